Source: an optimization exercise on an open RTL-to-GDS flow (aim: small area). Production flows keep margins and buffers that such runs may drop.
Where RTL was checked, it was by simulation tests only, not by an equivalence proof against the original.
Order is by start time. A run may have started before the one above it ended, and the first run may already hold edits.
The series may have gaps, and a smaller design here may also do less where the tests do not look.
The RTL of runs 1 and 3 was laid out without a check of its function.
Power and IR drop assume default switching activity. The flow treats the clock pin as an ideal source, which a real chip does not have.

==> design.v <==
module prop_delay_meter #(
  parameter int CNT_W    = 16,
  parameter int TIMEOUT  = 1000,
  parameter int NBSLOPES = 7,
  parameter int NBCAPA   = 7
) (
  input  logic                  clk,
  input  logic                  rst,
  input  logic                  start_i,
  input  logic                  arc_i,
  input  logic [2:0]            slope_idx_i,
  input  logic [2:0]            capa_idx_i,
  input  logic                  stim_i,
  input  logic                  resp_i,
  input  logic                  rd_en_i,
  input  logic                  rd_arc_i,
  input  logic [2:0]            rd_slope_i,
  input  logic [2:0]            rd_capa_i,
  output logic                  busy_o,
  output logic                  done_o,
  output logic                  timeout_o,
  output logic                  err_o,
  output logic [CNT_W-1:0]      delay_o,
  output logic                  rd_valid_o,
  output logic [CNT_W-1:0]      rd_data_o
);
  localparam int DW = $clog2(TIMEOUT + 2);
  localparam logic [DW-1:0] TMO_LAST = DW'(TIMEOUT - 1);
  localparam logic [3:0]    NS_LIM   = 4'(NBSLOPES);
  localparam logic [3:0]    NC_LIM   = 4'(NBCAPA);
  logic [1:0]    state;
  logic          arc_q;
  logic [2:0]    slope_q;
  logic [2:0]    capa_q;
  logic          stim_base;
  logic          resp_base;
  logic [DW-1:0] cnt;         
  logic [DW-1:0] dly_q;       
  logic [DW-1:0] rdd_q;       
  logic idle, wstim, wresp, store;
  assign idle  = (state == 2'b00);
  assign wstim = (state == 2'b01);
  assign wresp = (state == 2'b10);
  assign store = (state == 2'b11);
  logic start_ok, rd_ok, stim_chg, resp_chg, tmo_hit, tmo_ev, wr_ev;
  assign start_ok = ({1'b0, slope_idx_i} < NS_LIM) && ({1'b0, capa_idx_i} < NC_LIM);
  assign rd_ok    = ({1'b0, rd_slope_i}  < NS_LIM) && ({1'b0, rd_capa_i}  < NC_LIM);
  assign stim_chg = (stim_i != stim_base);
  assign resp_chg = (resp_i != resp_base);
  assign tmo_hit  = (cnt == TMO_LAST);
  assign tmo_ev   = tmo_hit && ((wstim && !stim_chg) || (wresp && !resp_chg));
  assign wr_ev    = store || tmo_ev;
  logic [DW-1:0] wdata;
  assign wdata = cnt | {DW{tmo_ev}};
  assign busy_o    = (state != 2'b00);
  assign delay_o   = {{(CNT_W-DW){&dly_q}}, dly_q};
  assign rd_data_o = {{(CNT_W-DW){&rdd_q}}, rdd_q};
  always_ff @(posedge clk) begin
    if (rst) begin
      state      <= 2'b00;
      done_o     <= 1'b0;
      timeout_o  <= 1'b0;
      err_o      <= 1'b0;
      rd_valid_o <= 1'b0;
      dly_q      <= '0;
      rdd_q      <= '0;
    end else begin
      done_o     <= store;
      timeout_o  <= tmo_ev;
      err_o      <= (idle && start_i && !start_ok) || (rd_en_i && !rd_ok);
      rd_valid_o <= rd_en_i && rd_ok;
      if (wr_ev) dly_q <= wdata;
      if (rd_en_i && rd_ok) rdd_q <= rd_mux;
      case (state)
        2'b00: if (start_i && start_ok) state <= 2'b01;
        2'b01: if (stim_chg) state <= resp_chg ? 2'b11 : 2'b10;
               else if (tmo_hit) state <= 2'b00;
        2'b10: if (resp_chg) state <= 2'b11;
               else if (tmo_hit) state <= 2'b00;
        default: state <= 2'b00;
      endcase
    end
  end
  always_ff @(posedge clk) begin
    if (idle) begin
      arc_q     <= arc_i;
      slope_q   <= slope_idx_i;
      capa_q    <= capa_idx_i;
      stim_base <= stim_i;
    end
    if (idle || (wstim && !stim_chg)) resp_base <= resp_i;
    if (idle || (wstim && stim_chg)) cnt <= '0;
    else if (!store) cnt <= cnt + 1'b1;
  end
  logic [DW-1:0] tdata;
  assign tdata = wdata | {DW{rst}};
  logic [2*NBSLOPES-1:0] rsel;
  logic [NBCAPA-1:0]     csel;
  logic [DW-1:0]         rd_mux;
  for (genvar r = 0; r < 2 * NBSLOPES; r++) begin : g_rsel
    assign rsel[r] = (rd_arc_i == 1'(r / NBSLOPES)) && (rd_slope_i == 3'(r % NBSLOPES));
  end
  for (genvar c = 0; c < NBCAPA; c++) begin : g_csel
    assign csel[c] = (rd_capa_i == 3'(c));
  end
  logic [2*NBSLOPES*NBCAPA-1:0][DW-1:0] hit;
  for (genvar a = 0; a < 2; a++) begin : g_a
    for (genvar s = 0; s < NBSLOPES; s++) begin : g_s
      for (genvar c = 0; c < NBCAPA; c++) begin : g_c
        localparam int E = (a * NBSLOPES + s) * NBCAPA + c;
        logic [DW-1:0] q;
        logic          we;
        assign we = rst || (wr_ev && arc_q == 1'(a) && slope_q == 3'(s) && capa_q == 3'(c));
        always_ff @(posedge clk) if (we) q <= tdata;
        assign hit[E] = q & {DW{rsel[a * NBSLOPES + s] & csel[c]}};
      end
    end
  end
  always_comb begin
    rd_mux = '0;
    for (int e = 0; e < 2 * NBSLOPES * NBCAPA; e++) rd_mux = rd_mux | hit[e];
  end
endmodule
==> run.sh <==
#!/bin/bash
# synth_recipe.tcl (not shown) runs the flow's synth.tcl, then flattens the netlist and writes it again
# the make line also repeats each setting of config.mk as NAME=value (left out here)
make -C /OpenROAD-flow-scripts/flow DESIGN_CONFIG=/design/flow/config.mk WORK_HOME=/design/flow/orfs CLKGATE_MAP_FILE= SYNTH_SCRIPT=/design/flow/synth_recipe.tcl finish
==> config.mk <==
export PLATFORM = sky130hd
export DESIGN_NAME = prop_delay_meter
export DESIGN_NICKNAME = prop_delay_meter
export VERILOG_FILES = /design/flow/design.v
export SDC_FILE = /design/flow/constraint.sdc
export NUM_CORES = 4
export LEC_CHECK = 0
export CAP_MARGIN = 20
export CORE_MARGIN = 2
export CORE_UTILIZATION = 40
export SLEW_MARGIN = 20
==> constraint.sdc <==
create_clock -name core_clock -period 10.0 [get_ports {clk}]
set_input_delay 2.0000 -clock core_clock [delete_from_list [all_inputs] [get_ports {clk}]]
set_output_delay 2.0000 -clock core_clock [all_outputs]
set_load 0.01 [all_outputs]
==> results of run 1 <==
## synth_stat cells, types with 6 or more instances
master / count
sky130_fd_sc_hd__a22oi_1: 169
sky130_fd_sc_hd__nor2b_1: 10
sky130_fd_sc_hd__clkbuf_1: 76
sky130_fd_sc_hd__or3_1: 10
sky130_fd_sc_hd__buf_1: 27
sky130_fd_sc_hd__o21bai_1: 33
sky130_fd_sc_hd__nand2_1: 49
sky130_fd_sc_hd__nor4bb_1: 7
sky130_fd_sc_hd__dfxtp_1: 36
sky130_fd_sc_hd__and4_1: 8
sky130_fd_sc_hd__or2_2: 7
sky130_fd_sc_hd__a21oi_1: 39
sky130_fd_sc_hd__a222oi_1: 44
sky130_fd_sc_hd__edfxtp_1: 989
sky130_fd_sc_hd__nor4_1: 30
sky130_fd_sc_hd__buf_4: 15
sky130_fd_sc_hd__o2bb2ai_1: 6
sky130_fd_sc_hd__o21ai_0: 12
sky130_fd_sc_hd__nor3_1: 20
sky130_fd_sc_hd__a22o_1: 40
sky130_fd_sc_hd__a21o_1: 70
sky130_fd_sc_hd__nand4b_1: 6
sky130_fd_sc_hd__a221oi_1: 16
sky130_fd_sc_hd__a31oi_1: 19
sky130_fd_sc_hd__nor2_1: 81
sky130_fd_sc_hd__nand4_1: 63
sky130_fd_sc_hd__o2111ai_1: 7
sky130_fd_sc_hd__or4_1: 14
sky130_fd_sc_hd__mux2_2: 13
sky130_fd_sc_hd__mux2i_1: 15
sky130_fd_sc_hd__nand3b_1: 9
sky130_fd_sc_hd__and3_1: 24
sky130_fd_sc_hd__buf_2: 88
sky130_fd_sc_hd__xor2_1: 7
sky130_fd_sc_hd__nand2b_1: 6
sky130_fd_sc_hd__o22ai_1: 59
sky130_fd_sc_hd__o211ai_1: 9
sky130_fd_sc_hd__nand3_1: 207
sky130_fd_sc_hd__a32oi_1: 57
## sequential cells by signal, indices dropped and copies added, names as in the netlist
register,cells
stim_base,1
timeout_o,1
rd_valid_o,1
resp_base,1
cnt,10
arc_q,1
slope_q,3
state,2
dly_q,10
done_o,1
rdd_q,10
capa_q,3
g_a.g_s.g_c.q,980
err_o,1
## worst reg2reg max path, delay by kind of cell (launching register included)
family / cells / cell delay (ns)
AOI/OAI and AO/OA: 3 / 1.75
DFF: 1 / 0.40
and+or+nand+nor: 3 / 1.17
## layout by cell type, fill, tap and decap left out, drive strengths merged, types with 15 or more instances in the layout
master | synthesis | routed
buf | 130 | 118
a22oi | 169 | 169
clkinv | 0 | 38
a22o | 40 | 40
nand2 | 49 | 49
clkdlybuf4s50 | 0 | 48
a32oi | 57 | 57
and3 | 24 | 24
nor2 | 81 | 81
o21bai | 34 | 34
edfxtp | 989 | 989
a221oi | 16 | 16
a222oi | 44 | 44
a31oi | 19 | 19
a21o | 70 | 70
o22ai | 59 | 59
dfxtp | 36 | 36
nand4 | 63 | 63
nor4 | 31 | 31
clkbuf | 76 | 134
a21oi | 39 | 39
mux2i | 15 | 15
nor3 | 20 | 20
nand3 | 207 | 207
## through the flow
stage	worst slack, ns	power (W)	utilization [%]	hold slack, ns
floorplan	5.662	0.005536	-	0.4583
CTS	4.706	0.009854	46.26	0.4946
detailed placement	3.997	0.005972	42.79	0.4778
finish	4.409	0.009927	46.30	0.5060
global placement	3.889	0.005950	42.56	0.4786
global route	4.636	0.01008	46.27	0.5179
## area by class of cell
class,instances,share of cell area (%)
inverter,3,0.02468
multi-input combinational,1246,19.06
timing repair buffer,166,3.172
clock inverter,58,1.368
tap,1287,3.529
sequential,1025,66.66
antenna,11,0.06032
clock buffer,134,6.128
## kinds of logic (layout without fill, tap and decap cells)
| family | count (synthesis) | count (layout) | synth area share, % |
|---|---|---|---|
| AND/OR/NAND/NOR | 588 | 588 | 8.309 |
| other | 0 | 11 | 0 |
| XOR/XNOR | 9 | 9 | 0.1980 |
| AO/OA/AOI/OAI | 620 | 620 | 11.92 |
| adder cells (fa/ha/maj) | 1 | 1 | 0.03142 |
| multiplexers | 28 | 28 | 0.7448 |
| flip-flops | 1025 | 1025 | 76.40 |
| buffers and inverters | 209 | 361 | 2.388 |
## how the worst max path moves through the flow
stage | startpoint | endpoint | slack [ns] | cells after the start
6_report | rd_capa_i[0] | rdd_q[5] | 4.41 | 9
3_5_place_dp | rd_capa_i[0] | rdd_q[5] | 4.00 | 9
3_3_place_gp | stim_i | g_a[0].g_s[0].g_c[2].q[9] | 3.89 | 7
2_1_floorplan | stim_i | g_a[0].g_s[0].g_c[0].q[0] | 5.66 | 4
5_1_grt | rd_capa_i[0] | rdd_q[5] | 4.64 | 9
4_1_cts | rd_capa_i[0] | rdd_q[5] | 4.71 | 9
## where the power goes
group,internal (W),switching [W],total [W]
Clock,0.00228,0.00170,0.00399
Sequential,0.00508,0.000112,0.00519
Combinational,0.000143,0.000602,0.000745
## metal layers
layer,up-vias,track usage [%]
met1,14194,43.76
li1,10410,-
met2,3074,48.40
met5,-,0
met3,685,14.05
met4,12,23.26
==> metrics.json, run 1 <==
{
  "critical-path-slowest-cell": {"value": "sky130_fd_sc_hd__nor3_1"},
  "post-route-period-util": {"value": 55.91, "unit": "%"},
  "floorplan.core_area": {"value": 98560, "unit": "um2"},
  "delay_of_the_slowest_critical_path_stage": {"value": 0.80, "unit": "ns"},
  "worstSkewPairLatency": {"value": 0.70, "unit": "ns"},
  "source_of_the_worst_register_to_register_timing_path": {"value": "cnt[9]"},
  "vias": {"value": 28375},
  "post-route-min-period": {"value": 5.591, "unit": "ns"},
  "synth.largest_area_cell": {"value": "sky130_fd_sc_hd__edfxtp_1"},
  "syn-mean-instance-area": {"value": 16.05, "unit": "um2"},
  "hpwlAfterDp": {"value": 109100, "unit": "um"},
  "final-setup-viol-count": {"value": 0},
  "fin_setup_tns": {"value": 0, "unit": "ns"},
  "postSynthRegisterBits": {"value": 1025},
  "detail_route.first_pass.iterations": {"value": 10},
  "rr_worst_depth": {"value": 6},
  "grt_util_all_layers": {"value": 34.52, "unit": "%"},
  "number_of_hold_buffers_added_after_cts": {"value": 0},
  "layout.nets": {"value": 2566},
  "highest_layer": {"value": "met5"},
  "layout-area-overhead-vs-synth": {"value": 14.62, "unit": "%"},
  "clk_pin_slew": {"value": 0.06, "unit": "ns"},
  "io_buffers": {"value": 56},
  "max-cap-violations": {"value": 0},
  "share_of_the_yosys_chip_area_belonging_to_registers": {"value": 76.40, "unit": "%"},
  "fin_worst_skew": {"value": 0.03244, "unit": "ns"},
  "timing_max_transition_violations_final": {"value": 0},
  "finalInstanceArea": {"value": 45630, "unit": "um2"},
  "hold_crit_start": {"value": "dly_q[8]"},
  "synth_ff_type": {"value": "sky130_fd_sc_hd__edfxtp_1"},
  "combined_area_of_the_multi_input_logic_cells": {"value": 8696, "unit": "um2"},
  "slew_headroom": {"value": 9.305, "unit": "%"},
  "top_level_ports": {"value": 57},
  "die-area": {"value": 102100, "unit": "um2"},
  "m1WireLength": {"value": 59930, "unit": "um"},
  "number_of_cts_inserted_buffers": {"value": 103},
  "cts.sinks": {"value": 1025},
  "async_flop_share": {"value": 0, "unit": "%"},
  "timing.final.hold_violations": {"value": 0},
  "hold_depth": {"value": 2},
  "synth.yosys.warnings": {"value": 1},
  "met3WireLength": {"value": 30920, "unit": "um"},
  "yosysUniqueCellTypes": {"value": 73},
  "arrival": {"value": 6.18, "unit": "ns"},
  "viasPerCell": {"value": 7.220},
  "mappedNetlistArea": {"value": 39810, "unit": "um2"},
  "grt_start_max_net_pins": {"value": 84},
  "root_buffer": {"value": "sky130_fd_sc_hd__clkbuf_16"},
  "run_status": {"value": "complete, no violations"},
  "grt_pass1_wl": {"value": 236300, "unit": "um"},
  "drt_drc_violations_left": {"value": 0},
  "routed_wire_length_per_instance": {"value": 45.85, "unit": "um"},
  "syn_nets": {"value": 2501},
  "critical_path.endpoint_type": {"value": "flop"},
  "clk_path_buf_depth": {"value": 3},
  "std_cell_rows": {"value": 115},
  "rsz0062_at_grt": {"value": "no"},
  "post_cts_resized": {"value": 0},
  "drt-initial-drc-count": {"value": 6430},
  "cts-htree-levels": {"value": 3},
  "met2_wirelength": {"value": 73980, "unit": "um"},
  "critical-path-top-cell-by-count": {"value": "sky130_fd_sc_hd__buf_4"},
  "crit_fanout": {"value": 47},
  "setup.reg_to_reg.worst_slack": {"value": 6.29, "unit": "ns"},
  "required": {"value": 10.59, "unit": "ns"},
  "placedInstanceArea": {"value": 42180, "unit": "um2"},
  "min_path_type": {"value": "reg -> reg"},
  "startpoint_type": {"value": "primary input"},
  "final.fill_count": {"value": 8328},
  "post_synth_edffs": {"value": 989},
  "antenna_left": {"value": 0},
  "power.ir.vdd_worst": {"value": 0.1995, "unit": "mV"},
  "final_cell_count_no_fill": {"value": 3930},
  "placed_cells_incl_taps": {"value": 3726},
  "starting_utilization_of_the_core_area": {"value": 40.39, "unit": "%"},
  "post_route_cells_drive_above_1_share": {"value": 12.99, "unit": "%"},
  "place.gp.congestion": {"value": 1.049},
  "cellLeakagePower": {"value": 14.97, "unit": "nW"},
  "cts_setup_buffers": {"value": 0},
  "path_delay_family": {"value": "simple AND/OR/NAND/NOR gates"},
  "power_density": {"value": 217.5, "unit": "nW/um2"},
  "grt_remaining_overflow": {"value": 0},
  "fmaxAchievable": {"value": 0.1788, "unit": "GHz"},
  "worst_r2r_endpoint": {"value": "g_a[1].g_s[3].g_c[4].q[2]"},
  "first_global_vias": {"value": 25962},
  "wl": {"value": 180200, "unit": "um"},
  "path_cells": {"value": "buf_2, buf_4, and3b_2, buf_4, a22oi_1, a21oi_1, nor3_1, nand3_1, o41a_1"},
  "floorplan.die.width": {"value": 319.5, "unit": "um"},
  "tightestPinTransition": {"value": 1.355, "unit": "ns"},
  "whs_endpoint": {"value": "dly_q[8]"},
  "cts_tree": {"value": "built"},
  "grt_antenna_before_repair": {"value": 13},
  "dieHeight": {"value": 319.5, "unit": "um"},
  "synth.top_cells.by_area": {"value": "sky130_fd_sc_hd__edfxtp_1 75%, sky130_fd_sc_hd__a22oi_1 3.2%, sky130_fd_sc_hd__nand3_1 2.6%"},
  "register_area": {"value": 30420, "unit": "um2"},
  "worst-setup-path-type": {"value": "in -> reg"},
  "area_fraction_of_the_dominant_cell_type_after_synthesis": {"value": 74.59, "unit": "%"},
  "timing.critical_path.buf_inv": {"value": 3},
  "syn_inst": {"value": 2480}
}
==> run 2: changes to the inputs <==
--- a/design.v
+++ b/design.v
@@ -25,5 +25,12 @@
   output logic [CNT_W-1:0]      rd_data_o
 );
-  localparam int DW = $clog2(TIMEOUT + 2);
+  function automatic int code_bits(input int n);
+    int b;
+    b = 1;
+    for (int i = 1; i < 31; i = i + 1)
+      if ((1 << i) < n) b = i + 1;
+    code_bits = b;
+  endfunction
+  localparam int DW = code_bits(TIMEOUT + 2);
   localparam logic [DW-1:0] TMO_LAST = DW'(TIMEOUT - 1);
   localparam logic [3:0]    NS_LIM   = 4'(NBSLOPES);
==> run 2 against run 1 <==
Still clean on timing, DRC and antenna. Combinational power about the same. Clock power about the same. Routed wire length unchanged. Area after synthesis unchanged. Synthesized cell count unchanged. Clock-buffer cell count unchanged. Largest power group unchanged.
==> metrics.json, run 2 <==
{
  "run_status": {"value": "complete, no violations"},
  "required": {"value": 10.59, "unit": "ns", "change": "about the same"},
  "power.ir.vdd_worst": {"value": 0.1995, "unit": "mV", "change": "unchanged"},
  "synth_ff_type": {"value": "sky130_fd_sc_hd__edfxtp_1"},
  "syn-mean-instance-area": {"value": 16.05, "unit": "um2", "change": "unchanged"},
  "post-route-period-util": {"value": 55.91, "unit": "%", "change": "unchanged"},
  "viasPerCell": {"value": 7.220, "change": "unchanged"},
  "number_of_hold_buffers_added_after_cts": {"value": 0, "change": "unchanged"},
  "synth-compound-area-share": {"value": 11.92, "unit": "%", "change": "unchanged"},
  "fin_worst_hold_slack": {"value": 0.5060, "unit": "ns", "change": "unchanged"},
  "yosysUniqueCellTypes": {"value": 73, "change": "unchanged"},
  "number_of_cts_inserted_buffers": {"value": 103, "change": "unchanged"},
  "top_level_ports": {"value": 57, "change": "unchanged"},
  "post_route_cells_drive_above_1_share": {"value": 12.99, "unit": "%", "change": "unchanged"},
  "place.gp.congestion": {"value": 1.049, "change": "unchanged"},
  "cellLeakagePower": {"value": 14.97, "unit": "nW", "change": "unchanged"},
  "cts.sinks": {"value": 1025, "change": "unchanged"},
  "vias": {"value": 28375, "change": "unchanged"},
  "async_flop_share": {"value": 0, "unit": "%", "change": "unchanged"},
  "syn_inst": {"value": 2480, "change": "unchanged"},
  "tightestPinTransition": {"value": 1.355, "unit": "ns", "change": "unchanged"},
  "timing.final.hold_violations": {"value": 0, "change": "unchanged"},
  "mappedNetlistArea": {"value": 39810, "unit": "um2", "change": "unchanged"},
  "rsz0062_at_grt": {"value": "no"},
  "worst-setup-path-type": {"value": "in -> reg"},
  "postSynthRegisterBits": {"value": 1025, "change": "unchanged"},
  "yosys-mux-area-fraction": {"value": 0.7448, "unit": "%", "change": "unchanged"},
  "clk_pin_slew": {"value": 0.06, "unit": "ns", "change": "about the same"},
  "crit_fanout": {"value": 47, "change": "unchanged"},
  "fin_setup_tns": {"value": 0, "unit": "ns", "change": "unchanged"},
  "grt_remaining_overflow": {"value": 0, "change": "unchanged"},
  "hpwlAfterDp": {"value": 109100, "unit": "um", "change": "unchanged"},
  "routed_wire_length_per_instance": {"value": 45.85, "unit": "um", "change": "unchanged"},
  "floorplan.die.width": {"value": 319.5, "unit": "um", "change": "unchanged"},
  "register_area": {"value": 30420, "unit": "um2", "change": "unchanged"},
  "synth.yosys.warnings": {"value": 1, "change": "unchanged"},
  "post_synth_edffs": {"value": 989, "change": "unchanged"},
  "dieHeight": {"value": 319.5, "unit": "um", "change": "unchanged"},
  "grt_util_all_layers": {"value": 34.52, "unit": "%", "change": "unchanged"},
  "largest_reg_flops": {"value": 980, "change": "unchanged"},
  "share_of_the_yosys_chip_area_belonging_to_registers": {"value": 76.40, "unit": "%", "change": "unchanged"},
  "yosys.area_share.adder": {"value": 0.03143, "unit": "%", "change": "unchanged"},
  "area_fraction_of_the_dominant_cell_type_after_synthesis": {"value": 74.59, "unit": "%", "change": "unchanged"},
  "timing_max_transition_violations_final": {"value": 0, "change": "unchanged"},
  "layout_commonest_cell": {"value": "sky130_fd_sc_hd__edfxtp_1"},
  "cts-htree-levels": {"value": 3, "change": "unchanged"},
  "detail_route.first_pass.iterations": {"value": 10, "change": "unchanged"},
  "drt-initial-drc-count": {"value": 6430, "change": "unchanged"},
  "die-area": {"value": 102100, "unit": "um2", "change": "unchanged"},
  "final-setup-viol-count": {"value": 0, "change": "unchanged"},
  "fin_worst_skew": {"value": 0.03244, "unit": "ns", "change": "unchanged"},
  "std_cell_rows": {"value": 115, "change": "unchanged"},
  "layout-area-overhead-vs-synth": {"value": 14.62, "unit": "%", "change": "unchanged"},
  "critical_path.endpoint_type": {"value": "flop"},
  "wl": {"value": 180200, "unit": "um", "change": "unchanged"},
  "floorplan.core_area": {"value": 98560, "unit": "um2", "change": "unchanged"},
  "slew_headroom": {"value": 9.305, "unit": "%", "change": "unchanged"},
  "cts_tree": {"value": "built"},
  "xor_xnor_portion_of_the_synthesized_cell_area": {"value": 0.1980, "unit": "%", "change": "unchanged"},
  "grt_start_max_net_pins": {"value": 84, "change": "unchanged"},
  "synthMostInstantiatedCell": {"value": "sky130_fd_sc_hd__edfxtp_1"},
  "most-common-layout-cells": {"value": "989 x sky130_fd_sc_hd__edfxtp_1, 207 x sky130_fd_sc_hd__nand3_1, 169 x sky130_fd_sc_hd__a22oi_1"},
  "largest_family_of_logic_cells_by_synthesized_area": {"value": "compound AO/OA/AOI/OAI gates"},
  "fmaxAchievable": {"value": 0.1788, "unit": "GHz", "change": "unchanged"},
  "register_ranked_first_by_flip_flop_count": {"value": "g_a.g_s.g_c.q"},
  "min_path_type": {"value": "reg -> reg"},
  "layout.nets": {"value": 2566, "change": "unchanged"},
  "io_buffers": {"value": 56, "change": "unchanged"},
  "worstSkewPairLatency": {"value": 0.70, "unit": "ns", "change": "about the same"},
  "post-route-min-period": {"value": 5.591, "unit": "ns", "change": "unchanged"},
  "synth.top_cells.by_area": {"value": "sky130_fd_sc_hd__edfxtp_1 75%, sky130_fd_sc_hd__a22oi_1 3.2%, sky130_fd_sc_hd__nand3_1 2.6%"},
  "post_synth_and_or_nand_nor_area_fraction": {"value": 8.309, "unit": "%", "change": "unchanged"},
  "startpoint_type": {"value": "primary input"},
  "post_cts_resized": {"value": 0, "change": "unchanged"},
  "syn_nets": {"value": 2501, "change": "unchanged"},
  "first_global_vias": {"value": 25962, "change": "unchanged"},
  "grt_antenna_before_repair": {"value": 13, "change": "unchanged"},
  "arrival": {"value": 6.18, "unit": "ns", "change": "about the same"},
  "drt_drc_violations_left": {"value": 0, "change": "unchanged"},
  "clk_path_buf_depth": {"value": 3, "change": "unchanged"},
  "power_density": {"value": 217.5, "unit": "nW/um2", "change": "unchanged"},
  "cts_setup_buffers": {"value": 0, "change": "unchanged"},
  "starting_utilization_of_the_core_area": {"value": 40.39, "unit": "%", "change": "unchanged"},
  "synth_top_cells_by_count": {"value": "989 x sky130_fd_sc_hd__edfxtp_1, 207 x sky130_fd_sc_hd__nand3_1, 169 x sky130_fd_sc_hd__a22oi_1"},
  "max-cap-violations": {"value": 0, "change": "unchanged"},
  "root_buffer": {"value": "sky130_fd_sc_hd__clkbuf_16"},
  "final.fill_count": {"value": 8328, "change": "unchanged"},
  "synth.largest_area_cell": {"value": "sky130_fd_sc_hd__edfxtp_1"},
  "grt_pass1_wl": {"value": 236300, "unit": "um", "change": "unchanged"},
  "antenna_left": {"value": 0, "change": "unchanged"},
  "combined_area_of_the_multi_input_logic_cells": {"value": 8696, "unit": "um2", "change": "unchanged"}
}
-- run 2: cell counts in the layout (fill, tap and decap cells not counted) --
No cell type changed its count.
-- run 2: per-layer routing --
| layer | part of all wire, % | GRT usage, % | vias up |
|---|---|---|---|
| met1 | 33 | 43.76 | 14194 |
| met5 | 0.074 | 0 | - |
| met2 | 41 | 48.40 | 3074 |
| met4 | 8.4 | 23.26 | 12 |
| li1 | - | - | 10410 |
| met3 | 17 | 14.05 | 685 |
-- run 2: critical path, stage by stage --
cell and delay (ns):
sky130_fd_sc_hd__buf_2 0.38, sky130_fd_sc_hd__buf_4 0.52, sky130_fd_sc_hd__and3b_2 0.47, sky130_fd_sc_hd__buf_4 0.46, sky130_fd_sc_hd__a22oi_1 0.49, sky130_fd_sc_hd__a21oi_1 0.13, sky130_fd_sc_hd__nor3_1 0.80, sky130_fd_sc_hd__nand3_1 0.40
sky130_fd_sc_hd__o41a_1 0.41
-- run 2: cell type report --
cell class | instances | area share [%]
Antenna cell | 11 | 0.06032
Clock buffer | 134 | 6.128
Clock inverter | 58 | 1.368
Inverter | 3 | 0.02468
Multi-Input combinational cell | 1246 | 19.06
Sequential cell | 1025 | 66.66
Tap cell | 1287 | 3.529
Timing Repair Buffer | 166 | 3.172
-- run 2: logic make-up (layout without fill, tap and decap cells) --
family / count (synthesis) / in the layout
AOI/OAI and AO/OA: 620 / 620
adders and majority gates: 1 / 1
and+or+nand+nor: 588 / 588
DFF: 1025 / 1025
muxes: 28 / 28
xor gates and xnor gates: 9 / 9
other: 0 / 11
buffers and inverters: 209 / 361
-- run 2: per-stage QoR --
stage | std cells | cell area (um2) | utilization [%] | power [W] | worst slack (ns)
after floorplan | 2480 | 39810 | - | 0.005536 | 5.662
after global placement | 3714 | 41950 | 42.56 | 0.005950 | 3.889
after global routing | 3919 | 45610 | 46.27 | 0.01008 | 4.636
after detailed placement | 3726 | 42180 | 42.79 | 0.005972 | 3.997
after CTS | 3918 | 45600 | 46.26 | 0.009854 | 4.706
final | 3930 | 45630 | 46.30 | 0.009927 | 4.409
-- run 2: path summary, 6_finish.rpt --
| check | start | to | slack, ns | depth (start not counted) |
|---|---|---|---|---|
| max | rd_capa_i[0] | rdd_q[5] | 4.41 | 9 |
| max reg2reg | cnt[9] | g_a[1].g_s[3].g_c[4].q[2] | 6.29 | 6 |
| min reg2reg | dly_q[8] | dly_q[8] | 0.51 | 2 |
| min | dly_q[8] | dly_q[8] | 0.51 | 2 |
-- run 2: power by group --
group | internal, W | switching (W) | total [W]
clock network | 0.00228 | 0.00170 | 0.00399
logic | 0.000143 | 0.000602 | 0.000745
registers | 0.00508 | 0.000112 | 0.00519
==> run 3: changes to the inputs <==
--- a/design.v
+++ b/design.v
@@ -33,7 +33,27 @@
   endfunction
   localparam int DW = code_bits(TIMEOUT + 2);
+  localparam int NR = 2 * NBSLOPES;           
+  localparam int NE = NR * NBCAPA;            
   localparam logic [DW-1:0] TMO_LAST = DW'(TIMEOUT - 1);
   localparam logic [3:0]    NS_LIM   = 4'(NBSLOPES);
   localparam logic [3:0]    NC_LIM   = 4'(NBCAPA);
+  typedef struct packed {
+    logic       a;
+    logic [2:0] s;
+    logic [2:0] c;
+  } pt_t;
+  function automatic pt_t pt_add(input pt_t x, input pt_t y);
+    logic [3:0] cs, ss;
+    logic       cc, sc;
+    pt_t        r;
+    cs = {1'b0, x.c} + {1'b0, y.c};
+    cc = (cs >= 4'(NBCAPA));
+    r.c = cc ? 3'(cs - 4'(NBCAPA)) : cs[2:0];
+    ss = {1'b0, x.s} + {1'b0, y.s} + {3'b000, cc};
+    sc = (ss >= 4'(NBSLOPES));
+    r.s = sc ? 3'(ss - 4'(NBSLOPES)) : ss[2:0];
+    r.a = x.a ^ y.a ^ sc;
+    pt_add = r;
+  endfunction
   logic [1:0]    state;
   logic          arc_q;
@@ -43,6 +63,11 @@
   logic          resp_base;
   logic [DW-1:0] cnt;         
-  logic [DW-1:0] dly_q;       
+  logic [DW-1:0] wr_val;      
+  logic          dly_zero;    
   logic [DW-1:0] rdd_q;       
+  pt_t           ph;          
+  pt_t           wr_pt;       
+  logic          pend;        
+  logic [2:0]    clr_q;       
   logic idle, wstim, wresp, store;
   assign idle  = (state == 2'b00);
@@ -50,7 +75,8 @@
   assign wresp = (state == 2'b10);
   assign store = (state == 2'b11);
-  logic start_ok, rd_ok, stim_chg, resp_chg, tmo_hit, tmo_ev, wr_ev;
+  logic start_ok, rd_ok, rd_go, stim_chg, resp_chg, tmo_hit, tmo_ev, wr_ev;
   assign start_ok = ({1'b0, slope_idx_i} < NS_LIM) && ({1'b0, capa_idx_i} < NC_LIM);
   assign rd_ok    = ({1'b0, rd_slope_i}  < NS_LIM) && ({1'b0, rd_capa_i}  < NC_LIM);
+  assign rd_go    = rd_en_i && rd_ok;
   assign stim_chg = (stim_i != stim_base);
   assign resp_chg = (resp_i != resp_base);
@@ -58,10 +84,59 @@
   assign tmo_ev   = tmo_hit && ((wstim && !stim_chg) || (wresp && !resp_chg));
   assign wr_ev    = store || tmo_ev;
-  logic [DW-1:0] wdata;
-  assign wdata = cnt | {DW{tmo_ev}};
   assign busy_o    = (state != 2'b00);
-  assign delay_o   = {{(CNT_W-DW){&dly_q}}, dly_q};
+  assign delay_o   = {{(CNT_W-DW){&wr_val & !dly_zero}}, wr_val & {DW{!dly_zero}}};
   assign rd_data_o = {{(CNT_W-DW){&rdd_q}}, rdd_q};
+  pt_t rd_pt, rd_slot, wr_slot;
+  assign rd_pt   = {rd_arc_i, rd_slope_i, rd_capa_i};
+  assign rd_slot = pt_add(rd_pt, ph);
+  assign wr_slot = pt_add(wr_pt, ph);
+  logic [NR-1:0]     rd_rsel, wr_rsel;
+  logic [NBCAPA-1:0] rd_csel, wr_csel;
+  for (genvar r = 0; r < NR; r++) begin : g_rsel
+    assign rd_rsel[r] = ({rd_slot.a, rd_slot.s} == {1'(r / NBSLOPES), 3'(r % NBSLOPES)});
+    assign wr_rsel[r] = ({wr_slot.a, wr_slot.s} == {1'(r / NBSLOPES), 3'(r % NBSLOPES)});
+  end
+  for (genvar c = 0; c < NBCAPA; c++) begin : g_csel
+    assign rd_csel[c] = (rd_slot.c == 3'(c));
+    assign wr_csel[c] = (wr_slot.c == 3'(c));
+  end
+  logic [NE-1:0] at_slot;     
+  logic [NE-1:0] ld;          
+  logic          commit;
+  logic          clr;
+  assign clr = |clr_q;
+  always_comb begin
+    commit = 1'b0;
+    for (int k = 0; k < NE; k++) begin
+      at_slot[k] = wr_rsel[k / NBCAPA] && wr_csel[k % NBCAPA];
+      ld[k]      = 1'b0;
+    end
+    for (int k = 0; k < NE; k += 3) begin
+      ld[k]  = clr || (pend && at_slot[(k + NE - 1) % NE]);
+      commit = commit || at_slot[(k + NE - 1) % NE];
+    end
+    commit = commit && pend;
+  end
+  logic [NE-1:0][DW-1:0] slot;
+  logic [NE-1:0][DW-1:0] hit;
+  logic [DW-1:0]         rd_mux;
+  for (genvar k = 0; k < NE; k++) begin : g_slot
+    if (k % 3 == 0) begin : g_port
+      always_ff @(posedge clk) slot[k] <= ld[k] ? wr_val : slot[(k + NE - 1) % NE];
+    end else begin : g_pass
+      always_ff @(posedge clk) slot[k] <= slot[k - 1];
+    end
+    assign hit[k] = slot[k] & {DW{rd_rsel[k / NBCAPA] & rd_csel[k % NBCAPA]}};
+  end
+  always_comb begin
+    rd_mux = '0;
+    for (int k = 0; k < NE; k++) rd_mux = rd_mux | hit[k];
+  end
+  logic          rd_byp;
+  logic [DW-1:0] rd_val;
+  assign rd_byp = pend && (rd_pt == wr_pt);
+  assign rd_val = clr ? '1 : rd_byp ? wr_val : rd_mux;
   always_ff @(posedge clk) begin
+    clr_q <= {clr_q[1:0], rst};
     if (rst) begin
       state      <= 2'b00;
@@ -70,13 +145,29 @@
       err_o      <= 1'b0;
       rd_valid_o <= 1'b0;
-      dly_q      <= '0;
+      wr_val     <= '1;
+      dly_zero   <= 1'b1;
       rdd_q      <= '0;
+      pend       <= 1'b0;
+      ph         <= '0;
     end else begin
       done_o     <= store;
       timeout_o  <= tmo_ev;
       err_o      <= (idle && start_i && !start_ok) || (rd_en_i && !rd_ok);
-      rd_valid_o <= rd_en_i && rd_ok;
-      if (wr_ev) dly_q <= wdata;
-      if (rd_en_i && rd_ok) rdd_q <= rd_mux;
+      rd_valid_o <= rd_go;
+      if (wr_ev) begin
+        wr_val   <= cnt | {DW{tmo_ev}};
+        dly_zero <= 1'b0;
+      end
+      if (rd_go) rdd_q <= rd_val;
+      pend <= wr_ev || (pend && !commit);
+      if (ph.c != 3'(NBCAPA - 1)) ph.c <= ph.c + 3'd1;
+      else begin
+        ph.c <= '0;
+        if (ph.s != 3'(NBSLOPES - 1)) ph.s <= ph.s + 3'd1;
+        else begin
+          ph.s <= '0;
+          ph.a <= !ph.a;
+        end
+      end
       case (state)
         2'b00: if (start_i && start_ok) state <= 2'b01;
@@ -99,32 +190,5 @@
     if (idle || (wstim && stim_chg)) cnt <= '0;
     else if (!store) cnt <= cnt + 1'b1;
-  end
-  logic [DW-1:0] tdata;
-  assign tdata = wdata | {DW{rst}};
-  logic [2*NBSLOPES-1:0] rsel;
-  logic [NBCAPA-1:0]     csel;
-  logic [DW-1:0]         rd_mux;
-  for (genvar r = 0; r < 2 * NBSLOPES; r++) begin : g_rsel
-    assign rsel[r] = (rd_arc_i == 1'(r / NBSLOPES)) && (rd_slope_i == 3'(r % NBSLOPES));
-  end
-  for (genvar c = 0; c < NBCAPA; c++) begin : g_csel
-    assign csel[c] = (rd_capa_i == 3'(c));
-  end
-  logic [2*NBSLOPES*NBCAPA-1:0][DW-1:0] hit;
-  for (genvar a = 0; a < 2; a++) begin : g_a
-    for (genvar s = 0; s < NBSLOPES; s++) begin : g_s
-      for (genvar c = 0; c < NBCAPA; c++) begin : g_c
-        localparam int E = (a * NBSLOPES + s) * NBCAPA + c;
-        logic [DW-1:0] q;
-        logic          we;
-        assign we = rst || (wr_ev && arc_q == 1'(a) && slope_q == 3'(s) && capa_q == 3'(c));
-        always_ff @(posedge clk) if (we) q <= tdata;
-        assign hit[E] = q & {DW{rsel[a * NBSLOPES + s] & csel[c]}};
-      end
-    end
-  end
-  always_comb begin
-    rd_mux = '0;
-    for (int e = 0; e < 2 * NBSLOPES * NBCAPA; e++) rd_mux = rd_mux | hit[e];
+    if (wr_ev) wr_pt <= {arc_q, slope_q, capa_q};
   end
 endmodule
--- a/config.mk
+++ b/config.mk
@@ -8,4 +8,7 @@
 export CAP_MARGIN = 20
 export CORE_MARGIN = 2
-export CORE_UTILIZATION = 40
+export CORE_UTILIZATION = 50
+export CTS_BUF_LIST = sky130_fd_sc_hd__clkbuf_16
+export CTS_CLUSTER_DIAMETER = 100
+export CTS_CLUSTER_SIZE = 30
 export SLEW_MARGIN = 20
==> run 3 against run 2 <==
Still clean. Global-route usage increased by 9.7 points. Sequential power decreased by 12%. Design area decreased by 16%. Via count decreased by 1.5%. Power decreased by 15%. Combinational power increased by 130%. Critical endpoint is now rdd_q[0]. Highest routed layer unchanged.
==> metrics.json, run 3 <==
{
  "mappedNetlistArea": {"value": 34690, "unit": "um2", "change": "-13%"},
  "cellLeakagePower": {"value": 13.52, "unit": "nW", "change": "-9.7%"},
  "required": {"value": 10.56, "unit": "ns", "change": "-0.03 ns"},
  "max-cap-violations": {"value": 0, "change": "unchanged"},
  "grt_antenna_before_repair": {"value": 8, "change": "-5"},
  "clk_pin_slew": {"value": 0.12, "unit": "ns", "change": "+0.06 ns"},
  "wl": {"value": 160600, "unit": "um", "change": "-11%"},
  "timing.final.hold_violations": {"value": 0, "change": "unchanged"},
  "cts-htree-levels": {"value": 2, "change": "-1"},
  "cts_setup_buffers": {"value": 0, "change": "unchanged"},
  "drt_drc_violations_left": {"value": 0, "change": "unchanged"},
  "synth_top_cells_by_count": {"value": "1028 x sky130_fd_sc_hd__dfxtp_1, 335 x sky130_fd_sc_hd__mux2_2, 205 x sky130_fd_sc_hd__a22oi_1"},
  "root_buffer": {"value": "sky130_fd_sc_hd__clkbuf_16"},
  "dieHeight": {"value": 267.4, "unit": "um", "change": "-16%"},
  "syn_inst": {"value": 2920, "change": "+18%"},
  "routed_wire_length_per_instance": {"value": 41.12, "unit": "um", "change": "-10%"},
  "grt_pass1_wl": {"value": 217000, "unit": "um", "change": "-8.1%"},
  "tightestPinTransition": {"value": 1.287, "unit": "ns", "change": "-0.06782 ns"},
  "grt_start_max_net_pins": {"value": 61, "change": "-27%"},
  "slew_headroom": {"value": 13.74, "unit": "%", "change": "+4.4 points"},
  "rsz0062_at_grt": {"value": "no"},
  "number_of_cts_inserted_buffers": {"value": 42, "change": "-59%"},
  "postSynthRegisterBits": {"value": 1044, "change": "+1.9%"},
  "worst-setup-path-type": {"value": "in -> reg"},
  "rr_worst_depth": {"value": 23, "change": "+17"},
  "largest_reg_flops": {"value": 980, "change": "unchanged"},
  "post_cts_resized": {"value": 0, "change": "unchanged"},
  "viasPerCell": {"value": 7.157, "change": "-0.87%"},
  "first_global_vias": {"value": 26443, "change": "+1.9%"},
  "antenna_left": {"value": 0, "change": "unchanged"},
  "starting_utilization_of_the_core_area": {"value": 50.57, "unit": "%", "change": "+10 points"},
  "detail_route.first_pass.iterations": {"value": 8, "change": "-2"},
  "share_of_the_yosys_chip_area_belonging_to_registers": {"value": 60.71, "unit": "%", "change": "-16 points"},
  "timing.critical_path.buf_inv": {"value": 8, "change": "+5"},
  "fin_setup_tns": {"value": 0, "unit": "ns", "change": "unchanged"},
  "netSwitchingPower": {"value": 0.002678, "unit": "W", "change": "+11%"},
  "synth.largest_area_cell": {"value": "sky130_fd_sc_hd__dfxtp_1"},
  "power_frac_clock": {"value": 25.9, "unit": "%", "change": "-14 points"},
  "drt-initial-drc-count": {"value": 4508, "change": "-30%"},
  "io_buffers": {"value": 56, "change": "unchanged"},
  "crit_fanout": {"value": 14, "change": "-70%"},
  "power.switching_fraction": {"value": 31.76, "unit": "%", "change": "+7.4 points"},
  "syn_nets": {"value": 2963, "change": "+18%"},
  "post_route_cells_drive_above_1_share": {"value": 20.24, "unit": "%", "change": "+7.2 points"},
  "path_delay_family": {"value": "adder cells"},
  "critical-path-top-cell-by-count": {"value": "sky130_fd_sc_hd__inv_1"},
  "most-common-layout-cells": {"value": "1028 x sky130_fd_sc_hd__dfxtp_1, 335 x sky130_fd_sc_hd__mux2_2, 205 x sky130_fd_sc_hd__a22oi_1"},
  "layout.nets": {"value": 3003, "change": "+17%"},
  "number_of_logic_stages_on_the_critical_path_including_buffering": {"value": 24, "change": "+15"},
  "grt_util_all_layers": {"value": 44.27, "unit": "%", "change": "+9.7 points"},
  "post_synth_edffs": {"value": 16, "change": "-98%"},
  "place.gp.congestion": {"value": 1.073, "change": "+2.3%"},
  "yosysUniqueCellTypes": {"value": 75, "change": "+2.7%"},
  "critical-path-slowest-cell": {"value": "sky130_fd_sc_hd__o32a_1"},
  "worstSkewPairLatency": {"value": 0.68, "unit": "ns", "change": "-0.02 ns"},
  "synth_ff_type": {"value": "sky130_fd_sc_hd__dfxtp_1"},
  "final-setup-viol-count": {"value": 0, "change": "unchanged"},
  "min_path_type": {"value": "reg -> reg"},
  "fmaxAchievable": {"value": 0.1166, "unit": "GHz", "change": "-35%"},
  "floorplan.die.width": {"value": 267.4, "unit": "um", "change": "-16%"},
  "area_fraction_of_the_dominant_cell_type_after_synthesis": {"value": 59.33, "unit": "%", "change": "-15 points"},
  "synthMostInstantiatedCell": {"value": "sky130_fd_sc_hd__dfxtp_1"},
  "arrival": {"value": 9.13, "unit": "ns", "change": "+2.95 ns"},
  "vias": {"value": 27956, "change": "-1.5%"},
  "grt_remaining_overflow": {"value": 0, "change": "unchanged"},
  "seq_power_share": {"value": 53.9, "unit": "%", "change": "+1.6 points"},
  "layout_commonest_cell": {"value": "sky130_fd_sc_hd__dfxtp_1"},
  "std_cell_rows": {"value": 96, "change": "-17%"},
  "top_level_ports": {"value": 57, "change": "unchanged"},
  "startpoint_type": {"value": "primary input"},
  "cts_tree": {"value": "built"},
  "number_of_hold_buffers_added_after_cts": {"value": 0, "change": "unchanged"},
  "power.ir.vdd_worst": {"value": 0.1573, "unit": "mV", "change": "-21%"},
  "run_status": {"value": "complete, no violations"},
  "post-route-min-period": {"value": 8.573, "unit": "ns", "change": "+2.981 ns"},
  "power_density": {"value": 219.5, "unit": "nW/um2", "change": "+0.89%"},
  "syn-mean-instance-area": {"value": 11.88, "unit": "um2", "change": "-26%"},
  "async_flop_share": {"value": 0, "unit": "%", "change": "unchanged"},
  "internal-power": {"value": 0.005754, "unit": "W", "change": "-23%"},
  "fin_worst_skew": {"value": 0.05553, "unit": "ns", "change": "+0.02309 ns"},
  "hold_depth": {"value": 0, "change": "-2"},
  "synth.top_cells.by_area": {"value": "sky130_fd_sc_hd__dfxtp_1 59%, sky130_fd_sc_hd__mux2_2 11%, sky130_fd_sc_hd__a22oi_1 4.4%"},
  "power_frac_comb": {"value": 20.2, "unit": "%", "change": "+13 points"},
  "hpwlAfterDp": {"value": 110100, "unit": "um", "change": "+0.92%"},
  "timing_max_transition_violations_final": {"value": 0, "change": "unchanged"},
  "synth.yosys.warnings": {"value": 1, "change": "unchanged"},
  "cts.sinks": {"value": 1044, "change": "+1.9%"},
  "final.fill_count": {"value": 5774, "change": "-31%"},
  "layout-area-overhead-vs-synth": {"value": 10.76, "unit": "%"},
  "die-area": {"value": 71500, "unit": "um2", "change": "-30%"},
  "register_ranked_first_by_flip_flop_count": {"value": "slot"},
  "fin_worst_hold_slack": {"value": 0.3322, "unit": "ns", "change": "-0.1738 ns"},
  "delay_of_the_slowest_critical_path_stage": {"value": 0.72, "unit": "ns", "change": "-0.08 ns"},
  "critical_path.endpoint_type": {"value": "flop"},
  "path_cells": {"value": "clkdlybuf4s50_1, ha_1, inv_1, fa_1, inv_1, ha_1, nand2_1, nand3_1, fa_1, inv_1, fa_1, inv_1, ha_1, inv_1, o21ai_0, o32a_1, buf_4, nor2_2, buf_4, a22oi_1, a21oi_1, or4_1, nor4_1, a31oi_1"},
  "floorplan.core_area": {"value": 68590, "unit": "um2", "change": "-30%"},
  "clk_path_buf_depth": {"value": 3, "change": "unchanged"},
  "post-route-period-util": {"value": 85.73, "unit": "%", "change": "+30 points"}
}
## run 3: cell count changes after synthesis, moves of 54 or more
cell	before	now
sky130_fd_sc_hd__clkbuf_1	76	133
sky130_fd_sc_hd__nor2_1	81	135
sky130_fd_sc_hd__dfxtp_1	36	1028
sky130_fd_sc_hd__buf_2	88	23
sky130_fd_sc_hd__nand2_1	49	121
sky130_fd_sc_hd__edfxtp_1	989	16
sky130_fd_sc_hd__a21o_1	70	7
sky130_fd_sc_hd__mux2_2	13	335
sky130_fd_sc_hd__nand3_1	207	80
## run 3: path summary, 6_finish.rpt
check	from	to	slack, ns
max reg2reg	ph[0]	rdd_q[0]	2.88
max	rd_capa_i[0]	rdd_q[0]	1.43
min reg2reg	slot[245]	slot[255]	0.33
min	slot[245]	slot[255]	0.33
## run 3: kinds of logic after synthesis
| logic type | share of synthesized area [%] |
|---|---|
| AND/OR/NAND/NOR | 7.741 |
| multiplexers | 11.24 |
| flip-flops | 60.71 |
| XOR/XNOR | 0.9667 |
| adder cells (fa/ha/maj) | 0.9595 |
| buffers and inverters | 2.496 |
| AO/OA/AOI/OAI | 15.89 |
## run 3: final cells by class
| type | count | area, um2 | share of cell area [%] |
|---|---|---|---|
| multi-input combinational | 1666 | 13310 | 34.64 |
| clock buffer | 43 | 1076 | 2.801 |
| timing repair buffer | 183 | 1562 | 4.064 |
| tap | 931 | 1165 | 3.032 |
| inverter | 23 | 86.33 | 0.2247 |
| sequential | 1044 | 21060 | 54.82 |
| clock inverter | 10 | 145.1 | 0.3778 |
| antenna | 6 | 15.01 | 0.03908 |
## run 3: power by group through the flow
stage	Combinational, W	Sequential (W)	Clock (W)
after global placement	0.00161	0.00463	0
after detailed placement	0.00161	0.00463	0
after CTS	0.00162	0.00453	0.00216
after floorplan	0.000889	0.00455	0
after global routing	0.00172	0.00456	0.00231
final	0.00170	0.00455	0.00218
## run 3: layer usage
| metal | wire [um] | global-route usage (%) |
|---|---|---|
| met1 | 62630 | 58.60 |
| met2 | 65830 | 63.88 |
| met3 | 20760 | 14.13 |
| met4 | 11370 | 24.57 |
| met5 | 7 | 0 |
## run 3: metrics by stage
stage | cell area [um2] | instances | total power, W | setup slack (ns) | utilization, %
2_1_floorplan | 34690 | 2920 | 0.005434 | 2.821 | -
3_3_place_gp | 37120 | 3845 | 0.006234 | 1.110 | 54.12
3_5_place_dp | 37170 | 3847 | 0.006238 | 0.9574 | 54.20
4_1_cts | 38390 | 3900 | 0.008316 | 1.651 | 55.98
5_1_grt | 38400 | 3900 | 0.008579 | 1.233 | 55.99
6_report | 38420 | 3906 | 0.008432 | 1.427 | 56.01
==> run 4: changes to the inputs <==
--- a/design.v
+++ b/design.v
@@ -63,11 +63,10 @@
   logic          resp_base;
   logic [DW-1:0] cnt;         
-  logic [DW-1:0] wr_val;      
-  logic          dly_zero;    
+  logic [DW-1:0] dly_q;       
   logic [DW-1:0] rdd_q;       
   pt_t           ph;          
   pt_t           wr_pt;       
   logic          pend;        
-  logic [2:0]    clr_q;       
+  logic          clr1, clr2;  
   logic idle, wstim, wresp, store;
   assign idle  = (state == 2'b00);
@@ -85,5 +84,5 @@
   assign wr_ev    = store || tmo_ev;
   assign busy_o    = (state != 2'b00);
-  assign delay_o   = {{(CNT_W-DW){&wr_val & !dly_zero}}, wr_val & {DW{!dly_zero}}};
+  assign delay_o   = {{(CNT_W-DW){&dly_q}}, dly_q};
   assign rd_data_o = {{(CNT_W-DW){&rdd_q}}, rdd_q};
   pt_t rd_pt, rd_slot, wr_slot;
@@ -105,5 +104,7 @@
   logic          commit;
   logic          clr;
-  assign clr = |clr_q;
+  logic [DW-1:0] ld_data;
+  assign clr     = rst || clr1 || clr2;
+  assign ld_data = dly_q | {DW{clr}};
   always_comb begin
     commit = 1'b0;
@@ -123,5 +124,5 @@
   for (genvar k = 0; k < NE; k++) begin : g_slot
     if (k % 3 == 0) begin : g_port
-      always_ff @(posedge clk) slot[k] <= ld[k] ? wr_val : slot[(k + NE - 1) % NE];
+      always_ff @(posedge clk) slot[k] <= ld[k] ? ld_data : slot[(k + NE - 1) % NE];
     end else begin : g_pass
       always_ff @(posedge clk) slot[k] <= slot[k - 1];
@@ -136,7 +137,8 @@
   logic [DW-1:0] rd_val;
   assign rd_byp = pend && (rd_pt == wr_pt);
-  assign rd_val = clr ? '1 : rd_byp ? wr_val : rd_mux;
+  assign rd_val = (clr1 || clr2) ? '1 : rd_byp ? dly_q : rd_mux;
   always_ff @(posedge clk) begin
-    clr_q <= {clr_q[1:0], rst};
+    clr1 <= rst;
+    clr2 <= clr1;
     if (rst) begin
       state      <= 2'b00;
@@ -145,6 +147,5 @@
       err_o      <= 1'b0;
       rd_valid_o <= 1'b0;
-      wr_val     <= '1;
-      dly_zero   <= 1'b1;
+      dly_q      <= '0;
       rdd_q      <= '0;
       pend       <= 1'b0;
@@ -155,8 +156,5 @@
       err_o      <= (idle && start_i && !start_ok) || (rd_en_i && !rd_ok);
       rd_valid_o <= rd_go;
-      if (wr_ev) begin
-        wr_val   <= cnt | {DW{tmo_ev}};
-        dly_zero <= 1'b0;
-      end
+      if (wr_ev) dly_q <= cnt | {DW{tmo_ev}};
       if (rd_go) rdd_q <= rd_val;
       pend <= wr_ev || (pend && !commit);
==> flow/run.sh (new file) <==
#!/bin/bash
# Standard layout (standard.sh) with three changes:
#  - synthesis maps the logic with an area-oriented ABC script (flow/synth.tcl,
#    flow/area.abc); flip-flops are mapped before that step and are unchanged
#  - clock tree: larger sink clusters and no dummy balancing loads
#  - port buffers use the smallest buffer cell
# make's full output goes to flow_make.log; ORFS keeps each step's log
# under orfs/logs.
set -euo pipefail
W=$(pwd)
export FLOW_SYNTH_TCL=$W/synth_recipe.tcl
export AREA_ABC_SCRIPT=$W/flow/area.abc
export CTS_ARGS="-sink_clustering_enable -repair_clock_nets -dont_use_dummy_load -buf_list sky130_fd_sc_hd__clkbuf_16 -sink_clustering_size 30 -sink_clustering_max_diameter 100"
export BUFFER_PORTS_ARGS="-buffer_cell sky130_fd_sc_hd__buf_1"
bash standard.sh SYNTH_SCRIPT=$W/flow/synth.tcl finish > $W/flow_make.log 2>&1
==> flow/area.abc (new file) <==
strash
&get -n
&fraig -x
&put
dc2
strash
&get -n
&dch -f
&nf -R 1000
&put
==> flow/synth.tcl (new file) <==
# The standard synthesis (synth_recipe.tcl) with one change: the final
# combinational mapping uses an area-oriented ABC script (flow/area.abc).
# Flip-flops are mapped before this step, so registers are unchanged.
proc abc {args} {
  set i [lsearch -exact $args -script]
  if {$i >= 0} {
    set args [lreplace $args $i [expr {$i + 1}] -script $::env(AREA_ABC_SCRIPT)]
  }
  yosys abc {*}$args
}
source $::env(FLOW_SYNTH_TCL)
==> standard.sh (new file) <==
#!/bin/bash
# synth_recipe.tcl (not shown) runs the flow's synth.tcl, then flattens the netlist and writes it again
# the make line also repeats each setting of config.mk as NAME=value (left out here)
make -C /OpenROAD-flow-scripts/flow DESIGN_CONFIG=/design/flow/config.mk WORK_HOME=/design/flow/orfs CLKGATE_MAP_FILE= SYNTH_SCRIPT=/design/flow/synth_recipe.tcl "${@:-finish}"
--- a/config.mk
+++ b/config.mk
@@ -8,7 +8,4 @@
 export CAP_MARGIN = 20
 export CORE_MARGIN = 2
-export CORE_UTILIZATION = 50
-export CTS_BUF_LIST = sky130_fd_sc_hd__clkbuf_16
-export CTS_CLUSTER_DIAMETER = 100
-export CTS_CLUSTER_SIZE = 30
+export CORE_UTILIZATION = 40
 export SLEW_MARGIN = 20
removed: run.sh
==> run 4 against run 3 <==
Non-clock buffer count is 5 higher. Utilization is 11 points lower. Fmax down 5.1%. Clock-buffer cell count down 3. Die area rose by 12%. Critical path depth is 6 higher. Register-to-register slack got worse by 0.85 ns. Area after synthesis decreased by 10%. Sequential share of layout area is 5.8 points higher. Critical endpoint is now rdd_q[1]. Largest power group unchanged. Highest routed layer unchanged.
==> metrics.json, run 4 <==
{
  "run_status": {"value": "complete, no violations"},
  "syn_nets": {"value": 2835, "change": "-4.3%"},
  "rsz0062_at_grt": {"value": "no"},
  "max-cap-violations": {"value": 0, "change": "unchanged"},
  "drt_drc_violations_left": {"value": 0, "change": "unchanged"},
  "floorplan.die.width": {"value": 283.0, "unit": "um", "change": "+5.8%"},
  "crit_fanout": {"value": 10, "change": "-4"},
  "most-common-layout-cells": {"value": "1026 x sky130_fd_sc_hd__dfxtp_1, 495 x sky130_fd_sc_hd__nor2_1, 360 x sky130_fd_sc_hd__a21oi_1"},
  "required": {"value": 10.50, "unit": "ns", "change": "-0.06 ns"},
  "slew_headroom": {"value": 15.62, "unit": "%", "change": "+1.9 points"},
  "critical-path-top-cell-by-count": {"value": "sky130_fd_sc_hd__clkinv_1"},
  "drt-initial-drc-count": {"value": 5076, "change": "+13%"},
  "path_delay_family": {"value": "simple AND/OR/NAND/NOR gates"},
  "min_path_type": {"value": "reg -> reg"},
  "grt_remaining_overflow": {"value": 0, "change": "unchanged"},
  "cts_tree": {"value": "built"},
  "register_ranked_first_by_flip_flop_count": {"value": "slot"},
  "top_level_ports": {"value": 57, "change": "unchanged"},
  "floorplan.core_area": {"value": 77210, "unit": "um2", "change": "+13%"},
  "post_route_cells_drive_above_1_share": {"value": 6.379, "unit": "%", "change": "-14 points"},
  "worstSkewPairLatency": {"value": 0.64, "unit": "ns", "change": "-0.04 ns"},
  "cts-htree-levels": {"value": 2, "change": "unchanged"},
  "synthMostInstantiatedCell": {"value": "sky130_fd_sc_hd__dfxtp_1"},
  "async_flop_share": {"value": 0, "unit": "%", "change": "unchanged"},
  "routed_wire_length_per_instance": {"value": 33.32, "unit": "um", "change": "-19%"},
  "synth.yosys.warnings": {"value": 1, "change": "unchanged"},
  "cts_setup_buffers": {"value": 0, "change": "unchanged"},
  "mappedNetlistArea": {"value": 31130, "unit": "um2", "change": "-10%"},
  "critical_path.endpoint_type": {"value": "flop"},
  "die-area": {"value": 80070, "unit": "um2", "change": "+12%"},
  "clk_path_buf_depth": {"value": 3, "change": "unchanged"},
  "post_synth_edffs": {"value": 16, "change": "unchanged"},
  "grt_util_all_layers": {"value": 32.42, "unit": "%", "change": "-12 points"},
  "setup.reg_to_reg.worst_slack": {"value": 2.03, "unit": "ns", "change": "-0.85 ns"},
  "yosysUniqueCellTypes": {"value": 42, "change": "-44%"},
  "root_buffer": {"value": "sky130_fd_sc_hd__clkbuf_16"},
  "power_density": {"value": 222.2, "unit": "nW/um2", "change": "+1.3%"},
  "layout-area-overhead-vs-synth": {"value": 11.36, "unit": "%"},
  "antenna_left": {"value": 0, "change": "unchanged"},
  "grt_start_max_net_pins": {"value": 36, "change": "-41%"},
  "wl": {"value": 135100, "unit": "um", "change": "-16%"},
  "fmaxAchievable": {"value": 0.1107, "unit": "GHz", "change": "-5.1%"},
  "startpoint_type": {"value": "primary input"},
  "fin_worst_skew": {"value": 0.06003, "unit": "ns", "change": "+0.004506 ns"},
  "synth.largest_area_cell": {"value": "sky130_fd_sc_hd__dfxtp_1"},
  "post-route-period-util": {"value": 90.32, "unit": "%", "change": "+4.6 points"},
  "timing.final.hold_violations": {"value": 0, "change": "unchanged"},
  "critical-path-slowest-cell": {"value": "sky130_fd_sc_hd__a222oi_1"},
  "io_buffers": {"value": 56, "change": "unchanged"},
  "largest_reg_flops": {"value": 980, "change": "unchanged"},
  "final_core_utilization": {"value": 44.90, "unit": "%", "change": "-11 points"},
  "synth_top_cells_by_count": {"value": "1026 x sky130_fd_sc_hd__dfxtp_1, 513 x sky130_fd_sc_hd__nor2_1, 360 x sky130_fd_sc_hd__a21oi_1"},
  "grt_pass1_wl": {"value": 186200, "unit": "um", "change": "-14%"},
  "layout.nets": {"value": 3055, "change": "+1.7%"},
  "synth_ff_type": {"value": "sky130_fd_sc_hd__dfxtp_1"},
  "area_fraction_of_the_dominant_cell_type_after_synthesis": {"value": 65.98, "unit": "%", "change": "+6.6 points"},
  "tightestPinTransition": {"value": 1.261, "unit": "ns", "change": "-0.02586 ns"},
  "post_cts_resized": {"value": 0, "change": "unchanged"},
  "grt_antenna_before_repair": {"value": 5, "change": "-3"},
  "power.ir.vdd_worst": {"value": 0.1585, "unit": "mV", "change": "+0.78%"},
  "std_cell_rows": {"value": 102, "change": "+6.3%"},
  "clk_pin_slew": {"value": 0.12, "unit": "ns", "change": "about the same"},
  "syn_inst": {"value": 2792, "change": "-4.4%"},
  "final.fill_count": {"value": 7240, "change": "+25%"},
  "cts.sinks": {"value": 1042, "change": "-0.19%"},
  "hpwlAfterDp": {"value": 97850, "unit": "um", "change": "-11%"},
  "timing_max_transition_violations_final": {"value": 0, "change": "unchanged"},
  "synth.top_cells.by_area": {"value": "sky130_fd_sc_hd__dfxtp_1 66%, sky130_fd_sc_hd__nor2_1 6.2%, sky130_fd_sc_hd__a222oi_1 6.0%"},
  "arrival": {"value": 9.53, "unit": "ns", "change": "+0.40 ns"},
  "fin_setup_tns": {"value": 0, "unit": "ns", "change": "unchanged"},
  "cellLeakagePower": {"value": 12.80, "unit": "nW", "change": "-5.3%"},
  "place.gp.congestion": {"value": 1.103, "change": "+2.7%"},
  "delay_of_the_slowest_critical_path_stage": {"value": 0.88, "unit": "ns", "change": "+0.16 ns"},
  "layout_commonest_cell": {"value": "sky130_fd_sc_hd__dfxtp_1"},
  "detail_route.first_pass.iterations": {"value": 10, "change": "+2"},
  "syn-mean-instance-area": {"value": 11.15, "unit": "um2", "change": "-6.1%"},
  "first_global_vias": {"value": 24176, "change": "-8.6%"},
  "final-setup-viol-count": {"value": 0, "change": "unchanged"},
  "postSynthRegisterBits": {"value": 1042, "change": "-0.19%"},
  "share_of_the_yosys_chip_area_belonging_to_registers": {"value": 67.52, "unit": "%", "change": "+6.8 points"},
  "worst-setup-path-type": {"value": "in -> reg"},
  "vias": {"value": 25956, "change": "-7.2%"},
  "viasPerCell": {"value": 6.403, "change": "-11%"},
  "timing.critical_path.buf_inv": {"value": 9, "change": "+1"},
  "starting_utilization_of_the_core_area": {"value": 40.32, "unit": "%", "change": "-10 points"},
  "number_of_cts_inserted_buffers": {"value": 40, "change": "-4.8%"},
  "post-route-min-period": {"value": 9.032, "unit": "ns", "change": "+0.4590 ns"},
  "dieHeight": {"value": 283.0, "unit": "um", "change": "+5.8%"},
  "number_of_hold_buffers_added_after_cts": {"value": 0, "change": "unchanged"}
}
run 4: cell types whose count changed after synthesis, sizes merged, moves of 47 or more:
cell,previous run,this run
mux2,336,2
a21oi,66,360
o22ai,49,2
clkbuf,133,0
nor2,135,513
a22oi,205,104
a222oi,60,188
run 4: cell type report:
type	instances	area [um2]	area share [%]
flip-flops and latches	1042	21020	60.63
multi-input cells	1716	10040	28.97
clock buffers	40	1001	2.887
inverters	24	90.09	0.2599
repair buffers	188	1202	3.468
well taps	1040	1301	3.754
diodes	4	10.01	0.02887
run 4: metrics by stage:
| step | instances | setup slack, ns | hold slack, ns | power [W] | cell area [um2] |
|---|---|---|---|---|---|
| after floorplan | 2792 | 2.515 | 0.3262 | 0.005083 | 31130 |
| after global placement | 4009 | 0.6873 | 0.3332 | 0.005714 | 33630 |
| after detailed placement | 4010 | 0.8318 | 0.3363 | 0.005719 | 33650 |
| after CTS | 4050 | 1.469 | 0.3198 | 0.007615 | 34650 |
| after global routing | 4050 | 0.9094 | 0.3266 | 0.007872 | 34660 |
| final | 4054 | 0.9683 | 0.3254 | 0.007704 | 34670 |
run 4: final timing paths:
check | startpoint | end | cells after the start
min reg2reg | slot[940] | slot[950] | 0
max | rd_capa_i[0] | rdd_q[1] | 30
max reg2reg | ph[0] | rdd_q[1] | 29
min | slot[940] | slot[950] | 0
run 4: per-layer routing:
layer / routed length [um] / vias up / GRT usage, %
met5: 16 / - / 0
met1: 51650 / 12847 / 42.49
met2: 57740 / 1876 / 48.81
met4: 8525 / 2 / 16.86
met3: 17140 / 366 / 8.961
li1: - / 10865 / -
run 4: logic make-up after synthesis:
| family | after synthesis | share of synthesized area (%) |
|---|---|---|
| AOI/OAI and AO/OA | 790 | 17.97 |
| xor gates and xnor gates | 22 | 0.6189 |
| adders and majority gates | 23 | 1.069 |
| buffers and inverters | 34 | 0.5305 |
| DFF | 1042 | 67.52 |
| muxes | 10 | 0.3296 |
| and+or+nand+nor | 871 | 11.96 |
run 4: power by group:
part	leakage (nW)	internal [W]	total (W)	switching [W]
registers	8.61	0.00438	0.00456	0.000175
clock network	0.493	0.000727	0.00199	0.00126
logic	3.69	0.000343	0.00116	0.000812
==> run 5: changes to the inputs <==
--- a/flow/run.sh
+++ b/flow/run.sh
@@ -11,5 +11,5 @@
 export FLOW_SYNTH_TCL=$W/synth_recipe.tcl
 export AREA_ABC_SCRIPT=$W/flow/area.abc
-export CTS_ARGS="-sink_clustering_enable -repair_clock_nets -dont_use_dummy_load -buf_list sky130_fd_sc_hd__clkbuf_16 -sink_clustering_size 30 -sink_clustering_max_diameter 100"
+export CTS_ARGS="-sink_clustering_enable -repair_clock_nets -dont_use_dummy_load -buf_list sky130_fd_sc_hd__clkbuf_16 -sink_clustering_size 25 -sink_clustering_max_diameter 100"
 export BUFFER_PORTS_ARGS="-buffer_cell sky130_fd_sc_hd__buf_1"
 bash standard.sh SYNTH_SCRIPT=$W/flow/synth.tcl finish > $W/flow_make.log 2>&1
--- a/config.mk
+++ b/config.mk
@@ -8,4 +8,5 @@
 export CAP_MARGIN = 20
 export CORE_MARGIN = 2
-export CORE_UTILIZATION = 40
+export CORE_UTILIZATION = 55
+export GPL_TIMING_DRIVEN = 0
 export SLEW_MARGIN = 20
==> run 5 against run 4 <==
Now fails the layout checks on max-slew violations. Highest routed layer unchanged. First-iteration DRC count fell by 15%. Clock skew fell by 0.0034 ns. Critical path depth fell by 2. Sequential power fell by 0.9%.
==> metrics.json, run 5 <==
{
  "syn-mean-instance-area": {"value": 11.15, "unit": "um2", "change": "unchanged"},
  "cts.sinks": {"value": 1042, "change": "unchanged"},
  "postSynthRegisterBits": {"value": 1042, "change": "unchanged"},
  "required": {"value": 10.46, "unit": "ns", "change": "-0.04 ns"},
  "m1WireLength": {"value": 46700, "unit": "um", "change": "-9.6%"},
  "post-route-min-period": {"value": 9.538, "unit": "ns", "change": "+0.5061 ns"},
  "grt_remaining_overflow": {"value": 0, "change": "unchanged"},
  "floorplan.core_area": {"value": 56170, "unit": "um2", "change": "-27%"},
  "place.gp.congestion": {"value": 0.9622, "change": "-13%"},
  "layout.nets": {"value": 2980, "change": "-2.5%"},
  "highest_layer": {"value": "met5"},
  "finalInstanceArea": {"value": 34350, "unit": "um2", "change": "-0.93%"},
  "synth.yosys.warnings": {"value": 1, "change": "unchanged"},
  "final_cell_count_no_fill": {"value": 3695, "change": "-8.9%"},
  "fin_worst_hold_slack": {"value": 0.3205, "unit": "ns", "change": "-0.004924 ns"},
  "final_core_utilization": {"value": 61.15, "unit": "%", "change": "+16 points"},
  "yosysUniqueCellTypes": {"value": 42, "change": "unchanged"},
  "met2_wirelength": {"value": 50750, "unit": "um", "change": "-12%"},
  "grt_util_all_layers": {"value": 39.85, "unit": "%", "change": "+7.4 points"},
  "power.ir.vdd_worst": {"value": 0.1539, "unit": "mV", "change": "-2.9%"},
  "max-cap-violations": {"value": 0, "change": "unchanged"},
  "synth.largest_area_cell": {"value": "sky130_fd_sc_hd__dfxtp_1"},
  "placedInstanceArea": {"value": 33070, "unit": "um2", "change": "-1.7%"},
  "layout-area-overhead-vs-synth": {"value": 10.33, "unit": "%"},
  "largest_reg_flops": {"value": 980, "change": "unchanged"},
  "mappedNetlistArea": {"value": 31130, "unit": "um2", "change": "unchanged"},
  "cts_tree": {"value": "built"},
  "met3WireLength": {"value": 14630, "unit": "um", "change": "-15%"},
  "post-route-period-util": {"value": 95.38, "unit": "%", "change": "+5.1 points"},
  "share_of_the_yosys_chip_area_belonging_to_registers": {"value": 67.52, "unit": "%", "change": "unchanged"},
  "root_buffer": {"value": "sky130_fd_sc_hd__clkbuf_16"},
  "vias": {"value": 24910, "change": "-4.0%"},
  "synth.top_cells.by_area": {"value": "sky130_fd_sc_hd__dfxtp_1 66%, sky130_fd_sc_hd__nor2_1 6.2%, sky130_fd_sc_hd__a222oi_1 6.0%"},
  "slew_headroom": {"value": -1.608, "unit": "%", "change": "-17 points"},
  "routed_wire_length_per_instance": {"value": 32.37, "unit": "um", "change": "-2.8%"},
  "viasPerCell": {"value": 6.742, "change": "+5.3%"},
  "first_global_vias": {"value": 23416, "change": "-3.1%"},
  "timing.final.hold_violations": {"value": 0, "change": "unchanged"},
  "grt_pass1_wl": {"value": 168600, "unit": "um", "change": "-9.5%"},
  "number_of_cts_inserted_buffers": {"value": 48, "change": "+20%"},
  "startpoint_type": {"value": "primary input"},
  "wl": {"value": 119600, "unit": "um", "change": "-11%"},
  "clk_pin_slew": {"value": 0.10, "unit": "ns", "change": "-0.02 ns"},
  "worstSkewPairLatency": {"value": 0.64, "unit": "ns", "change": "about the same"},
  "syn_nets": {"value": 2835, "change": "unchanged"},
  "synth_top_cells_by_count": {"value": "1026 x sky130_fd_sc_hd__dfxtp_1, 513 x sky130_fd_sc_hd__nor2_1, 360 x sky130_fd_sc_hd__a21oi_1"},
  "area_fraction_of_the_dominant_cell_type_after_synthesis": {"value": 65.98, "unit": "%", "change": "unchanged"},
  "post_synth_edffs": {"value": 16, "change": "unchanged"},
  "floorplan.die.width": {"value": 241.9, "unit": "um", "change": "-15%"},
  "final-setup-viol-count": {"value": 0, "change": "unchanged"},
  "fmaxAchievable": {"value": 0.1048, "unit": "GHz", "change": "-5.3%"},
  "grt_start_max_net_pins": {"value": 36, "change": "unchanged"},
  "drt-initial-drc-count": {"value": 4327, "change": "-15%"},
  "dieHeight": {"value": 241.9, "unit": "um", "change": "-15%"},
  "layout_commonest_cell": {"value": "sky130_fd_sc_hd__dfxtp_1"},
  "io_buffers": {"value": 56, "change": "unchanged"},
  "clk_path_buf_depth": {"value": 3, "change": "unchanged"},
  "fin_worst_skew": {"value": 0.05659, "unit": "ns", "change": "-0.003448 ns"},
  "timing_max_transition_violations_final": {"value": 2, "change": "+2"},
  "placed_cells_incl_taps": {"value": 3641, "change": "-9.2%"},
  "checkFailReasons": {"value": "max-slew violations"},
  "fin_setup_tns": {"value": 0, "unit": "ns", "change": "unchanged"},
  "async_flop_share": {"value": 0, "unit": "%", "change": "unchanged"},
  "detail_route.first_pass.iterations": {"value": 10, "change": "unchanged"},
  "worst-setup-path-type": {"value": "in -> reg"},
  "hpwlAfterDp": {"value": 83520, "unit": "um", "change": "-15%"},
  "std_cell_rows": {"value": 87, "change": "-15%"},
  "register_ranked_first_by_flip_flop_count": {"value": "slot"},
  "crit_fanout": {"value": 10, "change": "unchanged"},
  "drt_drc_violations_left": {"value": 0, "change": "unchanged"},
  "synthMostInstantiatedCell": {"value": "sky130_fd_sc_hd__dfxtp_1"},
  "critical_path.endpoint_type": {"value": "flop"},
  "power_density": {"value": 227.2, "unit": "nW/um2", "change": "+2.2%"},
  "min_path_type": {"value": "reg -> reg"},
  "post_route_cells_drive_above_1_share": {"value": 6.917, "unit": "%", "change": "+0.54 points"},
  "arrival": {"value": 10.00, "unit": "ns", "change": "+0.47 ns"},
  "syn_inst": {"value": 2792, "change": "unchanged"},
  "tightestPinTransition": {"value": 1.524, "unit": "ns", "change": "+0.2631 ns"},
  "cts-htree-levels": {"value": 2, "change": "unchanged"},
  "die-area": {"value": 58520, "unit": "um2", "change": "-27%"},
  "top_level_ports": {"value": 57, "change": "unchanged"},
  "rsz0062_at_grt": {"value": "no"},
  "synth_ff_type": {"value": "sky130_fd_sc_hd__dfxtp_1"},
  "starting_utilization_of_the_core_area": {"value": 55.42, "unit": "%", "change": "+15 points"},
  "most-common-layout-cells": {"value": "1026 x sky130_fd_sc_hd__dfxtp_1, 421 x sky130_fd_sc_hd__nor2_1, 360 x sky130_fd_sc_hd__a21oi_1"},
  "cellLeakagePower": {"value": 12.53, "unit": "nW", "change": "-2.1%"},
  "grt_antenna_before_repair": {"value": 7, "change": "+2"},
  "antenna_left": {"value": 0, "change": "unchanged"},
  "run_status": {"value": "failed layout checks"}
}
## run 5: worst paths after layout
check                                  start       end  slack [ns]  cells past startpoint
worst max-delay path            rd_capa_i[0]  rdd_q[5]        0.46                     28
worst min register to register      slot[74]  slot[84]        0.32                      0
worst max register to register         ph[0]  rdd_q[5]        1.59                     27
worst min-delay path                slot[74]  slot[84]        0.32                      0
## run 5: worst max-delay path: stages
cell and delay [ns]:
sky130_fd_sc_hd__buf_1 0.16, sky130_fd_sc_hd__ha_1 0.21, sky130_fd_sc_hd__clkinv_1 0.09, sky130_fd_sc_hd__fa_1 0.53, sky130_fd_sc_hd__clkinv_1 0.09, sky130_fd_sc_hd__ha_1 0.20
sky130_fd_sc_hd__clkinv_1 0.05, sky130_fd_sc_hd__nor2_1 0.06, sky130_fd_sc_hd__a211oi_1 0.49, sky130_fd_sc_hd__clkinv_1 0.29, sky130_fd_sc_hd__fa_1 0.47, sky130_fd_sc_hd__clkinv_1 0.07
sky130_fd_sc_hd__fa_1 0.21, sky130_fd_sc_hd__clkinv_1 0.08, sky130_fd_sc_hd__ha_1 0.24, sky130_fd_sc_hd__a21oi_1 0.51, sky130_fd_sc_hd__nor2_1 0.12, sky130_fd_sc_hd__a21oi_1 0.19
sky130_fd_sc_hd__nor2_1 0.17, sky130_fd_sc_hd__nand2_1 0.35, sky130_fd_sc_hd__nor2_2 0.28, sky130_fd_sc_hd__a222oi_1 0.55, sky130_fd_sc_hd__nand4_1 0.42, sky130_fd_sc_hd__or4_1 0.67
sky130_fd_sc_hd__nor4_1 0.96, sky130_fd_sc_hd__nand3_1 0.27, sky130_fd_sc_hd__o21ai_0 0.17, sky130_fd_sc_hd__a211oi_1 0.10
## run 5: repair_timing
item                                    CTS  global route
hold buffers                              0             0
endpoints found under the hold margin     0             0
setup buffers                             0             0
endpoints found under the setup margin    0             6
gates resized for setup                   0             6
## run 5: cell families (layout without fill, tap and decap cells)
family	Yosys count	count (layout)	share of synthesized area, %
xor+xnor	22	22	0.6189
other cells	0	4	0
compound gates	790	790	17.97
buf+inv	34	177	0.5305
fa+ha+maj	23	23	1.069
simple gates	871	871	11.96
flops	1042	1042	67.52
mux	10	10	0.3296
## run 5: per-layer routing
metal / vias to the layer above / GRT usage, %
met3: 310 / 11.07
met2: 1620 / 58.27
li1: 10712 / -
met4: 4 / 22.53
met5: - / 1.389
met1: 12264 / 53.23
## run 5: layout make-up
type	count	area [um2]
flip-flops and latches	1042	21020
multi-input cells	1716	10290
well taps	756	945.9
repair buffers	95	713.2
plain buffers	10	75.07
clock buffers	48	1201
inverters	24	90.09
diodes	4	10.01
fillers	4780	21820
## run 5: per-stage QoR
stage	power [W]	setup WS, ns
global placement	0.005633	-0.7556
finish	0.007803	0.4622
floorplan	0.005083	2.515
detailed placement	0.005686	-0.2119
global route	0.007973	0.1553
CTS	0.007727	0.3943
## run 5: where the power goes
group          internal [W]  total (W)  switching, W  leakage (nW)
Combinational      0.000299    0.00115      0.000851          3.32
Sequential          0.00438    0.00452      0.000141          8.61
Clock              0.000861    0.00213       0.00127         0.592
==> run 6: changes to the inputs <==
--- a/design.v
+++ b/design.v
@@ -43,16 +43,12 @@
     logic [2:0] c;
   } pt_t;
-  function automatic pt_t pt_add(input pt_t x, input pt_t y);
-    logic [3:0] cs, ss;
-    logic       cc, sc;
+  function automatic pt_t pt_rot(input pt_t x, input pt_t y);
+    logic [3:0] ss;
     pt_t        r;
-    cs = {1'b0, x.c} + {1'b0, y.c};
-    cc = (cs >= 4'(NBCAPA));
-    r.c = cc ? 3'(cs - 4'(NBCAPA)) : cs[2:0];
-    ss = {1'b0, x.s} + {1'b0, y.s} + {3'b000, cc};
-    sc = (ss >= 4'(NBSLOPES));
-    r.s = sc ? 3'(ss - 4'(NBSLOPES)) : ss[2:0];
-    r.a = x.a ^ y.a ^ sc;
-    pt_add = r;
+    ss  = {1'b0, x.s} + {1'b0, y.s};
+    r.s = (ss >= 4'(NBSLOPES)) ? 3'(ss - 4'(NBSLOPES)) : ss[2:0];
+    r.a = x.a ^ y.a;
+    r.c = x.c;
+    pt_rot = r;
   endfunction
   logic [1:0]    state;
@@ -88,6 +84,6 @@
   pt_t rd_pt, rd_slot, wr_slot;
   assign rd_pt   = {rd_arc_i, rd_slope_i, rd_capa_i};
-  assign rd_slot = pt_add(rd_pt, ph);
-  assign wr_slot = pt_add(wr_pt, ph);
+  assign rd_slot = pt_rot(rd_pt, ph);
+  assign wr_slot = pt_rot(wr_pt, ph);
   logic [NR-1:0]     rd_rsel, wr_rsel;
   logic [NBCAPA-1:0] rd_csel, wr_csel;
@@ -100,5 +96,7 @@
     assign wr_csel[c] = (wr_slot.c == 3'(c));
   end
-  logic [NE-1:0] at_slot;     
+  function automatic int pos_row(input int p);
+    pos_row = (p % 2) * NBSLOPES + (p % NBSLOPES);
+  endfunction
   logic [NE-1:0] ld;          
   logic          commit;
@@ -109,11 +107,11 @@
   always_comb begin
     commit = 1'b0;
-    for (int k = 0; k < NE; k++) begin
-      at_slot[k] = wr_rsel[k / NBCAPA] && wr_csel[k % NBCAPA];
-      ld[k]      = 1'b0;
-    end
-    for (int k = 0; k < NE; k += 3) begin
-      ld[k]  = clr || (pend && at_slot[(k + NE - 1) % NE]);
-      commit = commit || at_slot[(k + NE - 1) % NE];
+    for (int k = 0; k < NE; k++) ld[k] = 1'b0;
+    for (int p = 0; p < NR; p += 3) begin
+      for (int c = 0; c < NBCAPA; c++) begin
+        ld[pos_row(p) * NBCAPA + c] =
+          clr || (pend && wr_rsel[pos_row((p + NR - 1) % NR)] && wr_csel[c]);
+      end
+      commit = commit || wr_rsel[pos_row((p + NR - 1) % NR)];
     end
     commit = commit && pend;
@@ -122,11 +120,15 @@
   logic [NE-1:0][DW-1:0] hit;
   logic [DW-1:0]         rd_mux;
-  for (genvar k = 0; k < NE; k++) begin : g_slot
-    if (k % 3 == 0) begin : g_port
-      always_ff @(posedge clk) slot[k] <= ld[k] ? ld_data : slot[(k + NE - 1) % NE];
-    end else begin : g_pass
-      always_ff @(posedge clk) slot[k] <= slot[k - 1];
+  for (genvar p = 0; p < NR; p++) begin : g_pos
+    for (genvar c = 0; c < NBCAPA; c++) begin : g_slot
+      localparam int K  = pos_row(p) * NBCAPA + c;
+      localparam int KP = pos_row((p + NR - 1) % NR) * NBCAPA + c;
+      if (p % 3 == 0) begin : g_port
+        always_ff @(posedge clk) slot[K] <= ld[K] ? ld_data : slot[KP];
+      end else begin : g_pass
+        always_ff @(posedge clk) slot[K] <= slot[KP];
+      end
+      assign hit[K] = slot[K] & {DW{rd_rsel[K / NBCAPA] & rd_csel[K % NBCAPA]}};
     end
-    assign hit[k] = slot[k] & {DW{rd_rsel[k / NBCAPA] & rd_csel[k % NBCAPA]}};
   end
   always_comb begin
@@ -159,13 +161,6 @@
       if (rd_go) rdd_q <= rd_val;
       pend <= wr_ev || (pend && !commit);
-      if (ph.c != 3'(NBCAPA - 1)) ph.c <= ph.c + 3'd1;
-      else begin
-        ph.c <= '0;
-        if (ph.s != 3'(NBSLOPES - 1)) ph.s <= ph.s + 3'd1;
-        else begin
-          ph.s <= '0;
-          ph.a <= !ph.a;
-        end
-      end
+      ph.a <= !ph.a;
+      ph.s <= (ph.s == 3'(NBSLOPES - 1)) ? 3'd0 : ph.s + 3'd1;
       case (state)
         2'b00: if (start_i && start_ok) state <= 2'b01;
--- a/config.mk
+++ b/config.mk
@@ -6,7 +6,6 @@
 export NUM_CORES = 4
 export LEC_CHECK = 0
-export CAP_MARGIN = 20
+export CAP_MARGIN = 5
 export CORE_MARGIN = 2
-export CORE_UTILIZATION = 55
-export GPL_TIMING_DRIVEN = 0
-export SLEW_MARGIN = 20
+export CORE_UTILIZATION = 40
+export SLEW_MARGIN = 5
==> run 6 against run 5 <==
Fails layout checks on max-capacitance violations, max-slew violations. Sequential power grew 1%. Clock skew shrank 0.019 ns. Via count up 11%. First-iteration DRC count is 33% higher. Die area up 34%. Fmax is 34% higher. Utilization is 16 points lower. Critical path depth down 7.
==> metrics.json, run 6 <==
{
  "run_status": {"value": "failed layout checks"},
  "checkFailReasons": {"value": "max-capacitance violations, max-slew violations"},
  "slew_headroom": {"value": -3.173, "unit": "%", "change": "-1.6 points"},
  "final.fill_count": {"value": 7152, "change": "+50%"},
  "yosysUniqueCellTypes": {"value": 40, "change": "-4.8%"},
  "layout.nets": {"value": 2998, "change": "+0.60%"},
  "viasPerCell": {"value": 6.977, "change": "+3.5%"},
  "layout-area-overhead-vs-synth": {"value": 12.38, "unit": "%"},
  "dieHeight": {"value": 280.5, "unit": "um", "change": "+16%"},
  "synth_ff_type": {"value": "sky130_fd_sc_hd__dfxtp_1"},
  "post-route-min-period": {"value": 7.126, "unit": "ns", "change": "-2.411 ns"},
  "timing.final.hold_violations": {"value": 0, "change": "unchanged"},
  "rr_worst_depth": {"value": 20, "change": "-26%"},
  "cts_tree": {"value": "built"},
  "final-setup-viol-count": {"value": 0, "change": "unchanged"},
  "startpoint_type": {"value": "primary input"},
  "source_of_the_worst_register_to_register_timing_path": {"value": "ph[3]"},
  "rsz0062_at_grt": {"value": "no"},
  "worstSkewPairLatency": {"value": 0.65, "unit": "ns", "change": "about the same"},
  "syn_inst": {"value": 2726, "change": "-2.4%"},
  "hpwlAfterDp": {"value": 126100, "unit": "um", "change": "+51%"},
  "tightestPinTransition": {"value": 1.542, "unit": "ns", "change": "+0.01778 ns"},
  "clk_path_buf_depth": {"value": 3, "change": "unchanged"},
  "place.gp.congestion": {"value": 1.071, "change": "+11%"},
  "fmaxAchievable": {"value": 0.1403, "unit": "GHz", "change": "+34%"},
  "grt_antenna_before_repair": {"value": 14, "change": "+7"},
  "routed_wire_length_per_instance": {"value": 45.77, "unit": "um", "change": "+41%"},
  "arrival": {"value": 7.64, "unit": "ns", "change": "-2.36 ns"},
  "top_level_ports": {"value": 57, "change": "unchanged"},
  "fin_worst_skew": {"value": 0.03720, "unit": "ns", "change": "-0.01939 ns"},
  "wl": {"value": 180900, "unit": "um", "change": "+51%"},
  "combined_area_of_the_multi_input_logic_cells": {"value": 9639, "unit": "um2", "change": "-6.3%"},
  "crit_fanout": {"value": 8, "change": "-2"},
  "synth.yosys.warnings": {"value": 1, "change": "unchanged"},
  "register_area": {"value": 20960, "unit": "um2", "change": "-0.29%"},
  "grt_start_max_net_pins": {"value": 36, "change": "unchanged"},
  "min_path_type": {"value": "reg -> reg"},
  "cts_setup_buffers": {"value": 0, "change": "unchanged"},
  "grt_pass1_wl": {"value": 234300, "unit": "um", "change": "+39%"},
  "setup.reg_to_reg.worst_slack": {"value": 3.84, "unit": "ns", "change": "+2.25 ns"},
  "synth.top_cells.by_area": {"value": "sky130_fd_sc_hd__dfxtp_1 67%, sky130_fd_sc_hd__a222oi_1 6.6%, sky130_fd_sc_hd__nor2_1 6.2%"},
  "postSynthRegisterBits": {"value": 1039, "change": "-0.29%"},
  "starting_utilization_of_the_core_area": {"value": 40.34, "unit": "%", "change": "-15 points"},
  "clk_pin_slew": {"value": 0.10, "unit": "ns", "change": "about the same"},
  "critical_path.endpoint_type": {"value": "flop"},
  "power_density": {"value": 217.0, "unit": "nW/um2", "change": "-4.5%"},
  "cts.sinks": {"value": 1039, "change": "-0.29%"},
  "total_power": {"value": 0.007462, "unit": "W", "change": "-4.4%"},
  "std_cell_rows": {"value": 101, "change": "+16%"},
  "detail_route.first_pass.iterations": {"value": 10, "change": "unchanged"},
  "worst_r2r_endpoint": {"value": "rdd_q[7]"},
  "power.ir.vdd_worst": {"value": 0.1570, "unit": "mV", "change": "+2.0%"},
  "post_cts_resized": {"value": 0, "change": "unchanged"},
  "hold_depth": {"value": 0, "change": "unchanged"},
  "whs_endpoint": {"value": "slot[919]"},
  "area_fraction_of_the_dominant_cell_type_after_synthesis": {"value": 66.95, "unit": "%", "change": "+0.97 points"},
  "cts-htree-levels": {"value": 2, "change": "unchanged"},
  "drt_drc_violations_left": {"value": 0, "change": "unchanged"},
  "layout_commonest_cell": {"value": "sky130_fd_sc_hd__dfxtp_1"},
  "register_ranked_first_by_flip_flop_count": {"value": "slot"},
  "synthMostInstantiatedCell": {"value": "sky130_fd_sc_hd__dfxtp_1"},
  "async_flop_share": {"value": 0, "unit": "%", "change": "unchanged"},
  "post_synth_edffs": {"value": 16, "change": "unchanged"},
  "vias": {"value": 27574, "change": "+11%"},
  "largest_reg_flops": {"value": 980, "change": "unchanged"},
  "fin_setup_tns": {"value": 0, "unit": "ns", "change": "unchanged"},
  "post-route-period-util": {"value": 71.26, "unit": "%", "change": "-24 points"},
  "synth_top_cells_by_count": {"value": "1023 x sky130_fd_sc_hd__dfxtp_1, 502 x sky130_fd_sc_hd__nor2_1, 374 x sky130_fd_sc_hd__a21oi_1"},
  "number_of_hold_buffers_added_after_cts": {"value": 0, "change": "unchanged"},
  "number_of_cts_inserted_buffers": {"value": 47, "change": "-2.1%"},
  "floorplan.core_area": {"value": 75820, "unit": "um2", "change": "+35%"},
  "grt_util_all_layers": {"value": 45.09, "unit": "%", "change": "+5.2 points"},
  "root_buffer": {"value": "sky130_fd_sc_hd__clkbuf_16"},
  "floorplan.die.width": {"value": 280.5, "unit": "um", "change": "+16%"},
  "share_of_the_yosys_chip_area_belonging_to_registers": {"value": 68.52, "unit": "%", "change": "+1.0 points"},
  "synth.largest_area_cell": {"value": "sky130_fd_sc_hd__dfxtp_1"},
  "mappedNetlistArea": {"value": 30590, "unit": "um2", "change": "-1.7%"},
  "required": {"value": 10.52, "unit": "ns", "change": "+0.06 ns"},
  "io_buffers": {"value": 56, "change": "unchanged"},
  "max-cap-violations": {"value": 5, "change": "+5"},
  "post_route_cells_drive_above_1_share": {"value": 8.134, "unit": "%", "change": "+1.2 points"},
  "antenna_left": {"value": 0, "change": "unchanged"},
  "syn_nets": {"value": 2759, "change": "-2.7%"},
  "grt_remaining_overflow": {"value": 0, "change": "unchanged"},
  "cellLeakagePower": {"value": 12.77, "unit": "nW", "change": "+1.9%"},
  "die-area": {"value": 78710, "unit": "um2", "change": "+34%"},
  "first_global_vias": {"value": 25716, "change": "+9.8%"},
  "hold_crit_start": {"value": "slot[359]"},
  "drt-initial-drc-count": {"value": 5763, "change": "+33%"},
  "timing_max_transition_violations_final": {"value": 28, "change": "+26"},
  "most-common-layout-cells": {"value": "1023 x sky130_fd_sc_hd__dfxtp_1, 483 x sky130_fd_sc_hd__nor2_1, 374 x sky130_fd_sc_hd__a21oi_1"},
  "syn-mean-instance-area": {"value": 11.22, "unit": "um2", "change": "+0.64%"},
  "worst-setup-path-type": {"value": "in -> reg"}
}
run 6: cell types whose count changed in the layout (fill, tap and decap cells not counted), sizes merged, moves of 14 or more:
cell,change
buf,+97
a221oi,-19
a21oi,+14
a222oi,+14
a22o,-14
run 6: cell families after synthesis:
| group | share of synthesized area, % |
|---|---|
| flops | 68.52 |
| simple gates | 11.76 |
| compound gates | 18.04 |
| buf+inv | 0.4049 |
| xor+xnor | 0.4008 |
| fa+ha+maj | 0.5808 |
| mux | 0.2945 |
run 6: where the power goes:
part	internal [W]	leakage, nW	total [W]	switching (W)
Combinational	0.000203	3.60	0.000733	0.000530
Clock	0.000845	0.579	0.00216	0.00131
Sequential	0.00437	8.59	0.00457	0.000203
run 6: through the flow:
stage	hold WS, ns	cell area, um2	setup slack, ns	util (%)	instances
final	0.3268	34380	2.874	45.34	3952
after detailed placement	0.3345	33170	2.615	43.75	3894
after global placement	0.3323	33140	2.394	43.70	3892
after floorplan	0.3298	30590	4.312	-	2726
after CTS	0.3362	34350	3.284	45.30	3941
after global routing	0.3233	34350	2.769	45.31	3942
run 6: worst max path at each step:
| stage | startpoint | endpoint | cells after the start |
|---|---|---|---|
| CTS | rd_slope_i[0] | rdd_q[7] | 20 |
| global route | rd_slope_i[0] | rdd_q[7] | 21 |
| detailed placement | rd_slope_i[1] | rdd_q[7] | 19 |
| global placement | rd_slope_i[0] | rdd_q[7] | 20 |
| finish | rd_slope_i[0] | rdd_q[7] | 21 |
| floorplan | rd_slope_i[0] | rdd_q[5] | 19 |
run 6: layout make-up:
class	instances	area share, %
Multi-Input combinational cell	1664	28.04
Sequential cell	1039	60.97
Tap cell	978	3.559
Antenna cell	11	0.08007
Inverter	13	0.1419
Timing Repair Buffer	200	3.789
Clock buffer	47	3.421
run 6: critical path, stage by stage:
cell and delay (ns):
sky130_fd_sc_hd__buf_1 0.15, sky130_fd_sc_hd__ha_1 0.20, sky130_fd_sc_hd__clkinv_1 0.08, sky130_fd_sc_hd__fa_1 0.66, sky130_fd_sc_hd__clkinv_1 0.18, sky130_fd_sc_hd__ha_1 0.26
sky130_fd_sc_hd__a21oi_1 0.38, sky130_fd_sc_hd__xnor2_1 0.20, sky130_fd_sc_hd__nor2_1 0.13, sky130_fd_sc_hd__nand2_1 0.23, sky130_fd_sc_hd__nor2_1 0.19, sky130_fd_sc_hd__buf_4 0.34
sky130_fd_sc_hd__a22o_1 0.28, sky130_fd_sc_hd__a221oi_1 0.25, sky130_fd_sc_hd__nand4_1 0.14, sky130_fd_sc_hd__nor4_1 0.40, sky130_fd_sc_hd__nand4_1 0.14, sky130_fd_sc_hd__nor3_1 0.92
sky130_fd_sc_hd__nand2_1 0.21, sky130_fd_sc_hd__o21ai_0 0.15, sky130_fd_sc_hd__a211oi_1 0.12
run 6: routing by layer:
layer	global-route usage (%)	vias to the layer above	wire, um
met3	14.04	702	22800
met1	56.25	13634	67080
met5	1.438	-	167
li1	-	10700	-
met2	65.54	2532	74870
met4	32.84	6	15980
==> run 7: changes to the inputs <==
--- a/config.mk
+++ b/config.mk
@@ -6,6 +6,6 @@
 export NUM_CORES = 4
 export LEC_CHECK = 0
-export CAP_MARGIN = 5
+export CAP_MARGIN = 20
 export CORE_MARGIN = 2
 export CORE_UTILIZATION = 40
-export SLEW_MARGIN = 5
+export SLEW_MARGIN = 20
==> run 7 against run 6 <==
Now clean on timing, DRC and antenna. Global-route usage decreased by 0.090 points. Sequential power about the same. Fmax decreased by 0.53%. Combinational power increased by 0.7%. Critical path type unchanged. Critical endpoint unchanged. Largest cell class unchanged. Largest power group unchanged.
==> metrics.json, run 7 <==
{
  "fin_worst_hold_slack": {"value": 0.3482, "unit": "ns", "change": "+0.02139 ns"},
  "setup.reg_to_reg.worst_slack": {"value": 3.81, "unit": "ns", "change": "-0.03 ns"},
  "min_path_type": {"value": "reg -> reg"},
  "final_cell_count_no_fill": {"value": 3954, "change": "+0.051%"},
  "root_buffer": {"value": "sky130_fd_sc_hd__clkbuf_16"},
  "seq_power_share": {"value": 61.1, "unit": "%", "change": "-0.2 points"},
  "std_cell_rows": {"value": 101, "change": "unchanged"},
  "grt_pass1_wl": {"value": 233900, "unit": "um", "change": "-0.18%"},
  "timing.critical_path.buf_inv": {"value": 4, "change": "unchanged"},
  "run_status": {"value": "complete, no violations"},
  "final.fill_count": {"value": 7177, "change": "+0.35%"},
  "placed_cells_incl_taps": {"value": 3895, "change": "+0.026%"},
  "grt_util_all_layers": {"value": 45.00, "unit": "%", "change": "-0.090 points"},
  "path_cells": {"value": "buf_1, clkinv_1, fa_1, clkinv_1, ha_1, a21oi_1, xor2_1, nor2_1, nand2_1, nor2_1, buf_4, a22oi_1, nand2_1, a221oi_1, nand4_1, nor3_1, nand2_1, o21ai_0, a211oi_1"},
  "hold_depth": {"value": 0, "change": "unchanged"},
  "syn-mean-instance-area": {"value": 11.22, "unit": "um2", "change": "unchanged"},
  "post_synth_edffs": {"value": 16, "change": "unchanged"},
  "top_level_ports": {"value": 57, "change": "unchanged"},
  "worstSkewPairLatency": {"value": 0.64, "unit": "ns", "change": "about the same"},
  "most-common-layout-cells": {"value": "1023 x sky130_fd_sc_hd__dfxtp_1, 474 x sky130_fd_sc_hd__nor2_1, 374 x sky130_fd_sc_hd__a21oi_1"},
  "routed_wire_length_per_instance": {"value": 45.72, "unit": "um", "change": "-0.12%"},
  "post_synth_and_or_nand_nor_area_fraction": {"value": 11.76, "unit": "%", "change": "unchanged"},
  "timing.final.hold_violations": {"value": 0, "change": "unchanged"},
  "grt_remaining_overflow": {"value": 0, "change": "unchanged"},
  "async_flop_share": {"value": 0, "unit": "%", "change": "unchanged"},
  "io_buffers": {"value": 56, "change": "unchanged"},
  "delay_of_the_slowest_critical_path_stage": {"value": 0.94, "unit": "ns", "change": "+0.02 ns"},
  "drt-initial-drc-count": {"value": 6350, "change": "+10%"},
  "grt_antenna_before_repair": {"value": 12, "change": "-2"},
  "netSwitchingPower": {"value": 0.002062, "unit": "W", "change": "+0.91%"},
  "starting_utilization_of_the_core_area": {"value": 40.34, "unit": "%", "change": "unchanged"},
  "internal-power": {"value": 0.005419, "unit": "W", "change": "about the same"},
  "clk_pin_slew": {"value": 0.10, "unit": "ns", "change": "about the same"},
  "post-place-ws": {"value": 2.628, "unit": "ns", "change": "+0.01346 ns"},
  "power_density": {"value": 217.3, "unit": "nW/um2", "change": "+0.13%"},
  "layout_commonest_cell": {"value": "sky130_fd_sc_hd__dfxtp_1"},
  "cts_tree": {"value": "built"},
  "combined_area_of_the_multi_input_logic_cells": {"value": 9662, "unit": "um2", "change": "+0.23%"},
  "whs_endpoint": {"value": "slot[602]"},
  "layout.nets": {"value": 3000, "change": "+0.067%"},
  "dieHeight": {"value": 280.5, "unit": "um", "change": "unchanged"},
  "synth.top_cells.by_area": {"value": "sky130_fd_sc_hd__dfxtp_1 67%, sky130_fd_sc_hd__a222oi_1 6.6%, sky130_fd_sc_hd__nor2_1 6.2%"},
  "detail_route.first_pass.iterations": {"value": 14, "change": "+4"},
  "rsz0062_at_grt": {"value": "no"},
  "slew_headroom": {"value": 4.546, "unit": "%", "change": "+7.7 points"},
  "share_of_the_yosys_chip_area_belonging_to_registers": {"value": 68.52, "unit": "%", "change": "unchanged"},
  "fin_setup_tns": {"value": 0, "unit": "ns", "change": "unchanged"},
  "max-cap-violations": {"value": 0, "change": "-5"},
  "postSynthRegisterBits": {"value": 1039, "change": "unchanged"},
  "path_delay_family": {"value": "simple AND/OR/NAND/NOR gates"},
  "drt_drc_violations_left": {"value": 0, "change": "unchanged"},
  "die-area": {"value": 78710, "unit": "um2", "change": "unchanged"},
  "worst_r2r_endpoint": {"value": "rdd_q[7]"},
  "synthMostInstantiatedCell": {"value": "sky130_fd_sc_hd__dfxtp_1"},
  "syn_inst": {"value": 2726, "change": "unchanged"},
  "clk_path_buf_depth": {"value": 3, "change": "unchanged"},
  "xor_xnor_portion_of_the_synthesized_cell_area": {"value": 0.4008, "unit": "%", "change": "unchanged"},
  "finalWorstSetupSlack": {"value": 2.835, "unit": "ns", "change": "-0.03823 ns"},
  "register_area": {"value": 20960, "unit": "um2", "change": "unchanged"},
  "crit_fanout": {"value": 7, "change": "-1"},
  "layout-area-overhead-vs-synth": {"value": 12.52, "unit": "%"},
  "syn_nets": {"value": 2759, "change": "unchanged"},
  "number_of_hold_buffers_added_after_cts": {"value": 0, "change": "unchanged"},
  "yosys-mux-area-fraction": {"value": 0.2945, "unit": "%", "change": "unchanged"},
  "synth_ff_type": {"value": "sky130_fd_sc_hd__dfxtp_1"},
  "wl": {"value": 180800, "unit": "um", "change": "about the same"},
  "place.gp.congestion": {"value": 1.071, "change": "unchanged"},
  "arrival": {"value": 7.68, "unit": "ns", "change": "+0.04 ns"},
  "floorplan.core_area": {"value": 75820, "unit": "um2", "change": "unchanged"},
  "yosysUniqueCellTypes": {"value": 40, "change": "unchanged"},
  "worst-setup-path-type": {"value": "in -> reg"},
  "power_frac_clock": {"value": 29.0, "unit": "%", "change": "about the same"},
  "fin_worst_skew": {"value": 0.02580, "unit": "ns", "change": "-0.01140 ns"},
  "cts.sinks": {"value": 1039, "change": "unchanged"},
  "power_frac_comb": {"value": 9.9, "unit": "%", "change": "about the same"},
  "synth_top_cells_by_count": {"value": "1023 x sky130_fd_sc_hd__dfxtp_1, 502 x sky130_fd_sc_hd__nor2_1, 374 x sky130_fd_sc_hd__a21oi_1"},
  "hpwlAfterDp": {"value": 126200, "unit": "um", "change": "about the same"},
  "first_global_vias": {"value": 25322, "change": "-1.5%"},
  "floorplan.die.width": {"value": 280.5, "unit": "um", "change": "unchanged"},
  "post-route-period-util": {"value": 71.65, "unit": "%", "change": "+0.38 points"},
  "antenna_left": {"value": 0, "change": "unchanged"},
  "synth.largest_area_cell": {"value": "sky130_fd_sc_hd__dfxtp_1"},
  "post-route-min-period": {"value": 7.165, "unit": "ns", "change": "+0.03823 ns"},
  "critical-path-top-cell-by-count": {"value": "sky130_fd_sc_hd__nand2_1"},
  "critical-path-slowest-cell": {"value": "sky130_fd_sc_hd__nor3_1"},
  "viasPerCell": {"value": 6.926, "change": "-0.74%"},
  "hold_crit_start": {"value": "slot[42]"},
  "grt_start_max_net_pins": {"value": 36, "change": "unchanged"},
  "cellLeakagePower": {"value": 12.78, "unit": "nW", "change": "about the same"},
  "register_ranked_first_by_flip_flop_count": {"value": "slot"},
  "synth-compound-area-share": {"value": 18.04, "unit": "%", "change": "unchanged"},
  "largest_reg_flops": {"value": 980, "change": "unchanged"},
  "post_route_cells_drive_above_1_share": {"value": 8.499, "unit": "%", "change": "+0.37 points"},
  "final-setup-viol-count": {"value": 0, "change": "unchanged"},
  "critical_path.endpoint_type": {"value": "flop"},
  "startpoint_type": {"value": "primary input"},
  "tightestPinTransition": {"value": 1.427, "unit": "ns", "change": "-0.1154 ns"},
  "yosys.area_share.adder": {"value": 0.5808, "unit": "%", "change": "unchanged"},
  "mappedNetlistArea": {"value": 30590, "unit": "um2", "change": "unchanged"},
  "source_of_the_worst_register_to_register_timing_path": {"value": "ph[3]"},
  "power.switching_fraction": {"value": 27.56, "unit": "%", "change": "+0.18 points"},
  "power.ir.vdd_worst": {"value": 0.1082, "unit": "mV", "change": "-31%"},
  "synth.yosys.warnings": {"value": 1, "change": "unchanged"},
  "largest_family_of_logic_cells_by_synthesized_area": {"value": "compound AO/OA/AOI/OAI gates"},
  "number_of_cts_inserted_buffers": {"value": 47, "change": "unchanged"},
  "cts_setup_buffers": {"value": 0, "change": "unchanged"},
  "vias": {"value": 27385, "change": "-0.69%"},
  "post_cts_resized": {"value": 0, "change": "unchanged"},
  "number_of_logic_stages_on_the_critical_path_including_buffering": {"value": 19, "change": "-9.5%"},
  "timing_max_transition_violations_final": {"value": 0, "change": "-100%"},
  "required": {"value": 10.52, "unit": "ns", "change": "about the same"},
  "rr_worst_depth": {"value": 19, "change": "-5.0%"},
  "area_fraction_of_the_dominant_cell_type_after_synthesis": {"value": 66.95, "unit": "%", "change": "unchanged"},
  "cts-htree-levels": {"value": 2, "change": "unchanged"},
  "fmaxAchievable": {"value": 0.1396, "unit": "GHz", "change": "-0.53%"}
}
==> run 7: cell count changes in the layout (fill, tap and decap cells not counted), sizes merged <==
cell  delta
buf      +2
==> run 7: cell families (layout without fill, tap and decap cells) <==
logic type | Yosys count | in the layout
fa+ha+maj | 13 | 13
xor+xnor | 14 | 14
mux | 9 | 9
compound gates | 786 | 786
buf+inv | 23 | 262
other cells | 0 | 11
simple gates | 842 | 842
flops | 1039 | 1039
==> run 7: final cells by class <==
type                            count  area share, %
Clock buffer                       47          3.417
Inverter                           13         0.1418
Tap cell                          978          3.555
Timing Repair Buffer              202          3.839
Antenna cell                       11        0.07997
Multi-Input combinational cell   1664          28.07
Sequential cell                  1039          60.90
==> run 7: layer usage <==
layer	part of all wire, %	GRT usage, %	up-vias
met5	0.073	0	-
met4	8.3	30.12	6
met3	13	14.33	671
met2	42	66.15	2536
met1	37	56.46	13461
li1	-	-	10711
==> run 7: stage by stage <==
step / power [W] / utilization, % / area, um2
6_report: 0.007480 / 45.39 / 34420
2_1_floorplan: 0.004885 / - / 30590
4_1_cts: 0.007400 / 45.35 / 34380
3_5_place_dp: 0.005337 / 43.80 / 33210
5_1_grt: 0.007608 / 45.36 / 34390
3_3_place_gp: 0.005348 / 43.70 / 33140
==> run 7: worst max path at each step <==
stage	startpoint	endpoint	slack, ns
final	rd_slope_i[1]	rdd_q[7]	2.84
after global routing	rd_slope_i[0]	rdd_q[7]	2.66
after CTS	rd_slope_i[1]	rdd_q[2]	3.29
after detailed placement	rd_slope_i[1]	rdd_q[2]	2.63
after global placement	rd_slope_i[0]	rdd_q[7]	2.39
after floorplan	rd_slope_i[0]	rdd_q[5]	4.31
==> run 7: power groups by stage <==
stage,Sequential [W],Clock [W],Combinational [W]
after CTS,0.00456,0.00215,0.000690
after detailed placement,0.00465,0,0.000687
final,0.00457,0.00217,0.000738
after global placement,0.00466,0,0.000689
after floorplan,0.00454,0,0.000341
after global routing,0.00458,0.00229,0.000748
==> run 7: worst register-to-register path, delay by kind of cell, from the launching register on <==
family | cells | cell delay (ns)
AOI/OAI and AO/OA | 5 | 1.35
xor gates and xnor gates | 1 | 0.23
adders and majority gates | 3 | 1.15
buffers and inverters | 3 | 0.64
DFF | 1 | 0.50
and+or+nand+nor | 7 | 2.20

## port drivers added, routing unchanged
Ports are ideal in the flow. The routed layouts listed here were re-timed in OpenROAD.
Step 1 sets driving cells, clkbuf_16 on the clock port and buf_2 on the other inputs (assumed; they add their load-dependent delay and slew).
Step 2, shift: input delay + t, output delay - t, t = (earliest + latest rising clock arrival at the registers) / 2. This alone moves slack from input paths to output paths.
a / b / c = ideal / step 1 / step 2; a / b = the first two.
run | shift t [ns] | slack for setup (ns) | worst setup path after step 2 | latest minus earliest clock arrival (ns) | worst register clock-pin slew, ns
run 1 | 0.757 | 4.409 / 4.454 / 3.697 | input to register | 0.034 / 0.034 | 0.07 / 0.07
run 2 | 0.757 | 4.409 / 4.454 / 3.697 | input to register | 0.034 / 0.034 | 0.07 / 0.07
run 3 | 0.726 | 1.427 / 1.471 / 0.746 | input to register | 0.057 / 0.057 | 0.12 / 0.12
run 4 | 0.678 | 0.968 / 1.002 / 0.324 | input to register | 0.062 / 0.062 | 0.12 / 0.12
run 5 | 0.680 | 0.462 / 0.507 / -0.173 | input to register | 0.057 / 0.057 | 0.10 / 0.10
run 6 | 0.701 | 2.874 / 2.910 / 2.209 | input to register | 0.039 / 0.040 | 0.11 / 0.11
run 7 | 0.702 | 2.835 / 2.865 / 2.164 | input to register | 0.029 / 0.029 | 0.12 / 0.12
